From an optimization exercise on the open Yosys and OpenROAD flow, aimed at small area, a short achievable clock period and few clock cycles; shortcuts taken in it are not production practice.
The RTL was checked by simulation tests, not by an equivalence proof against the original design.
Runs are listed by start time; runs that overlapped did not see each other's results, and the first one shown may already differ from the original design.
Some runs may be left out. An edit can pass the tests and still lose a function that they never use.
Power and IR drop assume default switching activity.

--- config.mk ---
export PLATFORM = sky130hd
export DESIGN_NAME = bellman_ford_shortest_paths
export DESIGN_NICKNAME = bellman_ford_shortest_paths
export VERILOG_FILES = /design/flow/design.v
export SDC_FILE = /design/flow/constraint.sdc
export NUM_CORES = 4
export LEC_CHECK = 0
export CAP_MARGIN = 20
export CORE_MARGIN = 2
export CORE_UTILIZATION = 22
export PLACE_DENSITY = 0.35
export SLEW_MARGIN = 20
--- design.v ---
`default_nettype none
package bfsp_pkg;
    localparam int MAX_NODES   = 16;
    localparam int WEIGHT_BITS = 16;
    localparam int NODE_W      = $clog2(MAX_NODES);
    localparam int CNT_W       = $clog2(MAX_NODES + 1);
    localparam int ADDR_W      = 2 * NODE_W;
    localparam int MAT_DEPTH   = MAX_NODES * MAX_NODES;
    localparam longint unsigned MAX_PATH =
        longint'(MAX_NODES - 1) * ((64'd1 << WEIGHT_BITS) - 64'd1);
    localparam int DIST_W      = $clog2(MAX_PATH + 64'd1);
    localparam int ROW_W       = 4;
    localparam int WIN_W       = 16;
    localparam int SRC_W       = 4;
    localparam int COUNT_W     = 5;
    localparam int OUT_NODE_W  = 4;
    localparam int OUT_DIST_W  = 20;
    localparam int PARENT_W    = 5;
    localparam int CFG_DATA_W  = 5;
    localparam int CFG_ADDR_W  = 1;
    localparam logic [CFG_ADDR_W-1:0] REG_SOURCE_NODE = 1'd0;
    localparam logic [CFG_ADDR_W-1:0] REG_NODE_COUNT  = 1'd1;
    typedef enum logic [3:0] {
        ST_IDLE,
        ST_INIT,
        ST_ROW_RD,
        ST_ROW_CHK,
        ST_SCAN,
        ST_DRAIN,
        ST_OUT_RD,
        ST_OUT_LD,
        ST_OUT_SEND
    } bfsp_state_t;
    typedef struct packed {
        logic              clear;      
        logic              seed;       
        logic [NODE_W-1:0] seed_addr;
        logic [NODE_W-1:0] rd_addr;    
        logic [NODE_W-1:0] u;          
        logic              relax;      
        logic              latch_u;    
        logic              out_load;   
        logic              out_last;
    } bfsp_ctl_t;
    typedef struct packed {
        logic              fin;
        logic [DIST_W-1:0] dist_val;
        logic [CNT_W-1:0]  parent;
    } bfsp_stat_t;
endpackage
`default_nettype wire
`default_nettype none
import bfsp_pkg::*;
module bfsp_wmem (
    input  wire logic                            clk,
    input  wire logic                            wr_en,
    input  wire logic [bfsp_pkg::ADDR_W-1:0]      wr_addr,
    input  wire logic [bfsp_pkg::WEIGHT_BITS-1:0] wr_data,
    input  wire logic [bfsp_pkg::ADDR_W-1:0]      rd_addr,
    output logic      [bfsp_pkg::WEIGHT_BITS-1:0] rd_data
);
    logic [WEIGHT_BITS-1:0] mem [MAT_DEPTH];
    logic [WEIGHT_BITS-1:0] rd_data_reg;
    always_ff @(posedge clk)
    begin
        if (wr_en)
        begin
            mem[wr_addr] <= wr_data;
        end
        rd_data_reg <= mem[rd_addr];
    end
    assign rd_data = rd_data_reg;
endmodule
`default_nettype wire
`default_nettype none
import bfsp_pkg::*;
module bfsp_relax (
    input  wire logic                            clk,
    input  wire logic                            rst_n,
    input  wire bfsp_pkg::bfsp_ctl_t             ctl,
    input  wire logic [bfsp_pkg::WEIGHT_BITS-1:0] weight,
    output bfsp_pkg::bfsp_stat_t                 stat
);
    logic [DIST_W-1:0]    dist_mem [MAX_NODES];
    logic [CNT_W-1:0]     par_mem  [MAX_NODES];
    logic [MAX_NODES-1:0] fin_reg;
    logic [DIST_W-1:0]    dist_rd_reg;
    logic [CNT_W-1:0]     par_rd_reg;
    logic                 fin_rd_reg;
    logic [NODE_W-1:0]    addr_d_reg;
    logic                 relax_d_reg;
    logic [DIST_W-1:0]    du_reg;
    logic [DIST_W-1:0]    alt;
    logic                 update;
    logic                 wr_en;
    logic [NODE_W-1:0]    wr_addr;
    logic [DIST_W-1:0]    wr_dist;
    logic [CNT_W-1:0]     wr_par;
    assign alt    = du_reg + DIST_W'(weight);
    assign update = relax_d_reg && (weight != '0) && (!fin_rd_reg || (alt < dist_rd_reg));
    always_comb
    begin
        wr_en   = update || ctl.seed;
        wr_addr = ctl.seed ? ctl.seed_addr : addr_d_reg;
        wr_dist = ctl.seed ? '0 : alt;
        wr_par  = ctl.seed ? '0 : (CNT_W'(ctl.u) + CNT_W'(1));
    end
    always_ff @(posedge clk or negedge rst_n)
    begin
        if (!rst_n)
        begin
            fin_reg     <= '0;
            relax_d_reg <= 1'b0;
        end
        else
        begin
            relax_d_reg <= ctl.relax;
            if (ctl.clear)
            begin
                fin_reg <= '0;
            end
            if (wr_en)
            begin
                fin_reg[wr_addr] <= 1'b1;
            end
        end
    end
    always_ff @(posedge clk)
    begin
        if (wr_en)
        begin
            dist_mem[wr_addr] <= wr_dist;
            par_mem[wr_addr]  <= wr_par;
        end
        dist_rd_reg <= dist_mem[ctl.rd_addr];
        par_rd_reg  <= par_mem[ctl.rd_addr];
        fin_rd_reg  <= fin_reg[ctl.rd_addr];
        addr_d_reg  <= ctl.rd_addr;
        if (ctl.latch_u)
        begin
            du_reg <= dist_rd_reg;
        end
    end
    assign stat.fin      = fin_rd_reg;
    assign stat.dist_val = dist_rd_reg;
    assign stat.parent   = par_rd_reg;
endmodule
`default_nettype wire
`default_nettype none
import bfsp_pkg::*;
module bfsp_seq (
    input  wire logic                        clk,
    input  wire logic                        rst_n,
    input  wire logic                        in_valid,
    input  wire logic                        last_entry,
    input  wire logic [bfsp_pkg::SRC_W-1:0]   source_node,
    input  wire logic [bfsp_pkg::COUNT_W-1:0] node_count,
    input  wire logic                        out_ready,
    input  wire bfsp_pkg::bfsp_stat_t        status,
    output logic                             in_ready,
    output bfsp_pkg::bfsp_ctl_t              ctl
);
    bfsp_pkg::bfsp_state_t state_reg, state_next;
    logic [CNT_W-1:0]  pass_reg, pass_next;
    logic [NODE_W-1:0] u_reg, u_next;
    logic [NODE_W-1:0] v_reg, v_next;
    logic [CNT_W-1:0]  n;
    logic [CNT_W-1:0]  n_m1_cnt;
    logic [NODE_W-1:0] n_m1;
    logic              src_ok;
    assign n        = (32'(node_count) > MAX_NODES) ? CNT_W'(MAX_NODES) : CNT_W'(node_count);
    assign n_m1_cnt = n - CNT_W'(1);
    assign n_m1     = NODE_W'(n_m1_cnt);
    assign src_ok   = 32'(source_node) < 32'(n);
    always_ff @(posedge clk or negedge rst_n)
    begin
        if (!rst_n)
        begin
            state_reg <= ST_IDLE;
            pass_reg  <= '0;
            u_reg     <= '0;
            v_reg     <= '0;
        end
        else
        begin
            state_reg <= state_next;
            pass_reg  <= pass_next;
            u_reg     <= u_next;
            v_reg     <= v_next;
        end
    end
    always_comb
    begin
        state_next = state_reg;
        pass_next  = pass_reg;
        u_next     = u_reg;
        v_next     = v_reg;
        unique case (state_reg)
            ST_IDLE:
            begin
                if (in_valid && last_entry)
                begin
                    state_next = ST_INIT;
                end
            end
            ST_INIT:
            begin
                u_next    = '0;
                v_next    = '0;
                pass_next = CNT_W'(1);
                if (n == '0)
                begin
                    state_next = ST_IDLE;
                end
                else if (n == CNT_W'(1))
                begin
                    state_next = ST_OUT_RD;
                end
                else
                begin
                    state_next = ST_ROW_RD;
                end
            end
            ST_ROW_RD:
            begin
                state_next = ST_ROW_CHK;
            end
            ST_ROW_CHK, ST_DRAIN:
            begin
                if ((state_reg == ST_ROW_CHK) && status.fin)
                begin
                    v_next     = '0;
                    state_next = ST_SCAN;
                end
                else if (u_reg != n_m1)
                begin
                    u_next     = u_reg + NODE_W'(1);
                    state_next = ST_ROW_RD;
                end
                else if (pass_reg != n_m1_cnt)
                begin
                    u_next     = '0;
                    pass_next  = pass_reg + CNT_W'(1);
                    state_next = ST_ROW_RD;
                end
                else
                begin
                    v_next     = '0;
                    state_next = ST_OUT_RD;
                end
            end
            ST_SCAN:
            begin
                if (v_reg == n_m1)
                begin
                    state_next = ST_DRAIN;
                end
                else
                begin
                    v_next = v_reg + NODE_W'(1);
                end
            end
            ST_OUT_RD:
            begin
                state_next = ST_OUT_LD;
            end
            ST_OUT_LD:
            begin
                state_next = ST_OUT_SEND;
            end
            ST_OUT_SEND:
            begin
                if (out_ready)
                begin
                    if (v_reg == n_m1)
                    begin
                        state_next = ST_IDLE;
                    end
                    else
                    begin
                        v_next     = v_reg + NODE_W'(1);
                        state_next = ST_OUT_RD;
                    end
                end
            end
            default:
            begin
                state_next = ST_IDLE;
            end
        endcase
    end
    always_comb
    begin
        in_ready      = 1'b0;
        ctl           = '0;
        ctl.rd_addr   = v_reg;
        ctl.u         = u_reg;
        ctl.seed_addr = NODE_W'(source_node);
        unique case (state_reg)
            ST_IDLE:
            begin
                in_ready = 1'b1;
            end
            ST_INIT:
            begin
                ctl.clear = 1'b1;
                ctl.seed  = src_ok;
            end
            ST_ROW_RD:
            begin
                ctl.rd_addr = u_reg;
            end
            ST_ROW_CHK:
            begin
                ctl.latch_u = 1'b1;
            end
            ST_SCAN:
            begin
                ctl.relax = 1'b1;
            end
            ST_OUT_LD:
            begin
                ctl.out_load = 1'b1;
                ctl.out_last = (v_reg == n_m1);
            end
            ST_DRAIN, ST_OUT_RD, ST_OUT_SEND:
            begin
                in_ready = 1'b0;
            end
            default:
            begin
                in_ready = 1'b0;
            end
        endcase
    end
endmodule
`default_nettype wire
`default_nettype none
import bfsp_pkg::*;
module bellman_ford_shortest_paths (
    input  wire logic                           clk,
    input  wire logic                           rst_n,
    input  wire logic                           cfg_wr_en,
    input  wire logic [bfsp_pkg::CFG_ADDR_W-1:0] cfg_addr,
    input  wire logic [bfsp_pkg::CFG_DATA_W-1:0] cfg_wdata,
    input  wire logic                           in_valid,
    output logic                                in_ready,
    input  wire logic [bfsp_pkg::ROW_W-1:0]      row_index,
    input  wire logic [bfsp_pkg::ROW_W-1:0]      col_index,
    input  wire logic [bfsp_pkg::WIN_W-1:0]      edge_weight,
    input  wire logic                           last_entry,
    output logic                                out_valid,
    input  wire logic                           out_ready,
    output logic      [bfsp_pkg::OUT_NODE_W-1:0] node_index,
    output logic      [bfsp_pkg::OUT_DIST_W-1:0] path_distance,
    output logic                                reachable,
    output logic      [bfsp_pkg::PARENT_W-1:0]   parent_node,
    output logic                                last_node
);
    logic [SRC_W-1:0]       source_node_reg;
    logic [COUNT_W-1:0]     node_count_reg;
    logic                   in_fire;
    logic                   wr_en;
    logic [ADDR_W-1:0]      wr_addr;
    logic [WEIGHT_BITS-1:0] rd_weight;
    bfsp_pkg::bfsp_ctl_t              ctl;
    bfsp_pkg::bfsp_stat_t             stat;
    logic                   out_valid_reg;
    logic [OUT_NODE_W-1:0]  node_index_reg;
    logic [OUT_DIST_W-1:0]  path_distance_reg;
    logic                   reachable_reg;
    logic [PARENT_W-1:0]    parent_node_reg;
    logic                   last_node_reg;
    always_ff @(posedge clk or negedge rst_n)
    begin
        if (!rst_n)
        begin
            source_node_reg <= '0;
            node_count_reg  <= COUNT_W'(16);
        end
        else if (cfg_wr_en)
        begin
            unique case (cfg_addr)
                REG_SOURCE_NODE: source_node_reg <= SRC_W'(cfg_wdata);
                REG_NODE_COUNT:  node_count_reg  <= COUNT_W'(cfg_wdata);
            endcase
        end
    end
    assign in_fire = in_valid && in_ready;
    assign wr_en   = in_fire && (32'(row_index) < MAX_NODES) && (32'(col_index) < MAX_NODES);
    assign wr_addr = {NODE_W'(row_index), NODE_W'(col_index)};
    bfsp_wmem u_wmem (
        .clk     (clk),
        .wr_en   (wr_en),
        .wr_addr (wr_addr),
        .wr_data (WEIGHT_BITS'(edge_weight)),
        .rd_addr ({ctl.u, ctl.rd_addr}),
        .rd_data (rd_weight)
    );
    bfsp_relax u_relax (
        .clk    (clk),
        .rst_n  (rst_n),
        .ctl    (ctl),
        .weight (rd_weight),
        .stat   (stat)
    );
    bfsp_seq u_seq (
        .clk         (clk),
        .rst_n       (rst_n),
        .in_valid    (in_valid),
        .last_entry  (last_entry),
        .source_node (source_node_reg),
        .node_count  (node_count_reg),
        .out_ready   (out_ready),
        .status      (stat),
        .in_ready    (in_ready),
        .ctl         (ctl)
    );
    always_ff @(posedge clk or negedge rst_n)
    begin
        if (!rst_n)
        begin
            out_valid_reg <= 1'b0;
        end
        else if (ctl.out_load)
        begin
            out_valid_reg <= 1'b1;
        end
        else if (out_valid_reg && out_ready)
        begin
            out_valid_reg <= 1'b0;
        end
    end
    always_ff @(posedge clk)
    begin
        if (ctl.out_load)
        begin
            node_index_reg    <= OUT_NODE_W'(ctl.rd_addr);
            path_distance_reg <= stat.fin ? OUT_DIST_W'(stat.dist_val) : '0;
            reachable_reg     <= stat.fin;
            parent_node_reg   <= stat.fin ? PARENT_W'(stat.parent) : '0;
            last_node_reg     <= ctl.out_last;
        end
    end
    assign out_valid     = out_valid_reg;
    assign node_index    = node_index_reg;
    assign path_distance = path_distance_reg;
    assign reachable     = reachable_reg;
    assign parent_node   = parent_node_reg;
    assign last_node     = last_node_reg;
endmodule
`default_nettype wire
--- constraint.sdc ---
create_clock -name core_clock -period 7.5 [get_ports {clk}]
set_input_delay 1.5000 -clock core_clock [delete_from_list [all_inputs] [get_ports {clk}]]
set_output_delay 1.5000 -clock core_clock [all_outputs]
set_load 0.01 [all_outputs]
--- run.sh ---
#!/bin/bash
# synth_recipe.tcl (not shown) runs the flow's synth.tcl, then flattens the netlist and writes it again
# the make line also repeats each setting of config.mk as NAME=value (left out here)
make -C /OpenROAD-flow-scripts/flow DESIGN_CONFIG=/design/flow/config.mk WORK_HOME=/design/flow/orfs CLKGATE_MAP_FILE= SYNTH_SCRIPT=/design/flow/synth_recipe.tcl finish
==> impl_metrics.toml, run 1 <==
[global_route]
vias_in_the_first_global_route = 109200
grt-ovfl-total = 0
grt_usage_pct = 16.74
antenna_found_initial = 56
largest_net_degree_at_the_start_of_global_routing = 153
first_pass_grt_wire_length_microns = 988100

[status]
outcome = "timing/DRC/antenna clean"

[critical_path]
crit_path_max_fanout = 73
timing.critical_path.slowest_cell_delay_ps = 870
end_kind = "register"
critPathRequiredTime_ps = 8480
path_cells = "or4b_4, mux2i_4, buf_4, buf_12, buf_4, mux4_2, a2111oi_0, nor3_1, buf_4, nor4_1, buf_4, nor4_1, buf_4"
worst-r2r-cell-count = 13
worstSetupStartpointType = "register"
most_prevalent_standard_cell_on_the_critical_path = "sky130_fd_sc_hd__buf_4"
worst_ep_arrival_time_ps = 7400
worst_path_max_delay_cell = "sky130_fd_sc_hd__nor4_1"
worst-setup-path-type = "register to register"

[finish]
multi_input_area_sq_um = 42370
postLayoutCellArea_sq_um = 218400
largestRegisters = "u_wmem.mem: 4096 flops, u_relax.dist_mem: 320 flops, u_relax.par_mem: 80 flops"
final_cell_count_no_fill = 24570
layout.nets = 13100
layout.cells.most_common_list = "sky130_fd_sc_hd__edfxtp_1 (4,547), sky130_fd_sc_hd__nand2_1 (2,697), sky130_fd_sc_hd__a21oi_1 (816)"
regArea_sq_um = 138600
max_reg_flops = 4096
share_of_final_layout_standard_cells_stronger_than_drive_strength_1_pct = 14.26
syn_to_final_growth_pct = 19.23
layout.cells.most_common = "sky130_fd_sc_hd__edfxtp_1"
largest_register = "u_wmem.mem"
filler_cell_count = 85080

[timing]
fin_tns_setup_ps = 0
worst_hold_slack_ps = 484.2
max_clock_freq_mhz = 155.6
period_minus_slack_ps = 6429
setup-violations-final = 0
fin_skew_ps = 46.10
worst_pin_slew_ps = 1279
finalWorstSetupSlack_ps = 1071
max-slew-margin-rel_pct = 13.63
slew_viol_final = 0
rsz0062_at_grt = "no"
hold_viol = 0
final.period_utilization_pct = 85.71

[logic_synthesis]
yosysWarningCount = 4
synth-main-ff-cell = "sky130_fd_sc_hd__edfxtp_1"
synth_area_sq_um = 183200
ys_seq_area_share_pct = 75.64
synthArstFlopShare_pct = 0.9489
post_synth.cell_area_avg_sq_um = 14.64
edff_count_synth = 4547
syn_nets = 12590
synth_cells = 12510
netlist-cell-type-count = 85
synth_seq_cells = 4637

[clock_tree]
cts_buffer_count = 535
cell_chosen_for_the_clock_root = "sky130_fd_sc_hd__clkbuf_16"
clock_latency_ps = 1090
htreeDepth = 6
post_cts_resize_count = 0
clk_pin_slew_worst_paths_ps = 60
tritoncts = "done"
post_cts.repair.setup_buffers = 0
hold_buf_count_cts = 0
clock_tree.buffer_depth = 4
tritoncts_num_sinks = 4637

[routing]
drt_drc_violations_left = 0
detailedRoute.firstIterationViolations = 10980
drtPass1Iterations = 6
detailroute.via_count = 111500
drt.antenna.violating_nets = 0
detail_route.vias_per_cell = 4.537
avgRoutedWirePerCell_microns = 29.73
wl_microns = 730400

[min_path]
min-delay-path-class = "register to register"
hold-path-cell-count = 2

[floorplanning]
dieArea_sq_um = 839900
start_util_pct = 22.04
io-pin-count = 69
chipWidth_microns = 916.5
fp.dieH_microns = 916.5
num_rows = 335
core_area_sq_um = 831200

[place]
detailedPlacementHpwl_microns = 447900
dpl.cell_count = 23590
place.port_buffers = 68
gpl.final_weighted_congestion = 0.8015
place_area_sq_um = 202100
place_ws_ps = 1128

[power_and_ir_drop]
power_density_nw_per_um2 = 321.4
worst_voltage_drop_across_the_vdd_grid_mv = 0.2466
power.static_leakage_nw = 73.11

[job]
cap_violations = 0
routing by layer:
metal / share of wire [%] / GRT usage [%] / up-vias / routed length (microns)
met5: 0.0018 / 0 / - / 13
met4: 2.1 / 3.371 / 2 / 15160
met3: 4.8 / 2.228 / 733 / 34980
met2: 47 / 27.77 / 3031 / 346900
met1: 46 / 23.47 / 59010 / 333400
li1: - / - / 48670 / -
kinds of logic (layout without fill, tap and decap cells):
| family | after synthesis | count (layout) | share of synthesized area (%) |
|---|---|---|---|
| flip-flops | 4637 | 4637 | 75.64 |
| other | 0 | 24 | 0 |
| AO/OA/AOI/OAI | 1812 | 1812 | 6.171 |
| AND/OR/NAND/NOR | 4286 | 4286 | 9.974 |
| multiplexers | 863 | 863 | 5.496 |
| buffers and inverters | 825 | 1738 | 2.197 |
| XOR/XNOR | 36 | 36 | 0.1796 |
| adder cells (fa/ha/maj) | 49 | 49 | 0.3388 |
Yosys cell counts, drive strengths merged, types with 56 or more instances:
master   number  area [sq um]
a2111oi      56         499.2
a21oi       818          4094
a311oi       88         770.7
a31oi        96         600.6
and3         80         500.5
buf         474          2708
clkbuf      311          1167
edfxtp     4547        136500
mux2i       736          7421
mux4        108          2432
nand2      2716         10200
nand3       628          3143
nor2        348          1306
nor3        134         670.6
nor4        206          1295
o21ai       139         695.7
o221ai      127          1119
o22ai       240          1501
per-stage QoR:
step | total power, W | utilization, %
global route | 0.07288 | 26.27
floorplan | 0.03888 | -
finish | 0.07019 | 26.28
detailed placement | 0.04600 | 24.31
CTS | 0.07113 | 26.26
global placement | 0.04598 | 24.23
power by group:
group | internal (W) | switching [W]
logic | 0.00436 | 0.0106
clock network | 0.0140 | 0.0111
registers | 0.0296 | 0.000618
worst paths after layout:
kind	start	end	slack [ps]
worst max-delay path	u_seq.state_reg[2]$_DFFE_PN0P_	u_wmem.rd_data_reg[12]$_DFF_P_	1070
worst min-delay path	u_relax.fin_reg[2]$_DFF_PN0_	u_relax.fin_reg[2]$_DFF_PN0_	480
worst max register to register	u_seq.state_reg[2]$_DFFE_PN0P_	u_wmem.rd_data_reg[12]$_DFF_P_	1070
worst min register to register	u_relax.fin_reg[2]$_DFF_PN0_	u_relax.fin_reg[2]$_DFF_PN0_	480
max in group asynchronous	rst_n	u_seq.u_reg[0]$_DFFE_PN0P_	6420
min in group asynchronous	rst_n	source_node_reg[1]$_DFFE_PN0P_	530
critical path, delay by kind of cell, from the launching register on:
kind | cells | cell delay, ps
muxes | 2 | 1140
AOI/OAI and AO/OA | 1 | 600
DFF | 1 | 630
and+or+nand+nor | 4 | 1910
buffers and inverters | 6 | 1910
layout make-up:
type	instances	area share, %
diodes	24	0.02750
clock buffers	712	6.569
clock inverters	236	0.8490
inverters	40	0.08250
multi-input cells	7046	19.40
flip-flops and latches	4637	63.45
well taps	11120	6.371
repair buffers	750	3.251
Testbench counts, summed over its fixed seeds: cycles 232,487.
==> run 2: changes to the inputs <==
==> design.v (replaced) <==
`default_nettype none
package bfsp_pkg;
    localparam int MAX_NODES   = 16;
    localparam int WEIGHT_BITS = 16;
    localparam int NODE_W      = 4;
    localparam int DIST_W      = 20;    
    localparam int ROW_W       = 4;
    localparam int WIN_W       = 16;
    localparam int SRC_W       = 4;
    localparam int COUNT_W     = 5;
    localparam int OUT_NODE_W  = 4;
    localparam int OUT_DIST_W  = 20;
    localparam int PARENT_W    = 5;
    localparam int CFG_DATA_W  = 5;
    localparam int CFG_ADDR_W  = 1;
endpackage
`default_nettype wire
`default_nettype none
module bfsp_wmem (
    input  wire logic           clk,
    input  wire logic [15:0]    wr_row_oh,    
    input  wire logic [15:0]    wr_col_oh,
    input  wire logic [15:0]    wr_data,
    input  wire logic [15:0]    rd_row_oh,
    output logic      [255:0]   rd_row        
);
    logic [255:0] row_q [16];
    for (genvar r = 0; r < 16; r++) begin : g_row
        for (genvar c = 0; c < 16; c++) begin : g_col
            always_ff @(posedge clk)
            begin
                if (wr_row_oh[r] && wr_col_oh[c])
                begin
                    row_q[r][16*c +: 16] <= wr_data;
                end
            end
        end
    end
    always_comb
    begin
        rd_row = '0;
        for (int r = 0; r < 16; r++)
        begin
            rd_row = rd_row | (row_q[r] & {256{rd_row_oh[r]}});
        end
    end
endmodule
`default_nettype wire
`default_nettype none
module bfsp_relax (
    input  wire logic        en,         
    input  wire logic [19:0] du,         
    input  wire logic [15:0] w,          
    input  wire logic [19:0] dv,         
    input  wire logic        rv,         
    output logic             upd,
    output logic      [19:0] alt
);
    logic [19:0] w20;
    logic [19:0] ag [6];
    logic [19:0] ap [6];
    assign w20 = {4'd0, w};
    always_comb
    begin
        ag[0] = du & w20;
        ap[0] = du ^ w20;
        for (int l = 0; l < 5; l++)
        begin
            for (int i = 0; i < 20; i++)
            begin
                if (i >= (1 << l))
                begin
                    ag[l+1][i] = ag[l][i] | (ap[l][i] & ag[l][i - (1 << l)]);
                    ap[l+1][i] = ap[l][i] & ap[l][i - (1 << l)];
                end
                else
                begin
                    ag[l+1][i] = ag[l][i];
                    ap[l+1][i] = ap[l][i];
                end
            end
        end
        alt[0] = ap[0][0];
        for (int i = 1; i < 20; i++)
        begin
            alt[i] = ap[0][i] ^ ag[5][i-1];
        end
    end
    logic [19:0] nd;
    logic [19:0] nw;
    logic [20:0] s;      
    logic [20:0] c;      
    logic [20:0] g [6];
    logic [20:0] p [6];
    logic        lt;
    assign nd = ~du;
    assign nw = ~w20;
    always_comb
    begin
        s[20] = 1'b0;
        c[0]  = 1'b1;                
        for (int i = 0; i < 20; i++)
        begin
            s[i]   = dv[i] ^ nd[i] ^ nw[i];
            c[i+1] = (dv[i] & nd[i]) | (dv[i] & nw[i]) | (nd[i] & nw[i]);
        end
        g[0] = s & c;
        p[0] = s | c;
        for (int l = 0; l < 5; l++)
        begin
            for (int i = 0; i < 21; i++)
            begin
                if (i >= (1 << l))
                begin
                    g[l+1][i] = g[l][i] | (p[l][i] & g[l][i - (1 << l)]);
                    p[l+1][i] = p[l][i] & p[l][i - (1 << l)];
                end
                else
                begin
                    g[l+1][i] = g[l][i];
                    p[l+1][i] = p[l][i];
                end
            end
        end
        lt = g[5][20];
    end
    assign upd = en && (w != '0) && (!rv || lt);
endmodule
`default_nettype wire
`default_nettype none
module bfsp_seq (
    input  wire logic [15:0] after,      
    input  wire logic [15:0] dirty,      
    output logic      [15:0] next_oh,
    output logic             any
);
    function automatic [15:0] below(input logic [15:0] x);
        logic [15:0] t;
        t = {x[14:0], 1'b0};
        for (int l = 0; l < 4; l++)
        begin
            t = t | (t << (1 << l));
        end
        below = t;
    endfunction
    logic [15:0] hi;
    logic [15:0] hi_first;
    logic [15:0] all_first;
    assign hi        = dirty & after;
    assign hi_first  = hi & ~below(hi);
    assign all_first = dirty & ~below(dirty);
    assign next_oh   = (hi != '0) ? hi_first : all_first;
    assign any       = (dirty != '0);
endmodule
`default_nettype wire
`default_nettype none
import bfsp_pkg::*;
module bellman_ford_shortest_paths (
    input  wire logic                           clk,
    input  wire logic                           rst_n,
    input  wire logic                           cfg_wr_en,
    input  wire logic [bfsp_pkg::CFG_ADDR_W-1:0] cfg_addr,
    input  wire logic [bfsp_pkg::CFG_DATA_W-1:0] cfg_wdata,
    input  wire logic                           in_valid,
    output logic                                in_ready,
    input  wire logic [bfsp_pkg::ROW_W-1:0]      row_index,
    input  wire logic [bfsp_pkg::ROW_W-1:0]      col_index,
    input  wire logic [bfsp_pkg::WIN_W-1:0]      edge_weight,
    input  wire logic                           last_entry,
    output logic                                out_valid,
    input  wire logic                           out_ready,
    output logic      [bfsp_pkg::OUT_NODE_W-1:0] node_index,
    output logic      [bfsp_pkg::OUT_DIST_W-1:0] path_distance,
    output logic                                reachable,
    output logic      [bfsp_pkg::PARENT_W-1:0]   parent_node,
    output logic                                last_node
);
    localparam logic [1:0] S_IDLE = 2'd0;
    localparam logic [1:0] S_RUN  = 2'd1;
    localparam logic [1:0] S_OUT  = 2'd2;
    logic [3:0]  src_q;
    logic [4:0]  cnt_q;
    always_ff @(posedge clk or negedge rst_n)
    begin
        if (!rst_n)
        begin
            src_q <= '0;
            cnt_q <= 5'd16;
        end
        else if (cfg_wr_en)
        begin
            if (cfg_addr == 1'b0)
                src_q <= cfg_wdata[3:0];
            else
                cnt_q <= cfg_wdata;
        end
    end
    logic [4:0]  n;
    logic [15:0] vmask;       
    logic [15:0] src_oh;      
    logic        src_ok;
    logic [3:0]  n_m1;
    assign n      = (cnt_q > 5'd16) ? 5'd16 : cnt_q;
    assign n_m1   = 4'(n - 5'd1);
    assign src_ok = {1'b0, src_q} < n;
    always_comb
    begin
        for (int i = 0; i < 16; i++)
        begin
            vmask[i]  = 5'(i) < n;
            src_oh[i] = src_ok && (src_q == 4'(i));
        end
    end
    logic        in_ready_q;
    logic        acc;
    logic        last_q;
    logic [15:0] wr_row_oh_q;     
    logic [15:0] wr_below_q;      
    logic [15:0] wr_col_oh_q;
    logic [15:0] wr_data_q;
    assign acc = in_valid && in_ready_q;
    always_ff @(posedge clk or negedge rst_n)
    begin
        if (!rst_n)
        begin
            last_q      <= 1'b0;
            wr_row_oh_q <= '0;
            wr_below_q  <= '0;
        end
        else
        begin
            last_q      <= acc && last_entry;
            wr_row_oh_q <= acc ? (16'd1 << row_index) : 16'd0;
            wr_below_q  <= acc ? ((16'd1 << row_index) - 16'd1) : 16'd0;
        end
    end
    always_ff @(posedge clk)
    begin
        wr_col_oh_q <= 16'd1 << col_index;
        wr_data_q   <= edge_weight;
    end
    logic [15:0]  p_oh;           
    logic [255:0] wrow;
    bfsp_wmem u_wmem (
        .clk       (clk),
        .wr_row_oh (wr_row_oh_q),
        .wr_col_oh (wr_col_oh_q),
        .wr_data   (wr_data_q),
        .rd_row_oh (p_oh),
        .rd_row    (wrow)
    );
    logic [1:0]   state_q;
    logic [19:0]  dist_q  [16];
    logic [3:0]   par_q   [16];
    logic [15:0]  reach_q;
    logic [15:0]  dirty_q;        
    logic [15:0]  pos_q;          
    logic [15:0]  after_q;        
    logic         bval_q;         
    logic [255:0] row_q;
    logic [19:0]  du_q;
    logic [15:0]  used_q;
    logic         init_pend_q;
    logic         idle;
    logic         running;
    logic         spec;
    logic         issue_try;
    logic         issue;
    logic         stale;
    logic         init;
    logic         done;
    logic         out_free;
    logic [3:0]   u_bin;
    logic [15:0]  upd;
    logic [19:0]  alt [16];
    logic [19:0]  du_nx;
    logic         p_any;
    assign idle    = (state_q == S_IDLE);
    assign running = (state_q == S_RUN);
    bfsp_seq u_seq (
        .after    (after_q),
        .dirty    (dirty_q),
        .next_oh  (p_oh),
        .any      (p_any)
    );
    assign spec      = idle && !init_pend_q && !last_q && !bval_q && ((p_oh & wr_below_q) != '0);
    assign issue     = ((running && p_any) || spec) && !bval_q;
    assign stale = (wr_row_oh_q & (used_q | (spec ? p_oh : 16'd0))) != '0;
    assign init  = idle && (init_pend_q || (last_q && stale));
    assign done  = running && !bval_q && !p_any;
    logic [15:0]  below_p;
    always_comb
    begin
        below_p = {p_oh[14:0], 1'b0};
        for (int l = 0; l < 4; l++)
        begin
            below_p = below_p | (below_p << (1 << l));
        end
    end
    always_comb
    begin
        u_bin = '0;
        du_nx = '0;
        for (int i = 0; i < 16; i++)
        begin
            u_bin = u_bin | (4'(i) & {4{pos_q[i]}});
            du_nx = du_nx | (dist_q[i] & {20{p_oh[i]}});
        end
    end
    for (genvar v = 0; v < 16; v++) begin : g_lane
        bfsp_relax u_lane (
            .en  (bval_q && vmask[v]),
            .du  (du_q),
            .w   (row_q[16*v +: 16]),
            .dv  (dist_q[v]),
            .rv  (reach_q[v]),
            .upd (upd[v]),
            .alt (alt[v])
        );
        always_ff @(posedge clk)
        begin
            if (init)
                dist_q[v] <= '0;
            else if (upd[v])
                dist_q[v] <= alt[v];
            if (upd[v])
                par_q[v] <= u_bin;
        end
    end
    always_ff @(posedge clk)
    begin
        row_q <= wrow;
        du_q  <= du_nx;
        if (init)
        begin
            reach_q <= src_oh;
            dirty_q <= src_oh;
            pos_q   <= '0;
            after_q <= '0;
            bval_q  <= 1'b0;
        end
        else
        begin
            reach_q <= reach_q | upd;
            dirty_q <= (dirty_q | upd) & ~(issue ? p_oh : 16'd0);
            if (issue)
            begin
                pos_q   <= p_oh;
                after_q <= below_p;
            end
            bval_q  <= issue;
        end
    end
    always_ff @(posedge clk or negedge rst_n)
    begin
        if (!rst_n)
        begin
            init_pend_q <= 1'b1;
            used_q      <= '0;
        end
        else
        begin
            if (init)
                used_q <= '0;
            else if (spec)
                used_q <= used_q | p_oh;
            if (cfg_wr_en || !idle || (stale && !last_q))
                init_pend_q <= 1'b1;
            else if (init)
                init_pend_q <= 1'b0;
        end
    end
    logic [3:0]  k_q;
    logic        out_valid_q;
    logic        out_load;
    logic [3:0]  node_q;
    logic [19:0] pdist_q;
    logic        reach_out_q;
    logic [4:0]  parent_q;
    logic        last_node_q;
    assign out_free = !out_valid_q || out_ready;
    assign out_load = ((state_q == S_OUT) || done) && out_free;
    always_ff @(posedge clk or negedge rst_n)
    begin
        if (!rst_n)
        begin
            state_q     <= S_IDLE;
            in_ready_q  <= 1'b1;
            out_valid_q <= 1'b0;
            k_q         <= '0;
        end
        else
        begin
            unique case (state_q)
                S_IDLE:
                begin
                    if (last_q)
                    begin
                        k_q <= '0;
                        if (n == '0)
                        begin
                            in_ready_q <= 1'b1;
                        end
                        else if (!src_ok)
                        begin
                            state_q <= S_OUT;
                        end
                        else
                        begin
                            state_q <= S_RUN;
                        end
                    end
                    else
                    begin
                        in_ready_q <= !(acc && last_entry);
                    end
                end
                S_RUN, S_OUT:
                begin
                    if (out_load)
                    begin
                        k_q <= k_q + 4'd1;
                        if (k_q == n_m1)
                        begin
                            state_q    <= S_IDLE;
                            in_ready_q <= 1'b1;
                        end
                        else
                        begin
                            state_q <= S_OUT;
                        end
                    end
                    else if (done)
                    begin
                        state_q <= S_OUT;
                    end
                end
                default:
                begin
                    state_q <= S_IDLE;
                end
            endcase
            if (out_load)
                out_valid_q <= 1'b1;
            else if (out_ready)
                out_valid_q <= 1'b0;
        end
    end
    always_ff @(posedge clk)
    begin
        if (out_load)
        begin
            node_q      <= k_q;
            pdist_q     <= dist_q[k_q];
            reach_out_q <= reach_q[k_q];
            parent_q    <= (reach_q[k_q] && (k_q != src_q)) ? ({1'b0, par_q[k_q]} + 5'd1) : 5'd0;
            last_node_q <= (k_q == n_m1);
        end
    end
    assign in_ready      = in_ready_q;
    assign out_valid     = out_valid_q;
    assign node_index    = node_q;
    assign path_distance = pdist_q;
    assign reachable     = reach_out_q;
    assign parent_node   = parent_q;
    assign last_node     = last_node_q;
endmodule
`default_nettype wire
--- a/config.mk
+++ b/config.mk
@@ -9,4 +9,6 @@
 export CORE_MARGIN = 2
-export CORE_UTILIZATION = 22
-export PLACE_DENSITY = 0.35
+export CORE_UTILIZATION = 45
+export PLACE_DENSITY = 0.6
+export SETUP_SLACK_MARGIN = 4.0
 export SLEW_MARGIN = 20
+export TNS_END_PERCENT = 10
==> impl_metrics.toml, run 2 <==
[logic_synthesis]
synth-main-ff-cell = "sky130_fd_sc_hd__edfxtp_1"
synth_seq_cells = 4949
syn_nets = 14680
synthArstFlopShare_pct = 1.354
post_synth.cell_area_avg_sq_um = 14.86
netlist_top_cells_area = "sky130_fd_sc_hd__edfxtp_1 (61%), sky130_fd_sc_hd__dfxtp_1 (6.8%), sky130_fd_sc_hd__ha_1 (3.6%)"
yosysWarningCount = 14
synth_area_sq_um = 204700
netlist-cell-type-count = 96
edff_count_synth = 4191
synthMostInstantiatedCell = "sky130_fd_sc_hd__edfxtp_1"
synth_cells = 13780
netlist.area_leader.share_pct = 61.47
synth_top_area_cell = "sky130_fd_sc_hd__edfxtp_1"
ys_seq_area_share_pct = 69.05
synth_common_cells = "sky130_fd_sc_hd__edfxtp_1 (4,191), sky130_fd_sc_hd__inv_1 (727), sky130_fd_sc_hd__dfxtp_1 (691)"

[timing]
rsz0062_at_grt = "yes"
fin_skew_ps = 54.36
final.period_utilization_pct = 52.74
hold_viol = 0
max_clock_freq_mhz = 252.8
worst_pin_slew_ps = 1188
fin_tns_setup_ps = 0
period_minus_slack_ps = 3956
max-slew-margin-rel_pct = 20.80
setup-violations-final = 0
slew_viol_final = 0

[clock_tree]
cell_chosen_for_the_clock_root = "sky130_fd_sc_hd__clkbuf_16"
hold_buf_count_cts = 0
clk_pin_slew_worst_paths_ps = 60
clock_tree.buffer_depth = 4
tritoncts_num_sinks = 4949
cts_buffer_count = 522
clock_latency_ps = 1090
tritoncts = "done"
htreeDepth = 6

[critical_path]
crit_path_max_fanout = 19
timing.critical_path.slowest_cell_delay_ps = 940
path_cells = "inv_1, ha_2, nor3b_2, buf_4, a22o_1, a221oi_1, a41oi_1"
worstPathBufferInverterCount = 2
worst-setup-path-type = "register to register"
end_kind = "register"
worstSetupStartpointType = "register"
critPathRequiredTime_ps = 8220
worst_ep_arrival_time_ps = 4670
worst_path_max_delay_cell = "sky130_fd_sc_hd__a41oi_1"
cell_class_contributing_the_biggest_share_of_worst_path_delay = "compound AO/OA/AOI/OAI gates"

[global_route]
use_met1_pct = 43.43
gr-usage-met3_pct = 6.654
vias_in_the_first_global_route = 124100
grt-ovfl-total = 0
first_pass_grt_wire_length_microns = 1005000
grtUsageMet2_pct = 46.71
largest_net_degree_at_the_start_of_global_routing = 148
antenna_found_initial = 71
most_congested_layer_reported_by_global_routing = "met2"
grt_usage_pct = 30.84

[finish]
largest_register = "u_wmem.row_q"
layout.nets = 15110
largestRegisters = "u_wmem.row_q: 4096 flops, dist_q: 320 flops, row_q: 256 flops"
max_reg_flops = 4096
finish.utilization_pct = 52.18
layout.cells.most_common = "sky130_fd_sc_hd__edfxtp_1"
share_of_final_layout_standard_cells_stronger_than_drive_strength_1_pct = 12.65
layout.cells.most_common_list = "sky130_fd_sc_hd__edfxtp_1 (4,191), sky130_fd_sc_hd__inv_1 (703), sky130_fd_sc_hd__a22oi_1 (640)"
syn_to_final_growth_pct = 15.40

[floorplanning]
core_area_sq_um = 452800
num_rows = 247
io-pin-count = 69
start_util_pct = 45.22
chipWidth_microns = 678.5
dieArea_sq_um = 460400
fp.dieH_microns = 678.5

[routing]
drt_drc_violations_left = 0
detail_route.vias_per_cell = 6.472
avgRoutedWirePerCell_microns = 35.83
drtPass1Iterations = 9
detailroute.via_count = 134600
wl_microns = 744900
detailedRoute.firstIterationViolations = 21080
drt.antenna.violating_nets = 2

[power_and_ir_drop]
share_seq_of_total_power_pct = 37.8
power.internal_w = 0.05808
clkPwrFrac_pct = 27.3
power.static_leakage_nw = 79.43
totalPowerFinal_w = 0.09350
power_density_nw_per_um2 = 395.8
power_frac_comb_pct = 35.0
power.switching_fraction_pct = 37.89
power.switching_w = 0.03542
worst_voltage_drop_across_the_vdd_grid_mv = 0.3139

[min_path]
min-delay-path-class = "register to register"

[status]
violations = "antenna violations"
outcome = "failed layout checks"

[place]
gpl.final_weighted_congestion = 1.040
detailedPlacementHpwl_microns = 444700
place.port_buffers = 68

[job]
cap_violations = 0
## run 2: cell types whose count changed after synthesis, sizes merged, moves of 271 or more
cell    delta
a21oi    -468
inv      +690
mux2i    -667
a222oi   +583
edfxtp   -356
ha       +542
dfxtp    +645
a221oi   +523
nand2   -2099
a22oi    +625
fa       +271
buf      -288
a22o     +374
## run 2: power groups by stage
stage	clock network [W]	registers, W	logic [W]
floorplan	0	0.0339	0.0187
global placement	0	0.0359	0.0286
detailed placement	0	0.0359	0.0288
CTS	0.0257	0.0351	0.0307
global route	0.0268	0.0352	0.0347
finish	0.0255	0.0353	0.0327
## run 2: per-layer routing
layer,vias to the layer above,wire (microns)
li1,55930,-
met3,1455,80890
met5,-,187
met2,8072,330100
met1,69080,299700
met4,28,33990
## run 2: cell families after synthesis
family	Yosys count	synth area share [%]
DFF	4949	69.05
adders and majority gates	935	6.622
xor gates and xnor gates	231	0.9882
other	1	0.001832
muxes	88	0.4694
AOI/OAI and AO/OA	3511	13.53
buffers and inverters	1473	2.760
and+or+nand+nor	2589	6.575
## run 2: metrics by stage
step	cells	hold slack (ps)	area [sq um]	worst slack, ps
finish	20790	463.7	236300	3544
global route	20660	482.2	235900	3530
CTS	20500	461.1	233700	3649
detailed placement	19410	443.8	214600	2267
global placement	19410	439.1	214600	2418
floorplan	13780	423.1	206200	3317
## run 2: what timing repair did
| item | 4_1_cts | 5_1_grt |
|---|---|---|
| cloned | 23 | 22 |
| pin swaps | 44 | 34 |
| resized for setup | 207 | 203 |
| setup endpoints to repair | 788 | 800 |
| setup buffers | 121 | 85 |
| endpoints found under the hold margin | 0 | 0 |
## run 2: worst register-to-register path, stage by stage, from the launching register on
cell	delay [ps]
sky130_fd_sc_hd__dfrtp_4	590
sky130_fd_sc_hd__inv_1	200
sky130_fd_sc_hd__ha_2	410
sky130_fd_sc_hd__nor3b_2	660
sky130_fd_sc_hd__buf_4	490
sky130_fd_sc_hd__a22o_1	230
sky130_fd_sc_hd__a221oi_1	70
sky130_fd_sc_hd__a41oi_1	940
## run 2: path summary, 6_finish.rpt
kind / slack [ps] / end / cells after the start / from
min in group asynchronous: 540 / cnt_q[3]$_DFFE_PN0P_ / 1 / rst_n
min: 460 / row_q[189]$_DFF_P_ / 2 / u_wmem.row_q[7][189]$_DFFE_PP_
max reg2reg: 3540 / pdist_q[3]$_DFFE_PP_ / 7 / k_q[0]$_DFFE_PN0P_
min reg2reg: 460 / row_q[189]$_DFF_P_ / 2 / u_wmem.row_q[7][189]$_DFFE_PP_
max in group asynchronous: 6300 / wr_row_oh_q[7]$_DFF_PN0_ / 1 / rst_n
max: 3540 / pdist_q[3]$_DFFE_PP_ / 7 / k_q[0]$_DFFE_PN0P_
## run 2: final cells by class
class                   count  area [sq um]
flip-flops and latches   4949        141600
multi-input cells        7376         60100
clock buffers             736         14620
well taps                5976          7477
diodes                    179         447.9
repair inverters            3         43.79
inverters                 730          2850
fillers                 37180        216500
repair buffers            630          7049
clock inverters           212          2096
Testbench counts for the RTL of run 2, summed over its fixed seeds: cycles 20,188.
==> run 3: changes to the inputs <==
--- a/design.v
+++ b/design.v
@@ -182,31 +182,47 @@
     logic [4:0]  cnt_q;
-    always_ff @(posedge clk or negedge rst_n)
+    logic [3:0]  src_nx;
+    logic [4:0]  cnt_nx;
+    logic [4:0]  n_nx;
+    logic        n_zero;      
+    logic [15:0] vmask;       
+    logic [15:0] src_oh;      
+    logic        src_ok;
+    logic [3:0]  n_m1;
+    always_comb
     begin
-        if (!rst_n)
-        begin
-            src_q <= '0;
-            cnt_q <= 5'd16;
-        end
-        else if (cfg_wr_en)
+        src_nx = src_q;
+        cnt_nx = cnt_q;
+        if (cfg_wr_en)
         begin
             if (cfg_addr == 1'b0)
-                src_q <= cfg_wdata[3:0];
+                src_nx = cfg_wdata[3:0];
             else
-                cnt_q <= cfg_wdata;
+                cnt_nx = cfg_wdata;
         end
+        n_nx = (cnt_nx > 5'd16) ? 5'd16 : cnt_nx;
     end
-    logic [4:0]  n;
-    logic [15:0] vmask;       
-    logic [15:0] src_oh;      
-    logic        src_ok;
-    logic [3:0]  n_m1;
-    assign n      = (cnt_q > 5'd16) ? 5'd16 : cnt_q;
-    assign n_m1   = 4'(n - 5'd1);
-    assign src_ok = {1'b0, src_q} < n;
-    always_comb
+    always_ff @(posedge clk or negedge rst_n)
     begin
-        for (int i = 0; i < 16; i++)
+        if (!rst_n)
+        begin
+            src_q  <= '0;
+            cnt_q  <= 5'd16;
+            n_zero <= 1'b0;
+            vmask  <= 16'hFFFF;
+            src_oh <= 16'd1;
+            src_ok <= 1'b1;
+            n_m1   <= 4'd15;
+        end
+        else
         begin
-            vmask[i]  = 5'(i) < n;
-            src_oh[i] = src_ok && (src_q == 4'(i));
+            src_q  <= src_nx;
+            cnt_q  <= cnt_nx;
+            n_zero <= (n_nx == '0);
+            src_ok <= {1'b0, src_nx} < n_nx;
+            n_m1   <= 4'(n_nx - 5'd1);
+            for (int i = 0; i < 16; i++)
+            begin
+                vmask[i]  <= 5'(i) < n_nx;
+                src_oh[i] <= ({1'b0, src_nx} < n_nx) && (src_nx == 4'(i));
+            end
         end
@@ -306,3 +322,3 @@
             u_bin = u_bin | (4'(i) & {4{pos_q[i]}});
-            du_nx = du_nx | (dist_q[i] & {20{p_oh[i]}});
+            du_nx = du_nx | (dist_q[i] & {20{p_oh[i] & !src_oh[i]}});
         end
@@ -311,3 +327,3 @@
         bfsp_relax u_lane (
-            .en  (bval_q && vmask[v]),
+            .en  (bval_q && vmask[v] && !src_oh[v]),
             .du  (du_q),
@@ -321,5 +337,3 @@
         begin
-            if (init)
-                dist_q[v] <= '0;
-            else if (upd[v])
+            if (upd[v])
                 dist_q[v] <= alt[v];
@@ -373,2 +387,4 @@
     logic [3:0]  k_q;
+    logic [15:0] k_oh_q;
+    logic [15:0] shown;          
     logic        out_valid_q;
@@ -390,2 +406,3 @@
             k_q         <= '0;
+            k_oh_q      <= 16'd1;
         end
@@ -398,4 +415,5 @@
                     begin
-                        k_q <= '0;
-                        if (n == '0)
+                        k_q    <= '0;
+                        k_oh_q <= 16'd1;
+                        if (n_zero)
                         begin
@@ -421,3 +439,4 @@
                     begin
-                        k_q <= k_q + 4'd1;
+                        k_q    <= k_q + 4'd1;
+                        k_oh_q <= {k_oh_q[14:0], 1'b0};
                         if (k_q == n_m1)
@@ -448,2 +467,19 @@
     end
+    assign shown = reach_q & ~src_oh;
+    logic [19:0] k_dist;
+    logic [3:0]  k_par;
+    logic        k_shown;
+    logic        k_reach;
+    always_comb
+    begin
+        k_dist = '0;
+        k_par  = '0;
+        for (int i = 0; i < 16; i++)
+        begin
+            k_dist = k_dist | (dist_q[i] & {20{k_oh_q[i] & shown[i]}});
+            k_par  = k_par  | (par_q[i]  & {4{k_oh_q[i] & shown[i]}});
+        end
+        k_shown = (k_oh_q & shown) != '0;
+        k_reach = (k_oh_q & reach_q) != '0;
+    end
     always_ff @(posedge clk)
@@ -453,5 +489,5 @@
             node_q      <= k_q;
-            pdist_q     <= dist_q[k_q];
-            reach_out_q <= reach_q[k_q];
-            parent_q    <= (reach_q[k_q] && (k_q != src_q)) ? ({1'b0, par_q[k_q]} + 5'd1) : 5'd0;
+            pdist_q     <= k_dist;
+            reach_out_q <= k_reach;
+            parent_q    <= k_shown ? ({1'b0, k_par} + 5'd1) : 5'd0;
             last_node_q <= (k_q == n_m1);
==> flow/run.sh (new file) <==
#!/bin/bash
# The standard layout (standard.sh: ORFS with the standard synthesis),
# with one change: the buffers that buffer_ports puts on every input and
# output port are plain sky130_fd_sc_hd__buf_4 cells instead of the delay
# buffer (clkdlybuf4s50_1) that buffer_ports picks on its own.
set -euo pipefail
export BUFFER_PORTS_ARGS="-buffer_cell sky130_fd_sc_hd__buf_4"
bash standard.sh > standard.log 2>&1
==> standard.sh (new file) <==
#!/bin/bash
# synth_recipe.tcl (not shown) runs the flow's synth.tcl, then flattens the netlist and writes it again
# the make line also repeats each setting of config.mk as NAME=value (left out here)
make -C /OpenROAD-flow-scripts/flow DESIGN_CONFIG=/design/flow/config.mk WORK_HOME=/design/flow/orfs CLKGATE_MAP_FILE= SYNTH_SCRIPT=/design/flow/synth_recipe.tcl "${@:-finish}"
--- a/config.mk
+++ b/config.mk
@@ -9,5 +9,7 @@
 export CORE_MARGIN = 2
-export CORE_UTILIZATION = 45
-export PLACE_DENSITY = 0.6
-export SETUP_SLACK_MARGIN = 4.0
+export CORE_UTILIZATION = 35
+export CTS_CLUSTER_DIAMETER = 80
+export CTS_CLUSTER_SIZE = 25
+export PLACE_DENSITY = 0.5
+export SETUP_SLACK_MARGIN = 4.5
 export SLEW_MARGIN = 20
removed: run.sh
==> impl_metrics.toml, run 3 <==
[timing]
slew_viol_final = 0
hold_viol = 0
setup-violations-final = 0
max-slew-margin-rel_pct = 15.91
max_clock_freq_mhz = 265.6
worst_pin_slew_ps = 1261
fin_tns_setup_ps = 0
rsz0062_at_grt = "yes"
period_minus_slack_ps = 3765
fin_skew_ps = 71.12
final.period_utilization_pct = 50.21

[logic_synthesis]
netlist.area_leader.share_pct = 66.58
ys_seq_area_share_pct = 71.74
yosysWarningCount = 14
synth_cells = 13060
synth_top_area_cell = "sky130_fd_sc_hd__edfxtp_1"
netlist-cell-type-count = 84
synth_common_cells = "sky130_fd_sc_hd__edfxtp_1 (4,511), sky130_fd_sc_hd__inv_1 (752), sky130_fd_sc_hd__a222oi_1 (658)"
syn_nets = 13950
synthMostInstantiatedCell = "sky130_fd_sc_hd__edfxtp_1"
synthArstFlopShare_pct = 2.419
synth-main-ff-cell = "sky130_fd_sc_hd__edfxtp_1"
post_synth.cell_area_avg_sq_um = 15.58
synth_seq_cells = 5003
synth_area_sq_um = 203500
edff_count_synth = 4511
netlist_top_cells_area = "sky130_fd_sc_hd__edfxtp_1 (67%), sky130_fd_sc_hd__dfxtp_1 (3.7%), sky130_fd_sc_hd__ha_1 (3.6%)"

[critical_path]
worst-r2r-cell-count = 13
most_prevalent_standard_cell_on_the_critical_path = "sky130_fd_sc_hd__buf_4"
worst_ep_arrival_time_ps = 4690
worst_path_max_delay_cell = "sky130_fd_sc_hd__nor2_4"
worst-setup-path-type = "register to register"
end_kind = "register"
timing.critical_path.slowest_cell_delay_ps = 750
regToRegStartpoint = "after_q[10]$_SDFFE_PP0P_"
critPathRequiredTime_ps = 8430
crit_path_max_fanout = 20
worstSetupStartpointType = "register"
path_cells = "a222oi_1, buf_4, nand3_4, buf_4, buf_4, buf_4, o32ai_4, nand2_1, nor2_4, a222oi_1, nand3_1, a21oi_1, nand4_1"
worstSetupStartpoint = "after_q[10]$_SDFFE_PP0P_"

[routing]
detail_route.vias_per_cell = 5.918
detailroute.via_count = 128000
drt_drc_violations_left = 0
maxUsedRoutingLayer = "met5"
wl_microns = 788100
avgRoutedWirePerCell_microns = 36.44
drt.antenna.violating_nets = 1
drtPass1Iterations = 10
met1_length_microns = 325400
detailroute.wirelength.met2_microns = 353400
detailedRoute.firstIterationViolations = 20790
wl_met3_microns = 75400

[status]
violations = "antenna violations"
outcome = "failed layout checks"

[global_route]
first_pass_grt_wire_length_microns = 1007000
largest_net_degree_at_the_start_of_global_routing = 129
grt-ovfl-total = 0
vias_in_the_first_global_route = 117000
grt_usage_pct = 24.33
antenna_found_initial = 84

[place]
place.port_buffers = 68
gpl.final_weighted_congestion = 1.011
detailedPlacementHpwl_microns = 449400

[clock_tree]
cts_buffer_count = 274
hold_buf_count_cts = 0
htreeDepth = 5
clock_tree.buffer_depth = 4
clk_pin_slew_worst_paths_ps = 100
clock_latency_ps = 1040
cell_chosen_for_the_clock_root = "sky130_fd_sc_hd__clkbuf_16"
tritoncts = "done"
tritoncts_num_sinks = 5003

[finish]
largest_register = "u_wmem.row_q"
finish.utilization_pct = 40.21
layout.nets = 14430
max_reg_flops = 4096
largestRegisters = "u_wmem.row_q: 4096 flops, dist_q: 320 flops, row_q: 256 flops"
layout.cells.most_common_list = "sky130_fd_sc_hd__edfxtp_1 (4,511), sky130_fd_sc_hd__inv_1 (737), sky130_fd_sc_hd__a222oi_1 (658)"
layout.cells.most_common = "sky130_fd_sc_hd__edfxtp_1"
syn_to_final_growth_pct = 14.67
share_of_final_layout_standard_cells_stronger_than_drive_strength_1_pct = 13.05

[power_and_ir_drop]
power.switching_w = 0.03655
power.switching_fraction_pct = 40.17
clkPwrFrac_pct = 19.2
power.internal_w = 0.05444
power_density_nw_per_um2 = 390.0
power_frac_comb_pct = 39.8
share_seq_of_total_power_pct = 40.9
worst_voltage_drop_across_the_vdd_grid_mv = 0.3320
power.static_leakage_nw = 78.04

[floorplanning]
start_util_pct = 35.07
fp.dieH_microns = 766.4
dieArea_sq_um = 587400
io-pin-count = 69
num_rows = 280
core_area_sq_um = 580200
chipWidth_microns = 766.4

[min_path]
min-delay-path-class = "input port to asynchronous set/reset pin"

[job]
cap_violations = 0
==> run 3: changes by cell type after synthesis, moves of 58 or more <==
cell                       before   now
sky130_fd_sc_hd__dfxtp_1      691   371
sky130_fd_sc_hd__a22o_1       381   440
sky130_fd_sc_hd__edfxtp_1    4191  4511
sky130_fd_sc_hd__a222oi_1     583   658
sky130_fd_sc_hd__a22oi_1      642   251
sky130_fd_sc_hd__buf_2         76    18
sky130_fd_sc_hd__a21oi_1      350   470
sky130_fd_sc_hd__buf_1        105    35
sky130_fd_sc_hd__a21boi_0      26   152
sky130_fd_sc_hd__nand4_1       45   194
sky130_fd_sc_hd__a221oi_1     544   447
sky130_fd_sc_hd__and4_1       136     5
sky130_fd_sc_hd__maj3_1        73   133
sky130_fd_sc_hd__mux2i_1       69     9
==> run 3: metrics by stage <==
step	power [W]	hold WS (ps)	std cells	worst slack [ps]	instance area (sq um)
2_1_floorplan	0.05488	427.0	13060	3165	204400
3_3_place_gp	0.06797	439.9	20560	2410	215500
3_5_place_dp	0.06798	443.4	20570	2325	215600
4_1_cts	0.08732	367.8	21220	3793	227300
5_1_grt	0.09438	438.3	21540	3713	233100
6_report	0.09099	431.2	21630	3735	233300
==> run 3: per-layer routing <==
| metal | vias up | track usage (%) |
|---|---|---|
| met3 | 1193 | 4.194 |
| met1 | 67170 | 34.40 |
| met4 | 10 | 8.376 |
| li1 | 52670 | - |
| met2 | 6956 | 37.97 |
| met5 | - | 0 |
==> run 3: worst max-delay path, delay by kind of cell, from the launching register on <==
family                 cells  cell delay [ps]
buffers and inverters      4              660
AO/OA/AOI/OAI              4              930
AND/OR/NAND/NOR            5             1650
flip-flops                 1              370
==> run 3: logic make-up (layout without fill, tap and decap cells) <==
kind of cell	after synthesis	count (layout)	share of synthesized area [%]
multiplexers	12	12	0.06088
buffers and inverters	1365	2041	2.537
other	1	122	0.001843
AO/OA/AOI/OAI	3043	3051	11.80
AND/OR/NAND/NOR	2403	2413	5.901
flip-flops	5003	5003	71.74
adder cells (fa/ha/maj)	993	993	6.947
XOR/XNOR	237	237	1.020
==> run 3: layout make-up <==
| type | count | area, sq um |
|---|---|---|
| Sequential cell | 5003 | 146200 |
| Multi-Input combinational cell | 6707 | 55130 |
| Clock inverter | 97 | 1389 |
| Fill cell | 53000 | 346900 |
| Clock buffer | 395 | 7478 |
| Timing Repair Buffer | 797 | 10240 |
| Antenna cell | 121 | 302.8 |
| Inverter | 752 | 2867 |
| Tap cell | 7755 | 9703 |
==> run 3: power groups by stage <==
| stage | sequential [W] | clock, W | combinational, W |
|---|---|---|---|
| floorplan | 0.0355 | 0 | 0.0193 |
| finish | 0.0372 | 0.0175 | 0.0363 |
| global route | 0.0372 | 0.0186 | 0.0387 |
| CTS | 0.0371 | 0.0177 | 0.0325 |
| detailed placement | 0.0378 | 0 | 0.0301 |
| global placement | 0.0379 | 0 | 0.0301 |
==> run 3: worst paths after layout <==
check,to,slack (ps)
max,du_q[11]$_DFF_P_,3730
min,state_q[1]$_DFFE_PN0P_,430
max reg2reg,du_q[11]$_DFF_P_,3730
min reg2reg,row_q[126]$_DFF_P_,460
max in group asynchronous,wr_row_oh_q[12]$_DFF_PN0_,5620
min in group core_clock,row_q[126]$_DFF_P_,460
==> run 3: repair_timing <==
| action | CTS | global route |
|---|---|---|
| cloned | 36 | 91 |
| endpoints found under the setup margin | 1077 | 1063 |
| gates resized for setup | 233 | 501 |
| pin swaps | 54 | 179 |
| setup buffers | 128 | 188 |
Testbench counts for the RTL of run 3, summed over its fixed seeds: cycles 20,188.
==> run 4: changes to the inputs <==
--- a/design.v
+++ b/design.v
@@ -182,5 +182,4 @@
     logic [4:0]  cnt_q;
-    logic [3:0]  src_nx;
-    logic [4:0]  cnt_nx;
-    logic [4:0]  n_nx;
+    logic        cfg_wr_q;
+    logic [4:0]  n;
     logic        n_zero;      
@@ -190,15 +189,18 @@
     logic [3:0]  n_m1;
-    always_comb
+    always_ff @(posedge clk or negedge rst_n)
     begin
-        src_nx = src_q;
-        cnt_nx = cnt_q;
-        if (cfg_wr_en)
+        if (!rst_n)
+        begin
+            src_q <= '0;
+            cnt_q <= 5'd16;
+        end
+        else if (cfg_wr_en)
         begin
             if (cfg_addr == 1'b0)
-                src_nx = cfg_wdata[3:0];
+                src_q <= cfg_wdata[3:0];
             else
-                cnt_nx = cfg_wdata;
+                cnt_q <= cfg_wdata;
         end
-        n_nx = (cnt_nx > 5'd16) ? 5'd16 : cnt_nx;
     end
+    assign n = (cnt_q > 5'd16) ? 5'd16 : cnt_q;
     always_ff @(posedge clk or negedge rst_n)
@@ -207,9 +209,8 @@
         begin
-            src_q  <= '0;
-            cnt_q  <= 5'd16;
-            n_zero <= 1'b0;
-            vmask  <= 16'hFFFF;
-            src_oh <= 16'd1;
-            src_ok <= 1'b1;
-            n_m1   <= 4'd15;
+            cfg_wr_q <= 1'b0;
+            n_zero   <= 1'b0;
+            vmask    <= 16'hFFFF;
+            src_oh   <= 16'd1;
+            src_ok   <= 1'b1;
+            n_m1     <= 4'd15;
         end
@@ -217,11 +218,10 @@
         begin
-            src_q  <= src_nx;
-            cnt_q  <= cnt_nx;
-            n_zero <= (n_nx == '0);
-            src_ok <= {1'b0, src_nx} < n_nx;
-            n_m1   <= 4'(n_nx - 5'd1);
+            cfg_wr_q <= cfg_wr_en;
+            n_zero   <= (n == '0);
+            src_ok   <= {1'b0, src_q} < n;
+            n_m1     <= 4'(n - 5'd1);
             for (int i = 0; i < 16; i++)
             begin
-                vmask[i]  <= 5'(i) < n_nx;
-                src_oh[i] <= ({1'b0, src_nx} < n_nx) && (src_nx == 4'(i));
+                vmask[i]  <= 5'(i) < n;
+                src_oh[i] <= ({1'b0, src_q} < n) && (src_q == 4'(i));
             end
@@ -380,3 +380,3 @@
                 used_q <= used_q | p_oh;
-            if (cfg_wr_en || !idle || (stale && !last_q))
+            if (cfg_wr_en || cfg_wr_q || !idle || (stale && !last_q))
                 init_pend_q <= 1'b1;
==> flow/run.sh (replaced) <==
#!/bin/bash
# The standard layout (standard.sh: ORFS with the standard synthesis),
# with these changes:
# - the buffers that buffer_ports puts on every input and output port are
#   plain sky130_fd_sc_hd__buf_4 cells instead of the delay buffer
#   (clkdlybuf4s50_1) that buffer_ports picks on its own;
# - more antenna repair after global and detailed routing: more iterations,
#   and a margin on the antenna ratios (flow/pre_drt.tcl, flow/post_drt.tcl).
set -euo pipefail
HERE=$(pwd)
export BUFFER_PORTS_ARGS="-buffer_cell sky130_fd_sc_hd__buf_4"
export MAX_REPAIR_ANTENNAS_ITER_GRT=15
export MAX_REPAIR_ANTENNAS_ITER_DRT=15
export PRE_DETAIL_ROUTE_TCL="$HERE/flow/pre_drt.tcl"
export POST_DETAIL_ROUTE_TCL="$HERE/flow/post_drt.tcl"
bash standard.sh > standard.log 2>&1
==> flow/post_drt.tcl (new file) <==
# After ORFS's own antenna loop: while violations remain, repair with a
# margin on the ratios and route again.
set extra 0
while {[check_antennas] && $extra < 8} {
  if {[catch {repair_antennas -ratio_margin 30} msg]} {
    puts "post_drt: repair_antennas failed: $msg"
    break
  }
  detailed_route {*}$::all_args
  incr extra
}
puts "post_drt: $extra extra antenna repair rounds"
==> flow/pre_drt.tcl (new file) <==
if {[catch {repair_antennas -ratio_margin 20} msg]} {
  puts "pre_drt: repair_antennas skipped: $msg"
}
--- a/config.mk
+++ b/config.mk
@@ -9,6 +9,6 @@
 export CORE_MARGIN = 2
-export CORE_UTILIZATION = 35
+export CORE_UTILIZATION = 40
 export CTS_CLUSTER_DIAMETER = 80
 export CTS_CLUSTER_SIZE = 25
-export PLACE_DENSITY = 0.5
+export PLACE_DENSITY = 0.55
 export SETUP_SLACK_MARGIN = 4.5
==> impl_metrics.toml, run 4 <==
[global_route]
first_pass_grt_wire_length_microns = 969100
vias_in_the_first_global_route = 117800
antenna_found_initial = 74
grt_usage_pct = 26.44
largest_net_degree_at_the_start_of_global_routing = 138
grt-ovfl-total = 0

[logic_synthesis]
yosysWarningCount = 14
netlist-cell-type-count = 86
netlist_top_cells_area = "sky130_fd_sc_hd__edfxtp_1 (66%), sky130_fd_sc_hd__dfxtp_1 (3.6%), sky130_fd_sc_hd__ha_1 (3.6%)"
synth_top_area_cell = "sky130_fd_sc_hd__edfxtp_1"
post_synth.cell_area_avg_sq_um = 15.43
ys_seq_area_share_pct = 71.46
synth_common_cells = "sky130_fd_sc_hd__edfxtp_1 (4,511), sky130_fd_sc_hd__nand2_1 (991), sky130_fd_sc_hd__inv_1 (716)"
synth_seq_cells = 5004
edff_count_synth = 4511
synthArstFlopShare_pct = 2.438
synth-main-ff-cell = "sky130_fd_sc_hd__edfxtp_1"
synthMostInstantiatedCell = "sky130_fd_sc_hd__edfxtp_1"
netlist.area_leader.share_pct = 66.32
synth_area_sq_um = 204300
syn_nets = 14140
synth_cells = 13240

[timing]
grt_repair_worst_endpoint = "par_q[12][2]$_DFFE_PP_/DE"
timing.worst_endpoint.kind = "sequential cell input"

[place]
gpl.final_weighted_congestion = 1.027
place_ws_ps = 1980
detailedPlacementHpwl_microns = 436500
place.port_buffers = 68

[clock_tree]
cell_chosen_for_the_clock_root = "sky130_fd_sc_hd__clkbuf_16"
clock_tree.buffer_depth = 4
htreeDepth = 5
tritoncts_num_sinks = 5004
cts_buffer_count = 262

[floorplanning]
chipWidth_microns = 718.6
fp.dieH_microns = 718.6
start_util_pct = 40.15
num_rows = 262
io-pin-count = 69

[status]
flow.stopped_at = "detailed routing"
outcome = "stopped before the end"
flow.first_error = "[ERROR GRT-0232] Routing congestion too high. Check the congestion heatmap in the GUI."
run 4: cell count changes after synthesis, sizes merged, moves of 139 or more:
cell and change:
a21oi -211, a221oi +209, a22o -344, a22oi +415, nand2 +406, nand4 -139
run 4: cells by family after synthesis:
kind of cell | count (synthesis) | share of synthesized area, %
other | 1 | 0.001836
multiplexers | 16 | 0.08637
buffers and inverters | 1358 | 2.518
XOR/XNOR | 232 | 0.9948
adder cells (fa/ha/maj) | 953 | 6.723
AO/OA/AOI/OAI | 3032 | 11.95
AND/OR/NAND/NOR | 2643 | 6.267
flip-flops | 5004 | 71.46
run 4: how the worst min path moves through the flow:
stage | slack (ps) | depth (start not counted) | end
after global placement | 440 | 2 | row_q[55]$_DFF_P_
after detailed placement | 450 | 2 | row_q[227]$_DFF_P_
after global routing | 470 | 2 | row_q[55]$_DFF_P_
after CTS | 420 | 1 | last_q$_DFF_PN0_
after floorplan | 430 | 2 | row_q[100]$_DFF_P_
run 4: through the flow:
stage,instances,instance area [sq um],hold slack (ps)
2_1_floorplan,13240,205300,434.8
3_3_place_gp,19650,214700,439.0
3_5_place_dp,19650,214700,446.5
4_1_cts,20220,224700,422.6
5_1_grt,20500,229600,474.9
run 4: routing by layer:
metal,track usage (%)
met5,0
met4,9.223
met3,5.118
met2,41.20
met1,37.11
run 4: power groups by stage:
stage	Clock, W	Sequential (W)	Combinational (W)
after CTS	0.0168	0.0375	0.0359
after floorplan	0	0.0358	0.0222
after detailed placement	0	0.0384	0.0339
after global routing	0.0177	0.0375	0.0426
after global placement	0	0.0384	0.0338
run 4: timing repair:
action | 4_1_cts | 5_1_grt
hold buffers | 0 | 0
setup endpoints to repair | 1102 | 1028
gates resized for setup | 163 | 339
gates cloned | 20 | 82
setup buffers | 91 | 165
pin swaps | 53 | 148
Testbench counts for the RTL of run 4, summed over its fixed seeds: cycles 20,188.
==> run 5: changes to the inputs <==
==> run.sh (new file) <==
#!/bin/bash
# synth_recipe.tcl (not shown) runs the flow's synth.tcl, then flattens the netlist and writes it again
# the make line also repeats each setting of config.mk as NAME=value (left out here)
make -C /OpenROAD-flow-scripts/flow DESIGN_CONFIG=/design/flow/config.mk WORK_HOME=/design/flow/orfs CLKGATE_MAP_FILE= SYNTH_SCRIPT=/design/flow/synth_recipe.tcl finish
--- a/config.mk
+++ b/config.mk
@@ -9,6 +9,6 @@
 export CORE_MARGIN = 2
-export CORE_UTILIZATION = 40
+export CORE_UTILIZATION = 22
 export CTS_CLUSTER_DIAMETER = 80
 export CTS_CLUSTER_SIZE = 25
-export PLACE_DENSITY = 0.55
+export PLACE_DENSITY = 0.35
 export SETUP_SLACK_MARGIN = 4.5
removed: flow/run.sh
removed: flow/post_drt.tcl
removed: flow/pre_drt.tcl
removed: standard.sh
==> impl_metrics.toml, run 5 <==
[status]
outcome = "timing/DRC/antenna clean"

[routing]
avgRoutedWirePerCell_microns = 33.07
drt.antenna.violating_nets = 0
detailedRoute.firstIterationViolations = 16850
drt_drc_violations_left = 0
drtPass1Iterations = 14
wl_microns = 877000
detailroute.via_count = 127100
detail_route.vias_per_cell = 4.792

[logic_synthesis]
synth-main-ff-cell = "sky130_fd_sc_hd__edfxtp_1"
synth_area_sq_um = 204300
synthArstFlopShare_pct = 2.438
synthMostInstantiatedCell = "sky130_fd_sc_hd__edfxtp_1"
synth_xor_xnor_area_share_pct = 0.9948
netlist.area_leader.share_pct = 66.32
post_synth_and_or_nand_nor_area_fraction_pct = 6.267
syn_nets = 14140
yosysWarningCount = 14
synth_top_area_cell = "sky130_fd_sc_hd__edfxtp_1"
ys_seq_area_share_pct = 71.46
synth_cells = 13240
synth_seq_cells = 5004
edff_count_synth = 4511
netlist_top_cells_area = "sky130_fd_sc_hd__edfxtp_1 (66%), sky130_fd_sc_hd__dfxtp_1 (3.6%), sky130_fd_sc_hd__ha_1 (3.6%)"
yosys-mux-area-fraction_pct = 0.08637
synth_comb_area_leader = "compound AO/OA/AOI/OAI gates"
synth_compound_gate_area_share_pct = 11.95
synthAdderAreaFrac_pct = 6.723
synth_common_cells = "sky130_fd_sc_hd__edfxtp_1 (4,511), sky130_fd_sc_hd__nand2_1 (991), sky130_fd_sc_hd__inv_1 (716)"
post_synth.cell_area_avg_sq_um = 15.43
netlist-cell-type-count = 86

[timing]
fin_tns_setup_ps = 0
rsz0062_at_grt = "yes"
slew_viol_final = 0
hold_viol = 0
final.period_utilization_pct = 52.71
period_minus_slack_ps = 3953
worst_pin_slew_ps = 1264
setup-violations-final = 0
fin_skew_ps = 79.36
max-slew-margin-rel_pct = 15.06
max_clock_freq_mhz = 253.0

[floorplanning]
chipWidth_microns = 967.6
start_util_pct = 22.09
num_rows = 353
fp.dieH_microns = 967.6
dieArea_sq_um = 936200
io-pin-count = 69
core_area_sq_um = 924900

[critical_path]
path_cells = "clkinvlp_4, buf_12, fa_1, nor2b_1, maj3_2, maj3_2, maj3_2, maj3_2, nor4b_4, nor2_2, a2111oi_4, buf_4, a211o_4"
timing.critical_path.slowest_cell_delay_ps = 520
worst_path_max_delay_cell = "sky130_fd_sc_hd__fa_1"
crit_path_max_fanout = 6
worst_ep_arrival_time_ps = 4710
worstSetupStartpointType = "register"
most_prevalent_standard_cell_on_the_critical_path = "sky130_fd_sc_hd__maj3_2"
cell_class_contributing_the_biggest_share_of_worst_path_delay = "adder cells"
end_kind = "register"
worst-setup-path-type = "register to register"
critPathRequiredTime_ps = 8250
worstPathBufferInverterCount = 3

[clock_tree]
clk_pin_slew_worst_paths_ps = 90
htreeDepth = 5
tritoncts = "done"
clock_latency_ps = 1050
tritoncts_num_sinks = 5004
cts_buffer_count = 342
cell_chosen_for_the_clock_root = "sky130_fd_sc_hd__clkbuf_16"
clock_tree.buffer_depth = 4

[finish]
layout.nets = 14690
largest_register = "u_wmem.row_q"
max_reg_flops = 4096
final_cell_count_no_fill = 26520
filler_cell_count = 94440
largestRegisters = "u_wmem.row_q: 4096 flops, dist_q: 320 flops, row_q: 256 flops"
layout.cells.most_common = "sky130_fd_sc_hd__edfxtp_1"
share_of_final_layout_standard_cells_stronger_than_drive_strength_1_pct = 14.33
layout.cells.most_common_list = "sky130_fd_sc_hd__edfxtp_1 (4,511), sky130_fd_sc_hd__nand2_1 (973), sky130_fd_sc_hd__inv_1 (700)"
syn_to_final_growth_pct = 18.96

[power_and_ir_drop]
power_density_nw_per_um2 = 417.4
power.static_leakage_nw = 80.99
worst_voltage_drop_across_the_vdd_grid_mv = 0.2429

[global_route]
largest_net_degree_at_the_start_of_global_routing = 119
antenna_found_initial = 127
grt-ovfl-total = 0
grt_usage_pct = 17.16
vias_in_the_first_global_route = 122200
first_pass_grt_wire_length_microns = 1125000

[min_path]
min-delay-path-class = "register to register"

[place]
gpl.final_weighted_congestion = 0.9201
dpl.cell_count = 25310
detailedPlacementHpwl_microns = 532400
place.port_buffers = 68

[job]
cap_violations = 0
==> run 5: per-layer routing <==
metal	share of wire, %	up-vias	global-route usage (%)
li1	-	53780	-
met1	44	67400	23.72
met2	46	4785	27.72
met3	6.4	1096	2.632
met4	3.7	16	5.345
met5	0.012	-	0
==> run 5: path summary, 6_finish.rpt <==
check                           slack (ps)  depth (start not counted)                      startpoint                       end
max in group asynchronous             5770                          2                           rst_n    k_oh_q[14]$_DFFE_PN0P_
worst max register to register        3550                         13                du_q[14]$_DFF_P_   dist_q[12][7]$_DFFE_PP_
worst max-delay path                  3550                         13                du_q[14]$_DFF_P_   dist_q[12][7]$_DFFE_PP_
worst min register to register         450                          2  u_wmem.row_q[5][184]$_DFFE_PP_        row_q[184]$_DFF_P_
worst min-delay path                   450                          2  u_wmem.row_q[5][184]$_DFFE_PP_        row_q[184]$_DFF_P_
min in group asynchronous              490                          1                           rst_n  wr_row_oh_q[4]$_DFF_PN0_
==> run 5: kinds of logic after synthesis <==
logic type,Yosys count
simple gates,2643
buf+inv,1358
mux,16
xor+xnor,232
flops,5004
other cells,1
fa+ha+maj,953
compound gates,3032
==> run 5: worst reg2reg max path, cell delays in order, from the launching register on <==
cell and delay [ps]:
sky130_fd_sc_hd__dfxtp_4 400, sky130_fd_sc_hd__clkinvlp_4 110, sky130_fd_sc_hd__buf_12 150, sky130_fd_sc_hd__fa_1 530
sky130_fd_sc_hd__nor2b_1 70, sky130_fd_sc_hd__maj3_2 290, sky130_fd_sc_hd__maj3_2 300, sky130_fd_sc_hd__maj3_2 300
sky130_fd_sc_hd__maj3_2 380, sky130_fd_sc_hd__nor4b_4 300, sky130_fd_sc_hd__nor2_2 80, sky130_fd_sc_hd__a2111oi_4 320
sky130_fd_sc_hd__buf_4 200, sky130_fd_sc_hd__a211o_4 220
==> run 5: metrics by stage <==
stage	instance area [sq um]	setup WS (ps)	total power (W)	hold slack [ps]	utilization, %
final	243000	3547	0.1014	446.0	26.27
after CTS	238200	3582	0.09941	401.5	25.75
after global routing	242700	3469	0.1062	468.8	26.25
after global placement	223000	2023	0.07568	447.4	24.12
after floorplan	205300	3069	0.05795	434.8	-
after detailed placement	223200	1966	0.07539	449.4	24.13
==> run 5: area by class of cell <==
class | count | area (sq um) | area share, %
clock inverters | 256 | 3533 | 1.454
well taps | 12250 | 15320 | 6.306
flip-flops and latches | 5004 | 146200 | 60.18
multi-input cells | 6897 | 56050 | 23.07
repair buffers | 828 | 9786 | 4.027
clock buffers | 378 | 8860 | 3.646
diodes | 192 | 480.5 | 0.1977
inverters | 716 | 2731 | 1.124
==> run 5: power breakdown <==
part           total (W)  leakage, nW  internal [W]  switching [W]
Combinational     0.0418         29.7        0.0151         0.0267
Clock             0.0216         5.99       0.00986         0.0117
Sequential        0.0380         45.3        0.0335        0.00450
Total              0.101         81.0        0.0585         0.0429
==> run 5: timing repair <==
item | 4_1_cts | 5_1_grt
setup buffers | 129 | 161
pin swaps | 64 | 155
setup endpoints to repair | 1058 | 1030
resized for setup | 216 | 302
gates cloned | 27 | 62
hold buffers | 0 | 0

## re-timing with driven ports
The results above use ideal ports. As a check the final layouts listed here were re-extracted and re-timed, cells and wires unchanged. Step 1 (the two cells are an assumption about what drives the block):
set clk [get_ports {clk}]
set_driving_cell -lib_cell sky130_fd_sc_hd__clkbuf_16 $clk
set_driving_cell -lib_cell sky130_fd_sc_hd__buf_2 [delete_from_list [all_inputs] $clk]
Step 2 moves the port delays by t, midway between the first and last clock arrival at a register: inputs arrive t later, outputs are due t later. That takes back most of the time a late clock gives input paths. a / b / c = ideal ports / drivers / drivers and shift; a / b = the first two.
run	t, ns	slack for setup (ns)	hold slack, ns	latest minus earliest clock arrival (ns)	pins driven straight from the clock port
run 1	1.205	1.071 / 1.071 / 1.071	0.484 / 0.410 / 0.484	0.060 / 0.060	1
run 2	1.185	3.544 / 3.544 / 2.826	0.464 / 0.464 / 0.464	0.066 / 0.065	1
run 3	1.149	3.735 / 3.735 / 3.000	0.431 / 0.375 / 0.456	0.072 / 0.072	1
run 5	1.173	3.547 / 3.547 / 3.076	0.446 / 0.386 / 0.446	0.109 / 0.109	1
The setup slack of run 3, which loses most, moves by 0.000 ns with the drivers and by -0.735 ns with both steps.
